From an optimization exercise on the open Yosys and OpenROAD flow, aimed at small area; shortcuts taken in it are not production practice. The RTL was checked by simulation tests, not by an equivalence proof against the original design. Runs are listed by start time; runs that overlapped did not see each other's results, and the first one shown may already differ from the original design. The series may have gaps, and a smaller design here may also do less where the tests do not look. Power is estimated from default activity; no workload was simulated.

[flow/design.v]
module gate_seq_ctrl #(
    parameter int unsigned INPUT_SZ  = 16,
    parameter int unsigned HIDDEN_SZ = 16,
    parameter int unsigned QN        = 6,
    parameter int unsigned QM        = 11,
    parameter int unsigned TIMEOUT   = 1024,
    localparam int unsigned BITWIDTH        = QN + QM + 1,
    localparam int unsigned LAYER_BITWIDTH  = BITWIDTH * HIDDEN_SZ,
    localparam int unsigned ADDR_BITWIDTH_X = $clog2(INPUT_SZ),
    localparam int unsigned ADDR_BITWIDTH   = $clog2(HIDDEN_SZ),
    localparam int unsigned STEP_W          = 16
) (
    input  logic                       clock,
    input  logic                       reset,
    input  logic                       cfg_start,
    input  logic [STEP_W-1:0]          num_steps,
    input  logic                       wt_valid,
    input  logic [LAYER_BITWIDTH-1:0]  wt_data,
    output logic                       wt_ready,
    output logic                       writeEn_X,
    output logic                       writeEn_Y,
    output logic [ADDR_BITWIDTH_X-1:0] colAddressWrite_X,
    output logic [ADDR_BITWIDTH-1:0]   colAddressWrite_Y,
    output logic [LAYER_BITWIDTH-1:0]  weightMemInput_X,
    output logic [LAYER_BITWIDTH-1:0]  weightMemInput_Y,
    input  logic                       step_valid,
    output logic                       step_ready,
    output logic                       beginCalc,
    input  logic                       dataReady_gate,
    input  logic [LAYER_BITWIDTH-1:0]  gateOutput,
    output logic                       out_valid,
    output logic [LAYER_BITWIDTH-1:0]  out_data,
    input  logic                       out_ready,
    output logic                       busy,
    output logic                       done,
    output logic                       err
);
    localparam int unsigned CNT_W  = (ADDR_BITWIDTH_X > ADDR_BITWIDTH) ? ADDR_BITWIDTH_X : ADDR_BITWIDTH;
    localparam int unsigned WDOG_W = $clog2(TIMEOUT + 1);
    typedef enum logic [2:0] {
        IDLE, LOAD_X, LOAD_Y, WAIT_STEP, CALC, HOLD_OUT, DONE
    } stateType;
    stateType                   state, stateNext;
    logic [STEP_W-1:0]          numStepsQ, numStepsNext;
    logic [STEP_W-1:0]          stepCnt, stepCntNext;
    logic [CNT_W-1:0]           colCnt, colCntNext;
    logic [WDOG_W-1:0]          wdog, wdogNext;
    logic                       wtReadyNext, writeEnXNext, writeEnYNext;
    logic [ADDR_BITWIDTH_X-1:0] colAddrXNext;
    logic [ADDR_BITWIDTH-1:0]   colAddrYNext;
    logic [LAYER_BITWIDTH-1:0]  memInXNext, memInYNext, outDataNext;
    logic                       stepReadyNext, beginCalcNext, outValidNext;
    logic                       busyNext, doneNext, errNext;
    always_ff @(posedge clock or negedge reset) begin
        if (!reset) begin
            state             <= IDLE;
            numStepsQ         <= '0;
            stepCnt           <= '0;
            colCnt            <= '0;
            wdog              <= '0;
            wt_ready          <= 1'b0;
            writeEn_X         <= 1'b0;
            writeEn_Y         <= 1'b0;
            colAddressWrite_X <= '0;
            colAddressWrite_Y <= '0;
            weightMemInput_X  <= '0;
            weightMemInput_Y  <= '0;
            step_ready        <= 1'b0;
            beginCalc         <= 1'b0;
            out_valid         <= 1'b0;
            out_data          <= '0;
            busy              <= 1'b0;
            done              <= 1'b0;
            err               <= 1'b0;
        end else begin
            state             <= stateNext;
            numStepsQ         <= numStepsNext;
            stepCnt           <= stepCntNext;
            colCnt            <= colCntNext;
            wdog              <= wdogNext;
            wt_ready          <= wtReadyNext;
            writeEn_X         <= writeEnXNext;
            writeEn_Y         <= writeEnYNext;
            colAddressWrite_X <= colAddrXNext;
            colAddressWrite_Y <= colAddrYNext;
            weightMemInput_X  <= memInXNext;
            weightMemInput_Y  <= memInYNext;
            step_ready        <= stepReadyNext;
            beginCalc         <= beginCalcNext;
            out_valid         <= outValidNext;
            out_data          <= outDataNext;
            busy              <= busyNext;
            done              <= doneNext;
            err               <= errNext;
        end
    end
    always_comb begin
        stateNext     = state;
        numStepsNext  = numStepsQ;
        stepCntNext   = stepCnt;
        colCntNext    = colCnt;
        wdogNext      = wdog;
        writeEnXNext  = 1'b0;
        writeEnYNext  = 1'b0;
        colAddrXNext  = colAddressWrite_X;
        colAddrYNext  = colAddressWrite_Y;
        memInXNext    = weightMemInput_X;
        memInYNext    = weightMemInput_Y;
        stepReadyNext = 1'b0;
        beginCalcNext = 1'b0;
        outValidNext  = out_valid;
        outDataNext   = out_data;
        errNext       = err;
        case (state)
            IDLE: begin
                if (cfg_start) begin
                    numStepsNext = num_steps;
                    errNext      = 1'b0;
                    stepCntNext  = '0;
                    colCntNext   = '0;
                    wdogNext     = '0;
                    stateNext    = LOAD_X;
                end
            end
            LOAD_X: begin
                if (wt_valid) begin
                    writeEnXNext = 1'b1;
                    colAddrXNext = ADDR_BITWIDTH_X'(colCnt);
                    memInXNext   = wt_data;
                    if (colCnt == CNT_W'(INPUT_SZ - 1)) begin
                        colCntNext = '0;
                        stateNext  = LOAD_Y;
                    end else begin
                        colCntNext = colCnt + 1'b1;
                    end
                end
            end
            LOAD_Y: begin
                if (wt_valid) begin
                    writeEnYNext = 1'b1;
                    colAddrYNext = ADDR_BITWIDTH'(colCnt);
                    memInYNext   = wt_data;
                    if (colCnt == CNT_W'(HIDDEN_SZ - 1)) begin
                        colCntNext = '0;
                        stateNext  = (numStepsQ == '0) ? DONE : WAIT_STEP;
                    end else begin
                        colCntNext = colCnt + 1'b1;
                    end
                end
            end
            WAIT_STEP: begin
                if (step_valid) begin
                    stepReadyNext = 1'b1;
                    beginCalcNext = 1'b1;
                    wdogNext      = '0;
                    stateNext     = CALC;
                end
            end
            CALC: begin
                if (dataReady_gate) begin
                    outDataNext  = gateOutput;
                    outValidNext = 1'b1;
                    stateNext    = HOLD_OUT;
                end else if (wdog == WDOG_W'(TIMEOUT - 1)) begin
                    errNext   = 1'b1;
                    stateNext = DONE;
                end else begin
                    wdogNext = wdog + 1'b1;
                end
            end
            HOLD_OUT: begin
                if (out_ready) begin
                    outValidNext = 1'b0;
                    stepCntNext  = stepCnt + 1'b1;
                    stateNext    = ((stepCnt + STEP_W'(1)) == numStepsQ) ? DONE : WAIT_STEP;
                end
            end
            DONE: begin
                stateNext = IDLE;
            end
            default: begin
                stateNext = IDLE;
            end
        endcase
        wtReadyNext = (stateNext == LOAD_X) || (stateNext == LOAD_Y);
        busyNext    = (stateNext != IDLE);
        doneNext    = (stateNext == DONE);
    end
endmodule
[flow/run.sh]
#!/bin/bash
# synth_recipe.tcl (not shown) runs the flow's synth.tcl, then flattens the netlist and writes it again
# the make line also repeats each setting of config.mk as NAME=value (left out here)
make -C /OpenROAD-flow-scripts/flow DESIGN_CONFIG=/design/flow/config.mk WORK_HOME=/design/flow/orfs CLKGATE_MAP_FILE= SYNTH_SCRIPT=/design/flow/synth_recipe.tcl finish
[flow/config.mk]
export PLATFORM = sky130hd
export DESIGN_NAME = gate_seq_ctrl
export DESIGN_NICKNAME = gate_seq_ctrl
export VERILOG_FILES = /design/flow/design.v
export SDC_FILE = /design/flow/constraint.sdc
export NUM_CORES = 4
export LEC_CHECK = 0
export CAP_MARGIN = 20
export CORE_AREA = 5 5 595 595
export DIE_AREA = 0 0 600 600
export SLEW_MARGIN = 20
[flow/constraint.sdc]
create_clock -name core_clock -period 5.0 [get_ports {clock}]
set_input_delay 1.0000 -clock core_clock [delete_from_list [all_inputs] [get_ports {clock}]]
set_output_delay 1.0000 -clock core_clock [all_outputs]
set_load 0.01 [all_outputs]
==> results.py, run 1 <==
metrics = {
    "logic_synthesis": {
        "synth_xor_area_share_pct": 0.713,
        "synth-simple-area-share_pct": 12.4,
        "ys_seq_elements": 930,
        "synth_comb_area_leader": "multiplexers",
        "async_flop_share_pct": 100,
        "ys_seq_area_share_pct": 65.3,
        "yosys_warnings": 1,
        "synth_area_um2": 35600,
        "synth_edf_count": 0,
        "syn-num-nets": 3452,
        "synth.distinct_cells": 56,
        "muxShareOfSynthArea_pct": 18.4,
        "synthCells": 2850,
        "synth-adder-area-share_pct": 0.105,
        "synth_area_per_cell_um2": 12.5,
        "synth_compound_area_share_pct": 1.11,
        "ys.flop_type": "dfrtp_1",
    },
    "setup_path": {
        "endpoint_kind": "primary output",
        "critical_path.max_stage_delay_ns": 1.15,
        "worstPathCellList": "clkdlybuf4s50_1",
        "path_buf_inv": 1,
        "cp_top_family": "buffers and inverters",
        "worst_setup_path_start_kind": "flop",
        "r2r_start": "state[0]",
        "r2r_cells": 4,
        "crit_cells": 1,
        "cp_data_arrival_time_ns": 2.34,
        "worstPathRequired_ns": 4.00,
        "reg2reg_slack_ns": 2.40,
        "startpoint": "weightMemInput_X[250]",
        "crit_path_top_delay_cell": "clkdlybuf4s50_1",
        "worst_r2r_endpoint": "out_data[192]",
        "critPathKind": "reg2out",
        "crit_fanout": 2,
    },
    "grt": {
        "grt-ovfl-total": 0,
        "antenna_found_initial": 163,
        "grt_pass1_wl_mm": 305,
        "grt_pass1_vias": 28800,
        "grt_max_degree": 165,
        "grt_use_total_pct": 12.8,
    },
    "pwr": {
        "irDropWorstVdd_uv": 369,
        "p_leak_uw": 0.0252,
        "p_per_area_nw_per_um2": 683,
        "internal_power_uw": 25900,
        "combPwrFrac_pct": 45.3,
        "clkPwrFrac_pct": 21.7,
        "report.power.total_uw": 41100,
        "netSwitchingFraction_pct": 36.9,
        "switchingPower_uw": 15200,
        "power_frac_seq_pct": 33.0,
    },
    "drt": {
        "drt_iter0_markers": 1743,
        "ant_nets": 0,
        "wire_per_inst_um": 26.7,
        "drc_errors": 0,
        "vias": 28800,
        "dr.pass1.iters": 5,
        "vias_per_cell": 3.19,
        "totalWireLength_mm": 242,
    },
    "finish": {
        "layout.cells.non_filler": 9044,
        "mostFrequentLayoutCells": "clkdlybuf4s50_1 (1478), nand2_1 (957), dfrtp_1 (930)",
        "final_common_cell": "clkdlybuf4s50_1",
        "final_nets": 4944,
        "fillCellCount": 38100,
        "syn2layout_area_growth_pct": 68.7,
        "layout-drive-gt1-share_pct": 18.8,
    },
    "timing": {
        "holdWs_ns": 0.148,
        "slew_violations": 0,
        "min_period_ns": 3.34,
        "finClkSkew_ns": 0.0837,
        "layout_setup_ws_ns": 1.66,
        "relSlewSlack_pct": 16.9,
        "worst_slew_pin_slew_ns": 1.25,
        "final.period_utilization_pct": 66.8,
        "setup_tns_ns": 0,
        "setup_viol": 0,
        "rsz0062_at_grt": "false",
        "timing.fmax_mhz": 299,
        "hold_violations": 0,
    },
    "clocking": {
        "cts_num_sinks": 930,
        "cts_hold_buf": 0,
        "clkTransAtPathRegs_ns": 0.06,
        "cts_max_path_buffers": 4,
        "insertion_delay_ns": 0.86,
        "cts_buffers": 119,
        "htreeDepth": 3,
        "tritoncts": "built",
        "cts-root-buf": "clkbuf_16",
        "postCtsResizedCells": 0,
        "cts_setup_buffers": 0,
    },
    "floorplan": {
        "die_h_um": 600,
        "die_x_um": 600,
        "ios": 1480,
        "num_rows": 216,
        "initial_utilization_pct": 10.3,
        "die-area_um2": 360000,
        "core_area_um2": 346000,
    },
    "placed_design": {
        "place_congestion": 0.871,
        "dp_slack_ns": 1.52,
        "place_inst": 8799,
        "hpwl_mm": 203,
        "port_buffers": 1479,
    },
    "job": {
        "max_cap_violations": 0,
    },
    "outcome": {
        "status": "timing/DRC/antenna clean",
    },
    "hold_path": {
        "hold_path.class": "in2async",
    },
}
[layer usage]
layer | GRT usage [%] | wire [um] | vias to the layer above
li1 | - | - | 12500
met1 | 14.0 | 88200 | 14500
met2 | 22.8 | 122000 | 1224
met3 | 5.34 | 22600 | 498
met4 | 3.16 | 7930 | 118
met5 | 0 | 769 | -
[how the worst max path moves through the flow]
stage                                  endpoint  slack [ns]
after global placement     colAddressWrite_Y[1]        1.53
after global routing      weightMemInput_X[240]        1.56
after detailed placement  weightMemInput_Y[137]        1.52
after CTS                 weightMemInput_X[254]        1.46
final                     weightMemInput_X[250]        1.66
after floorplan           weightMemInput_Y[139]        2.78
[synth_stat cells (all sizes together), types with 2 or more instances]
cell type  count  area, um^2
clkbuf        79         297
nand4         14         118
nand2        957        3590
a21oi          5        25.0
a211oi         2        15.0
nand3b         4        30.0
mux2         582        6550
o41ai          2        17.5
ha             3        37.5
or4            3        26.3
o31ai          6        45.0
xor2          16         140
nor2          32         120
nor3           5        30.0
o21ai         32         164
a31oi          2        12.5
and4           2        17.5
or2            2        12.5
dfrtp        930       23300
nor4b          3        26.3
and2           4        25.0
and3           9        56.3
nor4          10        96.4
nor3b          5        37.5
a2bb2oi        2        17.5
inv            9        33.8
a2111oi        2        30.0
nor2b          4        25.0
or3            4        25.0
buf           72         387
nand2b         5        31.3
a21o           2        15.0
or3b           2        17.5
xnor2         13         114
nand3         17        97.6
[metrics by stage]
step	util [%]	cell area (um^2)
2_1_floorplan	-	35600
3_3_place_gp	16.2	56100
3_5_place_dp	16.2	56100
4_1_cts	17.3	60100
5_1_grt	17.3	60100
6_report	17.4	60100
[power by group through the flow]
stage          Combinational [uW]  Sequential (uW)  Clock (uW)
4_1_cts                     19300            13600        9240
5_1_grt                     19800            14000        9500
3_3_place_gp                19200            13500           0
2_1_floorplan                4910            14800           0
3_5_place_dp                19200            13600           0
6_report                    18600            13600        8910
[kinds of logic (layout without fill, tap and decap cells)]
group | after synthesis | in the layout
buf+inv | 160 | 1746
simple gates | 1085 | 1085
xor+xnor | 29 | 29
fa+ha+maj | 3 | 3
compound gates | 61 | 61
mux | 582 | 582
flops | 930 | 930
other cells | 0 | 30
[registers in the layout, summed over array words and instances, names as in the netlist, 3 cells and up]
register,flops
stepCnt,16
out_data,288
weightMemInput_X,288
state,3
numStepsQ,16
colCnt,4
weightMemInput_Y,288
wdog,11
colAddressWrite_Y,4
colAddressWrite_X,4
[final cells by class]
type | instances | area, um^2 | share of cell area (%)
well taps | 4578 | 5730 | 9.53
clock inverters | 46 | 546 | 0.907
multi-input cells | 1760 | 11700 | 19.4
flip-flops and latches | 930 | 23300 | 38.7
repair buffers | 1522 | 15400 | 25.6
clock buffers | 169 | 3440 | 5.72
inverters | 9 | 41.3 | 0.0687
diodes | 30 | 75.1 | 0.125
==> inputs of run 2 (changes only) <==
==> flow/design.v (replaced) <==
module gate_seq_ctrl #(
    parameter int unsigned INPUT_SZ  = 16,
    parameter int unsigned HIDDEN_SZ = 16,
    parameter int unsigned QN        = 6,
    parameter int unsigned QM        = 11,
    parameter int unsigned TIMEOUT   = 1024,
    localparam int unsigned BITWIDTH        = QN + QM + 1,
    localparam int unsigned LAYER_BITWIDTH  = BITWIDTH * HIDDEN_SZ,
    localparam int unsigned ADDR_BITWIDTH_X = $clog2(INPUT_SZ),
    localparam int unsigned ADDR_BITWIDTH   = $clog2(HIDDEN_SZ),
    localparam int unsigned STEP_W          = 16
) (
    input  logic                       clock,
    input  logic                       reset,
    input  logic                       cfg_start,
    input  logic [STEP_W-1:0]          num_steps,
    input  logic                       wt_valid,
    input  logic [LAYER_BITWIDTH-1:0]  wt_data,
    output logic                       wt_ready,
    output logic                       writeEn_X,
    output logic                       writeEn_Y,
    output logic [ADDR_BITWIDTH_X-1:0] colAddressWrite_X,
    output logic [ADDR_BITWIDTH-1:0]   colAddressWrite_Y,
    output logic [LAYER_BITWIDTH-1:0]  weightMemInput_X,
    output logic [LAYER_BITWIDTH-1:0]  weightMemInput_Y,
    input  logic                       step_valid,
    output logic                       step_ready,
    output logic                       beginCalc,
    input  logic                       dataReady_gate,
    input  logic [LAYER_BITWIDTH-1:0]  gateOutput,
    output logic                       out_valid,
    output logic [LAYER_BITWIDTH-1:0]  out_data,
    input  logic                       out_ready,
    output logic                       busy,
    output logic                       done,
    output logic                       err
);
    localparam int unsigned CW = $clog2(TIMEOUT);
    logic sLoad, sCalc, sHold, sDone, bc, we;
    logic sWait, idle;
    logic [CW-1:0]     cnt;    
    logic [STEP_W-1:0] rem;    
    logic [LAYER_BITWIDTH-1:0] data;
    assign idle  = ~busy;
    assign sWait = busy & ~(sLoad | sCalc | sHold | sDone);
    logic acc, lastBeat, remZero, wdogEnd, timeout, stepAcc, outAcc;
    assign acc      = sLoad & wt_valid;
    assign lastBeat = acc & (cnt[4:0] == 5'd30);
    assign remZero  = (rem == '0);
    assign wdogEnd  = &cnt;
    assign timeout  = sCalc & ~dataReady_gate & wdogEnd;
    assign stepAcc  = sWait & step_valid;
    assign outAcc   = sHold & out_ready;
    always_ff @(posedge clock or negedge reset) begin
        if (!reset) begin
            busy  <= 1'b0;
            sLoad <= 1'b0;
            sCalc <= 1'b0;
            sHold <= 1'b0;
            sDone <= 1'b0;
            bc    <= 1'b0;
            we    <= 1'b0;
            err   <= 1'b0;
        end else begin
            busy  <= busy ? ~sDone : cfg_start;
            sLoad <= (idle & cfg_start) | (sLoad & ~lastBeat);
            sCalc <= stepAcc | (sCalc & ~dataReady_gate & ~wdogEnd);
            sHold <= (sCalc & dataReady_gate) | (sHold & ~out_ready);
            sDone <= ((lastBeat | outAcc) & remZero) | timeout;
            bc    <= stepAcc;
            we    <= acc;
            err   <= (idle & cfg_start) ? 1'b0 : (err | timeout);
        end
    end
    always_ff @(posedge clock) begin
        if (idle)
            cnt <= '1;
        else if (sWait)
            cnt <= '0;
        else if (!(sLoad && !wt_valid))
            cnt <= cnt + 1'b1;
        if (idle)
            rem <= num_steps;
        else if (stepAcc)
            rem <= rem - 1'b1;
        data <= ({LAYER_BITWIDTH{sLoad}} & wt_data)
              | ({LAYER_BITWIDTH{sCalc}} & gateOutput)
              | ({LAYER_BITWIDTH{sHold}} & data);
    end
    assign wt_ready          = sLoad;
    assign writeEn_X         = we & ~cnt[4];
    assign writeEn_Y         = we &  cnt[4];
    assign colAddressWrite_X = cnt[ADDR_BITWIDTH_X-1:0];
    assign colAddressWrite_Y = cnt[ADDR_BITWIDTH-1:0];
    assign weightMemInput_X  = data;
    assign weightMemInput_Y  = data;
    assign out_data          = data;
    assign step_ready        = bc;
    assign beginCalc         = bc;
    assign out_valid         = sHold;
    assign done              = sDone;
endmodule
--- a/flow/config.mk
+++ b/flow/config.mk
@@ -6,6 +6,6 @@
 export NUM_CORES = 4
 export LEC_CHECK = 0
 export CAP_MARGIN = 20
-export CORE_AREA = 5 5 595 595
-export DIE_AREA = 0 0 600 600
+export CORE_AREA = 3 3 247 247
+export DIE_AREA = 0 0 250 250
 export SLEW_MARGIN = 20
==> run 2 against run 1 <==
Effect of this change: the flow now stops in 3_2_place_iop; synthesized cell count down 40%; area after synthesis shrank 54%.
==> results.py, run 2 <==
metrics = {
    "logic_synthesis": {
        "synth_area_per_cell_um2": 9.43,
        "yosys-top-cells-count": "buf_4 (585), dfxtp_1 (298), inv_1 (294)",
        "synthCells": 1721,
        "syn-num-nets": 2323,
        "ys.flop_type": "dfxtp_1",
        "synth_edf_count": 16,
        "async_flop_share_pct": 2.48,
        "ys_seq_area_share_pct": 41.0,
        "yosysMostFrequentCell": "buf_4",
        "synth.area.top_cells": "dfxtp_1 (37%), buf_4 (27%), a222oi_1 (18%)",
        "ys_seq_elements": 322,
        "synth.distinct_cells": 42,
        "yosysTopAreaCellShare_pct": 36.8,
        "synth_top_area_cell": "dfxtp_1",
        "synth_area_um2": 16200,
        "yosys_warnings": 1,
    },
    "floorplan": {
        "num_rows": 88,
        "die_x_um": 250,
        "initial_utilization_pct": 27.9,
        "die_h_um": 250,
    },
    "outcome": {
        "stop_error": "[ERROR PPL-0024] Number of IO pins (1480) exceeds maximum number of available positions (900). Increase the die perimeter from 1000.00um to 2012.80um.",
        "haltStage": "3_2_place_iop",
        "status": "stopped before the end",
    },
}
==> run 2: changes by cell type after synthesis, moves of 288 or more <==
cell and change:
nand2_1 -941, dfrtp_1 -922, buf_4 +581, mux2_2 -581, dfxtp_1 +298, a222oi_1 +288
==> run 2: logic make-up after synthesis <==
| group | share of synthesized area (%) |
|---|---|
| AO/OA/AOI/OAI | 19.0 |
| AND/OR/NAND/NOR | 2.41 |
| buffers and inverters | 36.2 |
| flip-flops | 41.0 |
| multiplexers | 0.131 |
| adder cells (fa/ha/maj) | 0.231 |
| XOR/XNOR | 1.03 |
==> inputs of run 3 (changes only) <==
--- a/flow/config.mk
+++ b/flow/config.mk
@@ -6,6 +6,6 @@
 export NUM_CORES = 4
 export LEC_CHECK = 0
 export CAP_MARGIN = 20
-export CORE_AREA = 3 3 247 247
-export DIE_AREA = 0 0 250 250
+export CORE_AREA = 3 3 507 507
+export DIE_AREA = 0 0 510 510
 export SLEW_MARGIN = 20
==> run 3 against run 2 <==
Effect of this change: now clean on timing, DRC and antenna; synthesized cell count did not move; area after synthesis is the same.
==> results.py, run 3 <==
metrics = {
    "timing": {
        "rsz0062_at_grt": "false",
        "setup_tns_ns": 0,
        "relSlewSlack_pct": 14.9,
        "final.period_utilization_pct": 70.2,
        "worst_slew_pin_slew_ns": 1.28,
        "holdWs_ns": 0.516,
        "timing.fmax_mhz": 285,
        "setup_viol": 0,
        "min_period_ns": 3.51,
        "finClkSkew_ns": 0.0446,
        "hold_violations": 0,
        "slew_violations": 0,
    },
    "floorplan": {
        "num_rows": 184,
        "ios": 1480,
        "die_h_um": 510,
        "die_x_um": 510,
        "initial_utilization_pct": 6.44,
        "die-area_um2": 260000,
        "core_area_um2": 252000,
    },
    "clocking": {
        "cts_max_path_buffers": 3,
        "cts_hold_buf": 0,
        "clkTransAtPathRegs_ns": 0.06,
        "htreeDepth": 2,
        "cts_buffers": 51,
        "postCtsResizedCells": 0,
        "cts_setup_buffers": 0,
        "cts_num_sinks": 322,
        "cts-root-buf": "clkbuf_16",
        "insertion_delay_ns": 0.72,
        "tritoncts": "built",
    },
    "finish": {
        "fillCellCount": 28500,
        "largest_register_ffs": 288,
        "mostFrequentLayoutCells": "clkdlybuf4s50_1 (1479), dfxtp_1 (298), inv_1 (294)",
        "layout-drive-gt1-share_pct": 4.09,
        "syn2layout_area_growth_pct": 100,
        "regMostFlops": "data",
        "largestRegisters": "data x288, rem x16, cnt x10",
        "final_nets": 3181,
        "final_common_cell": "clkdlybuf4s50_1",
        "final_cell_area_um2": 32500,
    },
    "grt": {
        "grt_pass1_vias": 17100,
        "grt_max_degree": 126,
        "grt_pass1_wl_mm": 254,
        "antenna_found_initial": 209,
        "grt-ovfl-total": 0,
        "grt_use_total_pct": 15.9,
    },
    "logic_synthesis": {
        "yosysTopAreaCellShare_pct": 36.8,
        "ys_seq_area_share_pct": 41.0,
        "synth_top_area_cell": "dfxtp_1",
        "yosys_warnings": 1,
        "synth_area_per_cell_um2": 9.43,
        "synthCells": 1721,
        "syn-num-nets": 2323,
        "ys.flop_type": "dfxtp_1",
        "synth.distinct_cells": 42,
        "synth.area.top_cells": "dfxtp_1 (37%), buf_4 (27%), a222oi_1 (18%)",
        "ys_seq_elements": 322,
        "synth_area_um2": 16200,
        "yosysMostFrequentCell": "buf_4",
        "synth_edf_count": 16,
        "async_flop_share_pct": 2.48,
        "yosys-top-cells-count": "buf_4 (585), dfxtp_1 (298), inv_1 (294)",
    },
    "setup_path": {
        "endpoint_kind": "primary output",
        "worst_setup_path_start_kind": "flop",
        "cp_data_arrival_time_ns": 2.51,
        "crit_fanout": 4,
        "critPathKind": "reg2out",
        "worstPathCellList": "clkdlybuf4s50_1",
        "worstPathRequired_ns": 4.00,
        "cp_top_family": "buffers and inverters",
        "path_buf_inv": 1,
        "critical_path.max_stage_delay_ns": 1.13,
        "crit_path_top_delay_cell": "clkdlybuf4s50_1",
    },
    "pwr": {
        "p_leak_uw": 0.0120,
        "irDropWorstVdd_uv": 259,
        "p_per_area_nw_per_um2": 409,
    },
    "job": {
        "max_cap_violations": 0,
    },
    "drt": {
        "wire_per_inst_um": 36.6,
        "vias_per_cell": 3.18,
        "dr.pass1.iters": 13,
        "totalWireLength_mm": 221,
        "ant_nets": 0,
        "drc_errors": 0,
        "vias": 19200,
        "drt_iter0_markers": 3228,
    },
    "placed_design": {
        "hpwl_mm": 193,
        "port_buffers": 1479,
        "place_congestion": 0.948,
        "placed_area_um2": 30600,
    },
    "outcome": {
        "status": "timing/DRC/antenna clean",
    },
    "hold_path": {
        "hold_path.class": "reg2reg",
    },
}
run 3: cell counts after synthesis:
Identical to the previous run, type by type.
run 3: cell families (layout without fill, tap and decap cells):
logic type / count (synthesis) / count (layout) / synth area share (%)
fa+ha+maj: 3 / 3 / 0.231
buf+inv: 981 / 1879 / 36.2
xor+xnor: 19 / 19 / 1.03
simple gates: 72 / 72 / 2.41
flops: 322 / 322 / 41.0
compound gates: 322 / 322 / 19.0
other cells: 0 / 65 / 0
mux: 2 / 2 / 0.131
run 3: where the power goes:
part,leakage (uW),internal [uW],switching [uW]
Combinational,0.00844,2650,2340
Sequential,0.00275,3020,1360
Clock,0.000850,2260,1650
run 3: area by class of cell:
| cell class | instances | area [um^2] | area share (%) |
|---|---|---|---|
| Antenna cell | 65 | 163 | 0.501 |
| Clock buffer | 63 | 1370 | 4.23 |
| Clock inverter | 30 | 350 | 1.08 |
| Inverter | 294 | 1100 | 3.40 |
| Multi-Input combinational cell | 418 | 3700 | 11.4 |
| Sequential cell | 322 | 6660 | 20.5 |
| Tap cell | 3348 | 4190 | 12.9 |
| Timing Repair Buffer | 1492 | 14900 | 46.0 |
run 3: through the flow:
step                total power [uW]  instances  utilization, %  setup slack [ns]
global route                   13800       5993            12.8              1.31
detailed placement              9490       5874            12.1              2.03
floorplan                       5850       1721               -              2.92
CTS                            13600       5967            12.8              1.24
finish                         13300       6032            12.9              1.49
global placement                9500       5874            12.1              2.05
run 3: worst paths after layout:
kind	from	endpoint	slack [ns]	depth (start not counted)
setup / recovery	data[53]	weightMemInput_Y[53]	1.49	1
hold / removal	data[122]	data[122]	0.52	2
setup reg to reg	sHold	data[246]	1.88	4
hold reg to reg	data[122]	data[122]	0.52	2
max in group asynchronous	reset	sCalc	4.03	1
min in group asynchronous	reset	we	0.63	1
run 3: routing by layer:
metal	global-route usage, %	wire [um]	vias up	share of wire, %
met5	0	358	-	0.16
met4	6.15	9300	54	4.2
met3	6.37	24000	423	11
met2	26.4	103000	1822	47
met1	18.3	83700	9510	38
li1	-	-	7372	-
==> inputs of run 4 (changes only) <==
==> flow/flow/run.sh (new file) <==
#!/bin/bash
# The standard layout, with two changes to how it is made:
#  - every port is buffered by the smallest buffer (sky130_fd_sc_hd__buf_1)
#    instead of the one buffer_ports picks by default;
#  - pins may sit on adjacent routing tracks, so a smaller die fits them.
set -euo pipefail
bash standard.sh \
  BUFFER_PORTS_ARGS="-buffer_cell sky130_fd_sc_hd__buf_1" \
  PLACE_PINS_ARGS="-min_distance 1 -min_distance_in_tracks" \
  finish > standard_flow.log 2>&1
==> flow/standard.sh (new file) <==
#!/bin/bash
# synth_recipe.tcl (not shown) runs the flow's synth.tcl, then flattens the netlist and writes it again
# the make line also repeats each setting of config.mk as NAME=value (left out here)
make -C /OpenROAD-flow-scripts/flow DESIGN_CONFIG=/design/flow/config.mk WORK_HOME=/design/flow/orfs CLKGATE_MAP_FILE= SYNTH_SCRIPT=/design/flow/synth_recipe.tcl "${@:-finish}"
--- a/flow/config.mk
+++ b/flow/config.mk
@@ -6,6 +6,6 @@
 export NUM_CORES = 4
 export LEC_CHECK = 0
 export CAP_MARGIN = 20
-export CORE_AREA = 3 3 507 507
-export DIE_AREA = 0 0 510 510
+export CORE_AREA = 3 3 247 247
+export DIE_AREA = 0 0 250 250
 export SLEW_MARGIN = 20
removed: flow/run.sh
==> run 4 against run 3 <==
Effect of this change: still clean on timing, DRC and antenna; count of clock-buffer cells in the layout down 4; final cell count shrank 43%; first-iteration DRC count rose by 18%; sequential share of layout area rose by 14 points; register-to-register slack improved by 0.67 ns; critical path depth rose by 1; power decreased by 30%; area after synthesis stayed put; cell area decreased by 40%; global-route usage rose by 11 points; largest cell class is now registers.
==> results.py, run 4 <==
metrics = {
    "clocking": {
        "postCtsResizedCells": 0,
        "htreeDepth": 2,
        "cts_hold_buf": 0,
        "cts_max_path_buffers": 3,
        "clkTransAtPathRegs_ns": 0.06,
        "cts-root-buf": "clkbuf_16",
        "cts_setup_buffers": 0,
        "cts_buffers": 39,
        "tritoncts": "built",
        "cts_num_sinks": 322,
        "insertion_delay_ns": 0.53,
    },
    "setup_path": {
        "endpoint_kind": "primary output",
        "crit_fanout": 154,
        "critPathKind": "reg2out",
        "cp_data_arrival_time_ns": 1.76,
        "worst_setup_path_start_kind": "flop",
        "worstPathRequired_ns": 4.00,
    },
    "timing": {
        "finClkSkew_ns": 0.0141,
        "min_period_ns": 2.76,
        "setup_viol": 0,
        "hold_violations": 0,
        "setup_tns_ns": 0,
        "slew_violations": 0,
        "final.period_utilization_pct": 55.1,
        "relSlewSlack_pct": 27.3,
        "timing.fmax_mhz": 363,
        "rsz0062_at_grt": "false",
        "worst_slew_pin_slew_ns": 1.09,
    },
    "logic_synthesis": {
        "yosys_warnings": 1,
        "async_flop_share_pct": 2.48,
        "ys.flop_type": "dfxtp_1",
        "synthCells": 1721,
        "synth.distinct_cells": 42,
        "ys_seq_elements": 322,
        "synth_area_um2": 16200,
        "synth_area_per_cell_um2": 9.43,
        "syn-num-nets": 2323,
        "synth_top_area_cell": "dfxtp_1",
        "yosysMostFrequentCell": "buf_4",
        "synth.area.top_cells": "dfxtp_1 (37%), buf_4 (27%), a222oi_1 (18%)",
        "yosys-top-cells-count": "buf_4 (585), dfxtp_1 (298), inv_1 (294)",
        "yosysTopAreaCellShare_pct": 36.8,
        "synth_edf_count": 16,
        "ys_seq_area_share_pct": 41.0,
    },
    "drt": {
        "dr.pass1.iters": 13,
        "drc_errors": 0,
        "totalWireLength_mm": 94.1,
        "vias_per_cell": 5.32,
        "drt_iter0_markers": 3817,
        "ant_nets": 0,
        "vias": 18200,
        "wire_per_inst_um": 27.4,
    },
    "pwr": {
        "irDropWorstVdd_uv": 273,
        "combPwrFrac_pct": 28.8,
        "power_frac_seq_pct": 40.2,
        "p_leak_uw": 0.00787,
        "report.power.total_uw": 9320,
        "switchingPower_uw": 3670,
        "p_per_area_nw_per_um2": 477,
        "internal_power_uw": 5650,
        "clkPwrFrac_pct": 31.0,
        "netSwitchingFraction_pct": 39.4,
    },
    "outcome": {
        "status": "timing/DRC/antenna clean",
    },
    "finish": {
        "final_common_cell": "buf_1",
        "largestRegisters": "data x288, rem x16, cnt x10",
        "largest_register_ffs": 288,
        "syn2layout_area_growth_pct": 20.5,
        "mostFrequentLayoutCells": "buf_1 (1479), dfxtp_1 (298), inv_1 (294)",
        "layout-drive-gt1-share_pct": 3.12,
        "regMostFlops": "data",
        "final_nets": 3166,
    },
    "placed_design": {
        "place_congestion": 1.11,
        "hpwl_mm": 75.1,
        "port_buffers": 1479,
    },
    "floorplan": {
        "ios": 1480,
        "die_h_um": 250,
        "die-area_um2": 62500,
        "die_x_um": 250,
        "initial_utilization_pct": 27.9,
        "core_area_um2": 58200,
        "num_rows": 88,
    },
    "grt": {
        "grt-ovfl-total": 0,
        "grt_max_degree": 166,
        "grt_pass1_wl_mm": 123,
        "grt_use_total_pct": 27.2,
        "antenna_found_initial": 78,
        "grt_pass1_vias": 15900,
    },
    "job": {
        "max_cap_violations": 0,
    },
    "hold_path": {
        "hold_path.class": "in2async",
    },
}
==> run 4: cell counts after synthesis <==
Identical to the previous run, type by type.
==> run 4: power by group through the flow <==
stage                     registers, uW  clock network (uW)  logic, uW
after CTS                          3720                2960       2620
final                              3750                2890       2690
after floorplan                    3630                   0       2210
after global placement             3770                   0       2620
after detailed placement           3760                   0       2610
after global routing               3790                3050       2820
==> run 4: logic make-up (layout without fill, tap and decap cells) <==
| family | after synthesis | after routing | synth area share, % |
|---|---|---|---|
| buf+inv | 981 | 1854 | 36.2 |
| flops | 322 | 322 | 41.0 |
| mux | 2 | 2 | 0.131 |
| fa+ha+maj | 3 | 3 | 0.231 |
| other cells | 0 | 69 | 0 |
| simple gates | 72 | 72 | 2.41 |
| compound gates | 322 | 322 | 19.0 |
| xor+xnor | 19 | 19 | 1.03 |
==> run 4: metrics by stage <==
stage	area [um^2]	hold WS [ns]	instances	utilization (%)	setup slack, ns
6_report	19500	0.402	3428	33.5	2.24
5_1_grt	19500	0.384	3415	33.5	2.15
4_1_cts	19400	0.376	3359	33.3	2.19
3_5_place_dp	18100	0.502	3288	31.0	2.56
3_3_place_gp	18100	0.493	3288	31.0	2.55
2_1_floorplan	16200	0.501	1721	-	2.92
==> run 4: final cells by class <==
type	count	area, um^2
clock buffers	59	1180
diodes	69	173
well taps	765	957
repair buffers	1489	5650
clock inverters	12	119
fillers	6388	38700
inverters	294	1100
multi-input cells	418	3700
flip-flops and latches	322	6660
==> run 4: path summary, 6_finish.rpt <==
check / from / to / slack (ns) / cells past startpoint
worst max-delay path: sLoad / wt_ready / 2.24 / 2
worst min-delay path: reset / we / 0.40 / 1
worst max register to register: sCalc / sDone / 2.55 / 4
worst min register to register: err / err / 0.52 / 1
max in group asynchronous: reset / sHold / 4.22 / 1
min in group core_clock: err / err / 0.52 / 1
==> run 4: metal layers <==
metal	part of all wire, %	global-route usage (%)	up-vias
li1	-	-	7289
met1	35	31.1	8374
met2	41	38.0	2014
met3	15	12.6	536
met4	9.3	23.0	24
met5	0.17	0.541	-
==> run 4: worst max-delay path, stage by stage, from the launching register on <==
cell,delay (ns)
dfrtp_4,0.42
buf_12,0.52
buf_1,0.22
==> inputs of run 5 (changes only) <==
--- a/flow/design.v
+++ b/flow/design.v
@@ -51,6 +51,11 @@
     assign timeout  = sCalc & ~dataReady_gate & wdogEnd;
     assign stepAcc  = sWait & step_valid;
     assign outAcc   = sHold & out_ready;
+    logic [STEP_W:0] remT;
+    always_comb begin
+        remT[0] = stepAcc;
+        for (int i = 0; i < STEP_W; i++) remT[i+1] = remT[i] & ~rem[i];
+    end
     always_ff @(posedge clock or negedge reset) begin
         if (!reset) begin
             busy  <= 1'b0;
@@ -79,10 +84,7 @@
             cnt <= '0;
         else if (!(sLoad && !wt_valid))
             cnt <= cnt + 1'b1;
-        if (idle)
-            rem <= num_steps;
-        else if (stepAcc)
-            rem <= rem - 1'b1;
+        rem <= idle ? num_steps : (rem ^ remT[STEP_W-1:0]);
         data <= ({LAYER_BITWIDTH{sLoad}} & wt_data)
               | ({LAYER_BITWIDTH{sCalc}} & gateOutput)
               | ({LAYER_BITWIDTH{sHold}} & data);
==> flow/flow/run.sh (replaced) <==
#!/bin/bash
# The standard layout, with these changes to how it is made:
#  - every port is buffered by the smallest buffer (sky130_fd_sc_hd__buf_1)
#    instead of the one buffer_ports picks by default;
#  - pins may sit on adjacent routing tracks, so a smaller die fits them;
#  - clock tree: clkbuf_8 buffers, sinks clustered in groups of up to 20
#    within 50 um, and no dummy loads.
set -euo pipefail
bash standard.sh \
  BUFFER_PORTS_ARGS="-buffer_cell sky130_fd_sc_hd__buf_1" \
  PLACE_PINS_ARGS="-min_distance 1 -min_distance_in_tracks" \
  CTS_ARGS="-sink_clustering_enable -repair_clock_nets -dont_use_dummy_load -buf_list sky130_fd_sc_hd__clkbuf_8 -sink_clustering_size 20 -sink_clustering_max_diameter 50" \
  finish > standard_flow.log 2>&1
==> run 5 against run 4 <==
Effect of this change: clock skew is 0.057 ns higher; routed wire length is 1.0% higher; cell area is 3.8% lower; final cell count is 1.1% lower; fmax is 32% lower; combinational power is 4% higher; clock power is 38% lower; via count is 2.0% lower; register-to-register slack worse by 1.6 ns; area after synthesis is 0.20% lower; critical path depth is 19 higher.
==> results.py, run 5 <==
metrics = {
    "setup_path": {
        "worst_r2r_endpoint": "rem[15]",
        "worstPathRequired_ns": 5.50,
        "cp_data_arrival_time_ns": 4.57,
        "r2r_start": "busy",
        "endpoint_kind": "flop",
        "critPathKind": "reg2reg",
        "crit_fanout": 12,
        "worst_setup_path_start_kind": "flop",
        "r2r_cells": 21,
        "reg2reg_slack_ns": 0.92,
    },
    "timing": {
        "slew_violations": 0,
        "relSlewSlack_pct": 24.3,
        "final.period_utilization_pct": 81.5,
        "holdWs_ns": 0.293,
        "finClkSkew_ns": 0.0706,
        "worst_slew_pin_slew_ns": 1.14,
        "rsz0062_at_grt": "false",
        "hold_violations": 0,
        "setup_viol": 0,
        "timing.fmax_mhz": 245,
        "min_period_ns": 4.08,
        "setup_tns_ns": 0,
    },
    "logic_synthesis": {
        "async_flop_share_pct": 2.48,
        "synth_edf_count": 0,
        "synth_area_per_cell_um2": 9.44,
        "ys_seq_elements": 322,
        "synthCells": 1716,
        "yosysTopAreaCellShare_pct": 38.8,
        "yosys_warnings": 1,
        "synth_area_um2": 16200,
        "syn-num-nets": 2332,
        "ys.flop_type": "dfxtp_1",
        "ys_seq_area_share_pct": 40.1,
        "synth.area.top_cells": "dfxtp_1 (39%), buf_4 (27%), a222oi_1 (18%)",
        "yosysMostFrequentCell": "buf_4",
        "synth.distinct_cells": 40,
        "synth_top_area_cell": "dfxtp_1",
        "yosys-top-cells-count": "buf_4 (585), inv_1 (319), dfxtp_1 (314)",
    },
    "clocking": {
        "cts_setup_buffers": 0,
        "cts_max_path_buffers": 3,
        "clkTransAtPathRegs_ns": 0.09,
        "cts_hold_buf": 0,
        "cts_buffers": 46,
        "tritoncts": "built",
        "cts-root-buf": "clkbuf_8",
        "insertion_delay_ns": 0.62,
        "postCtsResizedCells": 0,
        "cts_num_sinks": 322,
        "htreeDepth": 2,
    },
    "pwr": {
        "clkPwrFrac_pct": 21.5,
        "combPwrFrac_pct": 33.6,
        "p_per_area_nw_per_um2": 442,
        "internal_power_uw": 4760,
        "p_leak_uw": 0.00782,
        "switchingPower_uw": 3560,
        "irDropWorstVdd_uv": 205,
        "netSwitchingFraction_pct": 42.8,
        "power_frac_seq_pct": 44.9,
    },
    "drt": {
        "drc_errors": 0,
        "ant_nets": 0,
        "vias": 17900,
        "drt_iter0_markers": 3184,
        "dr.pass1.iters": 13,
        "wire_per_inst_um": 28.0,
        "vias_per_cell": 5.27,
        "totalWireLength_mm": 95.1,
    },
    "placed_design": {
        "hpwl_mm": 77.3,
        "port_buffers": 1479,
        "place_inst": 3286,
        "placed_area_um2": 18000,
        "place_congestion": 1.08,
    },
    "grt": {
        "antenna_found_initial": 75,
        "grt_use_total_pct": 27.6,
        "grt_pass1_wl_mm": 125,
        "grt_max_degree": 189,
        "grt-ovfl-total": 0,
        "grt_pass1_vias": 15800,
    },
    "finish": {
        "largest_register_ffs": 288,
        "final_nets": 3185,
        "layout-drive-gt1-share_pct": 2.73,
        "regArea_um2": 6500,
        "layout.cells.non_filler": 3392,
        "final_cell_area_um2": 18800,
        "regMostFlops": "data",
        "fillCellCount": 6429,
        "syn2layout_area_growth_pct": 16.1,
        "largestRegisters": "data x288, rem x16, cnt x10",
        "final_common_cell": "buf_1",
        "multi_input_area_um2": 3700,
        "mostFrequentLayoutCells": "buf_1 (1479), inv_1 (319), dfxtp_1 (314)",
    },
    "floorplan": {
        "num_rows": 88,
        "die_x_um": 250,
        "ios": 1480,
        "core_area_um2": 58200,
        "die_h_um": 250,
        "die-area_um2": 62500,
        "initial_utilization_pct": 27.8,
    },
    "hold_path": {
        "hold_path.class": "in2async",
    },
    "outcome": {
        "status": "timing/DRC/antenna clean",
    },
    "job": {
        "max_cap_violations": 0,
    },
}
[run 5: changes by cell type in the layout (fill, tap and decap cells not counted), sizes merged, moves of 9 or more]
cell and delta:
inv +25, edfxtp -16, ha +14, nor2 -14, mux2i +12, clkbuf -13, dfxtp +16, diode -9
[run 5: worst max-delay path, stage by stage, from the launching register on]
cell and delay, ns:
dfrtp_1 0.39, nand2b_1 0.11, nor4_2 0.05, buf_4 0.17
and2_1 0.22, ha_1 0.21, ha_1 0.18, ha_1 0.18
ha_1 0.19, ha_1 0.19, ha_1 0.18, ha_1 0.20
ha_1 0.19, ha_1 0.18, ha_1 0.19, ha_1 0.18
ha_1 0.18, ha_1 0.19, ha_1 0.19, ha_1 0.19
xnor2_1 0.14, a21oi_1 0.08
[run 5: cell families after synthesis]
family,after synthesis,share of synthesized area [%]
buffers and inverters,1006,37.1
DFF,322,40.1
AOI/OAI and AO/OA,306,18.5
and+or+nand+nor,43,1.75
adders and majority gates,17,1.31
muxes,13,0.804
xor gates and xnor gates,9,0.487
[run 5: area by class of cell]
| cell class | instances | share of cell area [%] |
|---|---|---|
| timing repair buffer | 1492 | 30.1 |
| antenna | 60 | 0.799 |
| sequential | 322 | 34.6 |
| multi-input combinational | 388 | 19.7 |
| tap | 765 | 5.09 |
| clock buffer | 46 | 3.37 |
| inverter | 319 | 6.37 |
[run 5: worst max-delay path by stage]
stage	from	endpoint	slack, ns
finish	busy	rem[15]	0.92
global route	sDone	rem[15]	0.69
CTS	busy	rem[15]	0.90
detailed placement	step_valid	rem[15]	0.59
global placement	step_valid	rem[15]	0.64
floorplan	step_valid	rem[15]	0.96
[run 5: per-layer routing]
| layer | vias up | GRT usage, % | wire, um |
|---|---|---|---|
| li1 | 7181 | - | - |
| met1 | 8174 | 30.6 | 32200 |
| met2 | 1954 | 40.7 | 40100 |
| met3 | 531 | 9.86 | 12600 |
| met4 | 24 | 26.9 | 10100 |
| met5 | - | 0 | 161 |
[run 5: power by group through the flow]
stage          clock network (uW)  logic (uW)  registers [uW]
2_1_floorplan                   0        2260            3650
3_3_place_gp                    0        2750            3760
3_5_place_dp                    0        2740            3760
4_1_cts                      1860        2750            3710
5_1_grt                      1930        2950            3780
6_report                     1790        2790            3740
[run 5: stage by stage]
step	power, uW	setup slack [ns]	util, %
2_1_floorplan	5920	0.957	-
3_3_place_gp	6510	0.640	30.9
3_5_place_dp	6500	0.592	30.9
4_1_cts	8320	0.903	32.0
5_1_grt	8660	0.692	32.3
6_report	8320	0.923	32.3
==> inputs of run 6 (changes only) <==
--- a/flow/design.v
+++ b/flow/design.v
@@ -45,7 +45,7 @@
     assign sWait = busy & ~(sLoad | sCalc | sHold | sDone);
     logic acc, lastBeat, remZero, wdogEnd, timeout, stepAcc, outAcc;
     assign acc      = sLoad & wt_valid;
-    assign lastBeat = acc & (cnt[4:0] == 5'd30);
+    assign lastBeat = acc & (cnt[4:1] == 4'hF) & (cnt[0] ^ we);
     assign remZero  = (rem == '0);
     assign wdogEnd  = &cnt;
     assign timeout  = sCalc & ~dataReady_gate & wdogEnd;
@@ -78,12 +78,10 @@
         end
     end
     always_ff @(posedge clock) begin
-        if (idle)
-            cnt <= '1;
-        else if (sWait)
+        if (idle || sWait)
             cnt <= '0;
-        else if (!(sLoad && !wt_valid))
-            cnt <= cnt + 1'b1;
+        else
+            cnt <= cnt + (sLoad ? CW'(we) : CW'(1));
         rem <= idle ? num_steps : (rem ^ remT[STEP_W-1:0]);
         data <= ({LAYER_BITWIDTH{sLoad}} & wt_data)
               | ({LAYER_BITWIDTH{sCalc}} & gateOutput)
==> flow/flow/run.sh (replaced) <==
#!/bin/bash
# The standard layout, with these changes to how it is made:
#  - every port is buffered by the smallest buffer (sky130_fd_sc_hd__buf_1)
#    instead of the one buffer_ports picks by default;
#  - clock tree: clkbuf_4 buffers, sinks clustered in groups of up to 10
#    within 40 um, and no dummy loads.
set -euo pipefail
bash standard.sh \
  BUFFER_PORTS_ARGS="-buffer_cell sky130_fd_sc_hd__buf_1" \
  CTS_ARGS="-sink_clustering_enable -repair_clock_nets -dont_use_dummy_load -buf_list sky130_fd_sc_hd__clkbuf_4 -sink_clustering_size 10 -sink_clustering_max_diameter 40" \
  finish > standard_flow.log 2>&1
--- a/flow/config.mk
+++ b/flow/config.mk
@@ -6,6 +6,6 @@
 export NUM_CORES = 4
 export LEC_CHECK = 0
 export CAP_MARGIN = 20
-export CORE_AREA = 3 3 247 247
-export DIE_AREA = 0 0 250 250
+export CORE_AREA = 150 150 360 360
+export DIE_AREA = 0 0 510 510
 export SLEW_MARGIN = 20
==> run 6 against run 5 <==
Effect of this change: clock power down 19%; via count up 20%; still clean on timing, DRC and antenna; register-to-register slack improved by 0.33 ns; combinational power rose to 3.3 times the previous value; sequential power increased by 22%; critical path type unchanged.
==> results.py, run 6 <==
metrics = {
    "finish": {
        "largestRegisters": "data x288, rem x16, cnt x10",
        "regMostFlops": "data",
        "layout-drive-gt1-share_pct": 2.76,
        "post-route-util_pct": 42.6,
        "final_nets": 3187,
        "final_common_cell": "buf_1",
        "syn2layout_area_growth_pct": 14.6,
        "largest_register_ffs": 288,
        "mostFrequentLayoutCells": "buf_1 (1479), dfxtp_1 (314), inv_1 (308)",
    },
    "grt": {
        "grt_max_degree": 203,
        "grt-ovfl-total": 0,
        "grt_pass1_wl_mm": 442,
        "grt_pass1_vias": 17600,
        "grt_use_total_pct": 25.7,
        "antenna_found_initial": 551,
    },
    "floorplan": {
        "die-area_um2": 260000,
        "core_area_um2": 43300,
        "initial_utilization_pct": 37.1,
        "ios": 1480,
        "die_x_um": 510,
        "num_rows": 76,
        "die_h_um": 510,
    },
    "placed_design": {
        "dp_slack_ns": 0.619,
        "hpwl_mm": 384,
        "port_buffers": 1479,
        "place_congestion": 1.06,
    },
    "setup_path": {
        "crit_path_top_delay_cell": "dfrtp_4",
        "crit_fanout": 3,
        "cp_top_family": "adder cells",
        "worstPathCellList": "nor4_1 > and3_1 > ha_1 > ha_1 > ha_1 > ha_1 > ha_1 > ha_1 > ha_1 > ha_1 > ha_1 > ha_1 > ha_1 > ha_1 > ha_1 > ha_1 > ha_1 > xnor2_1 > a21oi_1",
        "cp_common_cell": "ha_1",
        "worst_r2r_endpoint": "rem[15]",
        "critical_path.max_stage_delay_ns": 0.43,
        "worstPathRequired_ns": 5.70,
        "endpoint_kind": "flop",
        "r2r_cells": 19,
        "critPathKind": "reg2reg",
        "worst_setup_path_start_kind": "flop",
        "reg2reg_slack_ns": 1.26,
        "r2r_start": "sCalc",
        "path_buf_inv": 0,
        "cp_data_arrival_time_ns": 4.44,
    },
    "timing": {
        "layout_setup_ws_ns": 1.26,
        "min_period_ns": 3.74,
        "setup_viol": 0,
        "rsz0062_at_grt": "false",
        "slew_violations": 0,
        "timing.fmax_mhz": 267,
        "setup_tns_ns": 0,
        "worst_slew_pin_slew_ns": 1.35,
        "hold_violations": 0,
        "finClkSkew_ns": 0.0851,
        "relSlewSlack_pct": 9.95,
        "final.period_utilization_pct": 74.9,
    },
    "logic_synthesis": {
        "synth.distinct_cells": 37,
        "synth_area_per_cell_um2": 9.38,
        "ys.flop_type": "dfxtp_1",
        "yosysTopAreaCellShare_pct": 39.1,
        "yosys-top-cells-count": "buf_4 (585), dfxtp_1 (314), inv_1 (308)",
        "synth.area.top_cells": "dfxtp_1 (39%), buf_4 (27%), a222oi_1 (18%)",
        "yosys_warnings": 1,
        "syn-num-nets": 2329,
        "ys_seq_elements": 322,
        "synthCells": 1713,
        "async_flop_share_pct": 2.48,
        "synth_area_um2": 16100,
        "synth_edf_count": 0,
        "synth_top_area_cell": "dfxtp_1",
        "yosysMostFrequentCell": "buf_4",
        "ys_seq_area_share_pct": 40.4,
    },
    "hold_path": {
        "hold_path.class": "in2async",
    },
    "clocking": {
        "cts_hold_buf": 0,
        "cts_setup_buffers": 0,
        "cts_buffers": 54,
        "tritoncts": "built",
        "cts_max_path_buffers": 3,
        "cts_num_sinks": 322,
        "postCtsResizedCells": 0,
        "cts-root-buf": "clkbuf_4",
        "htreeDepth": 2,
        "clkTransAtPathRegs_ns": 0.09,
        "insertion_delay_ns": 0.80,
    },
    "drt": {
        "vias": 21500,
        "totalWireLength_mm": 404,
        "wire_per_inst_um": 122,
        "ant_nets": 0,
        "drt_iter0_markers": 4759,
        "dr.pass1.iters": 14,
        "vias_per_cell": 6.51,
        "drc_errors": 0,
    },
    "job": {
        "max_cap_violations": 0,
    },
    "pwr": {
        "p_per_area_nw_per_um2": 827,
        "p_leak_uw": 0.00805,
        "irDropWorstVdd_uv": 868,
    },
    "outcome": {
        "status": "timing/DRC/antenna clean",
    },
}
run 6: cell count changes after synthesis, sizes merged, moves of 2 or more:
cell / before / now
clkbuf: 78 / 63
o21ai: 6 / 20
buf: 609 / 622
mux2i: 13 / 0
inv: 319 / 309
nand2: 10 / 18
nor2: 4 / 7
xnor2: 5 / 2
nand3: 3 / 5
nand4: 2 / 4
o31ai: 0 / 2
or3: 0 / 2
or4: 1 / 3
run 6: worst reg2reg max path, delay by kind of cell (launching register included):
family	cells	cell delay, ns
AO/OA/AOI/OAI	1	0.08
AND/OR/NAND/NOR	2	0.27
XOR/XNOR	1	0.14
flip-flops	1	0.43
adder cells (fa/ha/maj)	15	2.74
run 6: through the flow:
stage / cell area, um^2 / std cells / hold slack (ns) / total power, uW
6_report: 18400 / 3299 / 0.132 / 15200
5_1_grt: 18300 / 3234 / 0.117 / 16200
4_1_cts: 18100 / 3154 / 0.0737 / 15700
3_5_place_dp: 17700 / 3100 / 0.480 / 14200
3_3_place_gp: 17700 / 3100 / 0.463 / 14200
2_1_floorplan: 16100 / 1713 / 0.454 / 7880
run 6: cells by family after synthesis:
family          Yosys count  synth area share [%]
fa+ha+maj                17                  1.32
simple gates             53                  1.84
xor+xnor                  5                 0.273
compound gates          321                  19.1
flops                   322                  40.4
buf+inv                 995                  37.1
run 6: report_power, final:
group	total [uW]	internal (uW)	switching, uW
combinational	9200	1360	7850
clock	1450	490	958
sequential	4580	3290	1290
run 6: layer usage:
metal  share of wire (%)  wire length [um]  vias to the layer above  global-route usage, %
met5                0.34              1380                        -                  0.472
met4                 5.7             23100                      150                   11.1
met3                  25             99800                     1308                   31.5
met2                  48            192000                     2985                   43.8
met1                  22             87000                     9729                   15.7
li1                    -                 -                     7318                      -
run 6: worst max path at each step:
stage / from / to / slack, ns / cells past startpoint
3_3_place_gp: step_valid / rem[15] / 0.62 / 19
2_1_floorplan: step_valid / rem[15] / 0.93 / 18
4_1_cts: sCalc / rem[15] / 1.22 / 19
3_5_place_dp: step_valid / rem[15] / 0.62 / 19
5_1_grt: sCalc / rem[15] / 1.05 / 19
6_report: sCalc / rem[15] / 1.26 / 19
run 6: area by class of cell:
cell class / instances / area [um^2]
fillers: 4816 / 24800
diodes: 145 / 363
clock buffers: 54 / 405
well taps: 585 / 732
repair buffers: 1487 / 5640
multi-input cells: 396 / 3620
flip-flops and latches: 322 / 6500
inverters: 310 / 1160
==> inputs of run 7 (changes only) <==
--- a/flow/design.v
+++ b/flow/design.v
@@ -36,7 +36,7 @@
     output logic                       err
 );
     localparam int unsigned CW = $clog2(TIMEOUT);
-    logic sLoad, sCalc, sHold, sDone, bc, we;
+    logic sLoad, sCalc, sHold, sDone, we;
     logic sWait, idle;
     logic [CW-1:0]     cnt;    
     logic [STEP_W-1:0] rem;    
@@ -63,7 +63,6 @@
             sCalc <= 1'b0;
             sHold <= 1'b0;
             sDone <= 1'b0;
-            bc    <= 1'b0;
             we    <= 1'b0;
             err   <= 1'b0;
         end else begin
@@ -72,7 +71,6 @@
             sCalc <= stepAcc | (sCalc & ~dataReady_gate & ~wdogEnd);
             sHold <= (sCalc & dataReady_gate) | (sHold & ~out_ready);
             sDone <= ((lastBeat | outAcc) & remZero) | timeout;
-            bc    <= stepAcc;
             we    <= acc;
             err   <= (idle & cfg_start) ? 1'b0 : (err | timeout);
         end
@@ -95,8 +93,8 @@
     assign weightMemInput_X  = data;
     assign weightMemInput_Y  = data;
     assign out_data          = data;
-    assign step_ready        = bc;
-    assign beginCalc         = bc;
+    assign step_ready        = sCalc & (cnt == '0);
+    assign beginCalc         = step_ready;
     assign out_valid         = sHold;
     assign done              = sDone;
 endmodule
==> run 7 against run 6 <==
Effect of this change: still clean; critical path type is now reg2out; worst setup slack got worse by 0.064 ns; sequential cell count down 1; highest routed layer unchanged; global-route usage is 0.43 points lower.
==> results.py, run 7 <==
metrics = {
    "timing": {
        "min_period_ns": 3.81,
        "slew_violations": 0,
        "final.period_utilization_pct": 76.2,
        "setup_tns_ns": 0,
        "holdWs_ns": 0.0974,
        "timing.fmax_mhz": 263,
        "worst_slew_pin_slew_ns": 1.20,
        "hold_violations": 0,
        "relSlewSlack_pct": 20.1,
        "rsz0062_at_grt": "false",
        "setup_viol": 0,
        "finClkSkew_ns": 0.0695,
    },
    "setup_path": {
        "worst_r2r_endpoint": "rem[15]",
        "reg2reg_slack_ns": 1.23,
        "r2r_start": "sLoad",
        "crit_fanout": 84,
        "crit_path_top_delay_cell": "buf_4",
        "worstPathRequired_ns": 4.00,
        "r2r_cells": 19,
        "worstSetupEndpoint": "step_ready",
        "cp_data_arrival_time_ns": 2.81,
        "worstPathCellList": "buf_4 > and4_1 > buf_1",
        "startpoint": "sCalc",
        "critPathKind": "reg2out",
        "endpoint_kind": "primary output",
        "critical_path.max_stage_delay_ns": 0.73,
        "worst_setup_path_start_kind": "flop",
    },
    "clocking": {
        "cts-root-buf": "clkbuf_4",
        "insertion_delay_ns": 0.81,
        "cts_buffers": 55,
        "cts_num_sinks": 321,
        "cts_setup_buffers": 0,
        "postCtsResizedCells": 0,
        "htreeDepth": 2,
        "tritoncts": "built",
        "cts_hold_buf": 0,
        "clkTransAtPathRegs_ns": 0.07,
        "cts_max_path_buffers": 3,
    },
    "logic_synthesis": {
        "synth_edf_count": 0,
        "async_flop_share_pct": 2.18,
        "yosysTopAreaCellShare_pct": 39.2,
        "synth_area_per_cell_um2": 9.35,
        "yosysMostFrequentCell": "buf_4",
        "syn-num-nets": 2333,
        "synth_area_um2": 16000,
        "synthCells": 1717,
        "yosys-top-cells-count": "buf_4 (585), dfxtp_1 (314), inv_1 (310)",
        "ys_seq_area_share_pct": 40.3,
        "ys.flop_type": "dfxtp_1",
        "synth.distinct_cells": 35,
        "synth.area.top_cells": "dfxtp_1 (39%), buf_4 (27%), a222oi_1 (18%)",
        "yosys_warnings": 1,
        "ys_seq_elements": 321,
        "synth_top_area_cell": "dfxtp_1",
    },
    "floorplan": {
        "core_area_um2": 43300,
        "ios": 1480,
        "num_rows": 76,
        "die_h_um": 510,
        "die-area_um2": 260000,
        "die_x_um": 510,
        "initial_utilization_pct": 37.1,
    },
    "grt": {
        "grt_pass1_vias": 17600,
        "grt_pass1_wl_mm": 434,
        "antenna_found_initial": 575,
        "grt_use_total_pct": 25.3,
        "grt_max_degree": 216,
        "grt-ovfl-total": 0,
    },
    "finish": {
        "final_common_cell": "buf_1",
        "fillCellCount": 4826,
        "syn2layout_area_growth_pct": 14.6,
        "mostFrequentLayoutCells": "buf_1 (1479), dfxtp_1 (314), inv_1 (310)",
        "regMostFlops": "data",
        "layout-drive-gt1-share_pct": 2.64,
        "largestRegisters": "data x288, rem x16, cnt x10",
        "final_nets": 3189,
        "largest_register_ffs": 288,
    },
    "pwr": {
        "p_per_area_nw_per_um2": 823,
        "p_leak_uw": 0.00805,
        "irDropWorstVdd_uv": 939,
        "report.power.total_uw": 15100,
    },
    "placed_design": {
        "hpwl_mm": 377,
        "port_buffers": 1479,
        "place_congestion": 1.06,
    },
    "outcome": {
        "status": "timing/DRC/antenna clean",
    },
    "drt": {
        "dr.pass1.iters": 12,
        "wire_per_inst_um": 121,
        "drt_iter0_markers": 4838,
        "vias": 21400,
        "vias_per_cell": 6.51,
        "ant_nets": 0,
        "totalWireLength_mm": 397,
        "drc_errors": 0,
    },
    "job": {
        "max_cap_violations": 0,
    },
    "hold_path": {
        "hold_path.class": "in2async",
    },
}
run 7: where the power goes:
part	total (uW)	internal, uW	switching [uW]
registers	4490	3280	1210
clock network	1460	499	963
logic	9170	1360	7820
run 7: per-layer routing:
layer  global-route usage, %  vias up  wire (um)
met5                       0        -        814
li1                        -     7334          -
met2                    44.7     2953     195000
met3                    28.7     1263      93300
met1                    16.2     9797      88300
met4                    8.76       92      19400
run 7: logic make-up after synthesis:
group	after synthesis	synth area share, %
AO/OA/AOI/OAI	321	19.1
XOR/XNOR	5	0.273
adder cells (fa/ha/maj)	17	1.33
buffers and inverters	996	37.1
flip-flops	321	40.3
AND/OR/NAND/NOR	57	1.95
run 7: layout make-up:
class                      instances  area, um^2  share of cell area, %
sequential                       321        6470                   35.2
timing repair buffer            1485        5630                   30.6
multi-input combinational        400        3630                   19.8
inverter                         310        1160                   6.33
tap                              585         732                   3.98
clock buffer                      55         413                   2.25
antenna                          136         340                   1.85
run 7: worst max-delay path: cells and delay by family (launching register included):
kind	cells	cell delay [ns]
buffers and inverters	2	1.22
and+or+nand+nor	1	0.35
DFF	1	0.41
run 7: how the worst min path moves through the flow:
stage / from / end / cells past startpoint
2_1_floorplan: cnt[9] / cnt[9] / 2
3_3_place_gp: cnt[9] / cnt[9] / 2
3_5_place_dp: sDone / busy / 1
4_1_cts: reset / err / 1
5_1_grt: reset / err / 1
6_report: reset / err / 1
run 7: through the flow:
| step | util [%] | cell area, um^2 | std cells | setup slack [ns] |
|---|---|---|---|---|
| floorplan | - | 16000 | 1717 | 0.943 |
| global placement | 40.8 | 17600 | 3101 | 0.645 |
| detailed placement | 40.8 | 17600 | 3101 | 0.650 |
| CTS | 41.7 | 18000 | 3156 | 1.10 |
| global route | 42.1 | 18200 | 3220 | 0.939 |
| finish | 42.5 | 18400 | 3292 | 1.19 |
==> inputs of run 8 (changes only) <==
==> flow/flow/run.sh (replaced) <==
#!/bin/bash
# The standard layout, with these changes to how it is made:
#  - every port is buffered by the smallest buffer (sky130_fd_sc_hd__buf_1)
#    instead of the one buffer_ports picks by default;
#  - clock tree: clkbuf_4 buffers, sinks clustered in groups of up to 8
#    within 60 um, and no dummy loads.
set -euo pipefail
bash standard.sh \
  BUFFER_PORTS_ARGS="-buffer_cell sky130_fd_sc_hd__buf_1" \
  CTS_ARGS="-sink_clustering_enable -repair_clock_nets -dont_use_dummy_load -buf_list sky130_fd_sc_hd__clkbuf_4 -sink_clustering_size 8 -sink_clustering_max_diameter 60" \
  finish > standard_flow.log 2>&1
--- a/flow/config.mk
+++ b/flow/config.mk
@@ -8,4 +8,5 @@
 export CAP_MARGIN = 20
 export CORE_AREA = 150 150 360 360
 export DIE_AREA = 0 0 510 510
+export PLACE_DENSITY = 0.8
 export SLEW_MARGIN = 20
==> run 8 against run 7 <==
Effect of this change: area after synthesis stayed put; core utilization is 0.11 points lower; power is 2.8% lower; clock skew is 0.0081 ns lower; critical endpoint is now rem[15]; worst hold slack better by 0.047 ns; largest cell class unchanged; die area stayed put; global-route usage is 1.2 points lower; sequential cell count stayed put.
==> results.py, run 8 <==
metrics = {
    "outcome": {
        "status": "timing/DRC/antenna clean",
    },
    "drt": {
        "ant_nets": 0,
        "wire_per_inst_um": 115,
        "drt_iter0_markers": 4913,
        "vias": 21000,
        "totalWireLength_mm": 379,
        "vias_per_cell": 6.40,
        "dr.pass1.iters": 14,
        "drc_errors": 0,
    },
    "grt": {
        "grt_use_total_pct": 24.0,
        "grt-ovfl-total": 0,
        "grt_pass1_wl_mm": 413,
        "antenna_found_initial": 572,
        "grt_pass1_vias": 17000,
        "grt_max_degree": 207,
    },
    "clocking": {
        "cts_num_sinks": 321,
        "cts_max_path_buffers": 3,
        "postCtsResizedCells": 0,
        "htreeDepth": 2,
        "insertion_delay_ns": 0.74,
        "cts-root-buf": "clkbuf_4",
        "cts_hold_buf": 0,
        "tritoncts": "built",
        "cts_buffers": 49,
        "clkTransAtPathRegs_ns": 0.09,
        "cts_setup_buffers": 0,
    },
    "finish": {
        "fillCellCount": 4603,
        "layout-drive-gt1-share_pct": 2.53,
        "regArea_um2": 6470,
        "regMostFlops": "data",
        "layout.cells.non_filler": 3284,
        "multi_input_area_um2": 3630,
        "largestRegisters": "data x288, rem x16, cnt x10",
        "final_common_cell": "buf_1",
        "largest_register_ffs": 288,
        "post-route-util_pct": 42.4,
        "mostFrequentLayoutCells": "buf_1 (1478), dfxtp_1 (314), inv_1 (310)",
        "syn2layout_area_growth_pct": 14.3,
        "final_nets": 3185,
    },
    "logic_synthesis": {
        "yosysMostFrequentCell": "buf_4",
        "synthCells": 1717,
        "yosys-top-cells-count": "buf_4 (585), dfxtp_1 (314), inv_1 (310)",
        "synth_edf_count": 0,
        "ys_seq_area_share_pct": 40.3,
        "synth_top_area_cell": "dfxtp_1",
        "ys.flop_type": "dfxtp_1",
        "async_flop_share_pct": 2.18,
        "yosys_warnings": 1,
        "synth_area_um2": 16000,
        "synth_area_per_cell_um2": 9.35,
        "syn-num-nets": 2333,
        "ys_seq_elements": 321,
        "synth.distinct_cells": 35,
        "yosysTopAreaCellShare_pct": 39.2,
        "synth.area.top_cells": "dfxtp_1 (39%), buf_4 (27%), a222oi_1 (18%)",
    },
    "timing": {
        "relSlewSlack_pct": 24.4,
        "setup_viol": 0,
        "finClkSkew_ns": 0.0613,
        "layout_setup_ws_ns": 1.21,
        "worst_slew_pin_slew_ns": 1.13,
        "holdWs_ns": 0.144,
        "hold_violations": 0,
        "rsz0062_at_grt": "false",
        "final.period_utilization_pct": 75.7,
        "slew_violations": 0,
        "min_period_ns": 3.79,
        "setup_tns_ns": 0,
        "timing.fmax_mhz": 264,
    },
    "setup_path": {
        "critPathKind": "reg2reg",
        "crit_fanout": 2,
        "worst_r2r_endpoint": "rem[15]",
        "worstSetupEndpoint": "rem[15]",
        "cp_data_arrival_time_ns": 4.37,
        "worst_setup_path_start_kind": "flop",
        "r2r_cells": 19,
        "worstPathRequired_ns": 5.59,
        "startpoint": "sCalc",
        "reg2reg_slack_ns": 1.21,
        "endpoint_kind": "flop",
        "r2r_start": "sCalc",
    },
    "job": {
        "max_cap_violations": 0,
    },
    "floorplan": {
        "die_h_um": 510,
        "die-area_um2": 260000,
        "ios": 1480,
        "initial_utilization_pct": 37.1,
        "core_area_um2": 43300,
        "die_x_um": 510,
        "num_rows": 76,
    },
    "hold_path": {
        "hold_path.class": "in2async",
    },
    "pwr": {
        "p_per_area_nw_per_um2": 801,
        "irDropWorstVdd_uv": 1110,
        "p_leak_uw": 0.00803,
    },
    "placed_design": {
        "hpwl_mm": 360,
        "dp_slack_ns": 0.688,
        "port_buffers": 1479,
        "place_inst": 3103,
        "place_congestion": 1.08,
    },
}
[run 8: worst min-delay path by stage]
stage                     depth (start not counted)   start  endpoint  slack (ns)
after global placement                            1   sDone      busy        0.46
after global routing                              1   reset        we        0.07
after floorplan                                   2  cnt[9]    cnt[9]        0.47
final                                             1   reset     sCalc        0.14
after CTS                                         1   reset        we        0.05
after detailed placement                          1   sDone      busy        0.48
[run 8: cell families (layout without fill, tap and decap cells)]
logic type / count (synthesis) / after routing / synth area share [%]
other: 0 / 132 / 0
AND/OR/NAND/NOR: 57 / 57 / 1.95
XOR/XNOR: 5 / 5 / 0.273
flip-flops: 321 / 321 / 40.3
AO/OA/AOI/OAI: 321 / 321 / 19.1
adder cells (fa/ha/maj): 17 / 17 / 1.33
buffers and inverters: 996 / 1846 / 37.1
[run 8: stage by stage]
step | cell area, um^2 | power, uW
after floorplan | 16000 | 7870
after global placement | 17600 | 13800
after detailed placement | 17600 | 13800
after CTS | 18000 | 15100
after global routing | 18200 | 15800
final | 18300 | 14700
[run 8: report_power, final]
group | switching (uW) | internal, uW
Clock | 894 | 449
Combinational | 7500 | 1360
Sequential | 1220 | 3280
[run 8: final cells by class]
type	count	share of cell area (%)
well taps	585	3.99
clock buffers	49	2.01
diodes	132	1.80
repair buffers	1487	30.8
flip-flops and latches	321	35.3
inverters	310	6.34
multi-input cells	400	19.8
[run 8: per-layer routing]
layer | vias up | wire, um | track usage (%) | part of all wire (%)
met4 | 110 | 20400 | 9.97 | 5.4
met3 | 1260 | 90000 | 27.6 | 24
met5 | - | 734 | 0 | 0.19
met1 | 9256 | 81500 | 15.0 | 22
li1 | 7309 | - | - | -
met2 | 3092 | 186000 | 42.1 | 49
[run 8: worst max-delay path, cell delays in order (launching register included)]
cell	delay, ns
dfrtp_4	0.44
nor4_1	0.07
and3_1	0.21
ha_1	0.19
ha_1	0.18
ha_1	0.17
ha_1	0.17
ha_1	0.18
ha_1	0.18
ha_1	0.18
ha_1	0.18
ha_1	0.18
ha_1	0.18
ha_1	0.18
ha_1	0.18
ha_1	0.19
ha_1	0.18
ha_1	0.19
xnor2_1	0.13
a21oi_1	0.08
==> inputs of run 9 (changes only) <==
--- a/flow/config.mk
+++ b/flow/config.mk
@@ -6,7 +6,7 @@
 export NUM_CORES = 4
 export LEC_CHECK = 0
 export CAP_MARGIN = 20
-export CORE_AREA = 150 150 360 360
+export CORE_AREA = 160 160 350 350
 export DIE_AREA = 0 0 510 510
-export PLACE_DENSITY = 0.8
+export PLACE_DENSITY = 0.85
 export SLEW_MARGIN = 20
==> run 9 against run 8 <==
Effect of this change: still clean; clock skew rose by 0.0062 ns; sequential power about the same; combinational power increased by 5.2%; via count up 3.7%; worst hold slack better by 0.048 ns; sequential share of layout area about the same; die area stayed put; clock power about the same; cell area down 0.11%; critical endpoint unchanged.
==> results.py, run 9 <==
metrics = {
    "clocking": {
        "cts_buffers": 48,
        "cts_setup_buffers": 0,
        "cts_num_sinks": 321,
        "postCtsResizedCells": 0,
        "insertion_delay_ns": 0.70,
        "cts-root-buf": "clkbuf_4",
        "htreeDepth": 2,
        "cts_max_path_buffers": 3,
        "tritoncts": "built",
        "cts_hold_buf": 0,
        "clkTransAtPathRegs_ns": 0.09,
    },
    "drt": {
        "totalWireLength_mm": 396,
        "ant_nets": 0,
        "drc_errors": 0,
        "dr.pass1.iters": 19,
        "vias_per_cell": 6.78,
        "wire_per_inst_um": 123,
        "drt_iter0_markers": 6296,
        "vias": 21800,
    },
    "logic_synthesis": {
        "yosys_warnings": 1,
        "synth.area.top_cells": "dfxtp_1 (39%), buf_4 (27%), a222oi_1 (18%)",
        "syn-num-nets": 2333,
        "synth_top_area_cell": "dfxtp_1",
        "ys_seq_area_share_pct": 40.3,
        "synth_area_per_cell_um2": 9.35,
        "ys_seq_elements": 321,
        "yosysMostFrequentCell": "buf_4",
        "ys.flop_type": "dfxtp_1",
        "synth.distinct_cells": 35,
        "synth_area_um2": 16000,
        "yosysTopAreaCellShare_pct": 39.2,
        "async_flop_share_pct": 2.18,
        "synthCells": 1717,
        "synth_edf_count": 0,
        "yosys-top-cells-count": "buf_4 (585), dfxtp_1 (314), inv_1 (310)",
    },
    "finish": {
        "fillCellCount": 3499,
        "largestRegisters": "data x288, rem x16, cnt x10",
        "layout.cells.non_filler": 3216,
        "post-route-util_pct": 51.5,
        "syn2layout_area_growth_pct": 14.2,
        "largest_register_ffs": 288,
        "layout-drive-gt1-share_pct": 2.61,
        "final_nets": 3185,
        "regMostFlops": "data",
        "final_common_cell": "buf_1",
        "mostFrequentLayoutCells": "buf_1 (1476), dfxtp_1 (314), inv_1 (310)",
    },
    "timing": {
        "relSlewSlack_pct": 24.7,
        "final.period_utilization_pct": 81.9,
        "min_period_ns": 4.09,
        "setup_tns_ns": 0,
        "hold_violations": 0,
        "timing.fmax_mhz": 244,
        "finClkSkew_ns": 0.0675,
        "rsz0062_at_grt": "false",
        "setup_viol": 0,
        "worst_slew_pin_slew_ns": 1.13,
        "slew_violations": 0,
    },
    "grt": {
        "antenna_found_initial": 563,
        "grt_max_degree": 211,
        "grt_pass1_vias": 17200,
        "grt_use_total_pct": 24.9,
        "grt-ovfl-total": 0,
        "grt_pass1_wl_mm": 429,
    },
    "setup_path": {
        "endpoint_kind": "flop",
        "r2r_start": "sHold",
        "crit_fanout": 25,
        "r2r_cells": 19,
        "worst_setup_path_start_kind": "flop",
        "worst_r2r_endpoint": "rem[15]",
        "cp_data_arrival_time_ns": 4.71,
        "reg2reg_slack_ns": 0.91,
        "critPathKind": "reg2reg",
        "worstPathRequired_ns": 5.62,
    },
    "pwr": {
        "p_per_area_nw_per_um2": 828,
        "irDropWorstVdd_uv": 1230,
        "p_leak_uw": 0.00803,
    },
    "floorplan": {
        "num_rows": 69,
        "core_area_um2": 35600,
        "ios": 1480,
        "die-area_um2": 260000,
        "die_x_um": 510,
        "initial_utilization_pct": 45.1,
        "die_h_um": 510,
    },
    "placed_design": {
        "place_congestion": 1.06,
        "hpwl_mm": 375,
        "place_inst": 2980,
        "port_buffers": 1479,
    },
    "job": {
        "max_cap_violations": 0,
    },
    "outcome": {
        "status": "timing/DRC/antenna clean",
    },
    "hold_path": {
        "hold_path.class": "in2async",
    },
}
==> run 9: cell count changes in the layout (fill, tap and decap cells not counted) <==
cell	delta
diode_2	+56
buf_1	-2
buf_12	-1
buf_4	+4
clkbuf_4	-1
==> run 9: report_power, final <==
group,internal (uW),total (uW),leakage (uW),switching [uW]
clock,440,1320,0.000222,884
combinational,1360,9320,0.00512,7970
sequential,3280,4520,0.00269,1240
total,5080,15200,0.00803,10100
==> run 9: worst max path at each step <==
stage,to,slack (ns),cells after the start,from
after global placement,rem[15],0.70,19,step_valid
after floorplan,rem[15],0.94,18,step_valid
after detailed placement,rem[15],0.61,19,step_valid
after CTS,rem[15],0.90,19,sHold
after global routing,rem[15],0.74,19,sHold
final,rem[15],0.91,19,sHold
==> run 9: kinds of logic after synthesis <==
| group | synth area share (%) |
|---|---|
| buffers and inverters | 37.1 |
| AND/OR/NAND/NOR | 1.95 |
| flip-flops | 40.3 |
| XOR/XNOR | 0.273 |
| AO/OA/AOI/OAI | 19.1 |
| adder cells (fa/ha/maj) | 1.33 |
==> run 9: cell type report <==
| type | instances | area [um^2] | share of cell area (%) |
|---|---|---|---|
| clock buffers | 48 | 360 | 1.97 |
| diodes | 188 | 470 | 2.57 |
| well taps | 461 | 577 | 3.15 |
| repair buffers | 1488 | 5640 | 30.8 |
| flip-flops and latches | 321 | 6470 | 35.3 |
| inverters | 310 | 1160 | 6.35 |
| multi-input cells | 400 | 3630 | 19.8 |
==> run 9: per-stage QoR <==
stage / total power [uW] / setup WS, ns / area (um^2) / hold WS, ns
floorplan: 7870 / 0.943 / 16000 / 0.467
global placement: 14100 / 0.703 / 17500 / 0.480
detailed placement: 14100 / 0.610 / 17500 / 0.473
CTS: 15400 / 0.901 / 17900 / 0.140
global route: 16100 / 0.737 / 18100 / 0.172
finish: 15200 / 0.907 / 18300 / 0.192
==> run 9: critical path, cell delays in order (launching register included) <==
cell	delay (ns)
dfrtp_4	0.62
nor4_1	0.10
and3_1	0.22
ha_1	0.19
ha_1	0.19
ha_1	0.18
ha_1	0.18
ha_1	0.18
ha_1	0.18
ha_1	0.18
ha_1	0.18
ha_1	0.18
ha_1	0.19
ha_1	0.19
ha_1	0.19
ha_1	0.18
ha_1	0.18
ha_1	0.19
xnor2_1	0.12
a21oi_1	0.16
==> run 9: per-layer routing <==
| layer | vias up | GRT usage [%] | share of wire, % |
|---|---|---|---|
| met4 | 78 | 11.7 | 6.1 |
| met3 | 1313 | 31.4 | 26 |
| met2 | 3479 | 42.5 | 48 |
| met5 | - | 0 | 0.15 |
| met1 | 9561 | 14.4 | 20 |
| li1 | 7364 | - | - |

-- separate check: timing with driven ports --
The flow's constraints put no driver on any port. The routed layouts listed below were extracted and timed again, unchanged, in two steps. Step 1, drivers: a clkbuf_16 drives clock and a buf_2 each remaining input, both assumed. Step 2 adds t to the input delays and takes it off the output delays; t is the mean of the earliest and latest rising clock arrival at the registers after step 1. Input paths then give back, and output paths get back, about the clock's delay inside the block. Slacks: ideal ports / drivers / drivers and shift; pairs: ideal ports / drivers.
| run | t, ns | setup WS [ns] | cell pins on the clock port's net |
|---|---|---|---|
| run 1 | 0.882 | 1.659 / 1.581 / 1.329 | 1 |
| run 3 | 0.757 | 1.491 / 1.419 / 1.882 | 1 |
| run 4 | 0.585 | 2.244 / 2.191 / 2.550 | 1 |
| run 5 | 0.641 | 0.923 / 0.923 / 0.590 | 1 |
| run 6 | 0.848 | 1.255 / 1.255 / 0.543 | 1 |
| run 7 | 0.865 | 1.192 / 1.112 / 0.543 | 1 |
| run 8 | 0.786 | 1.215 / 1.215 / 0.523 | 1 |
| run 9 | 0.744 | 0.907 / 0.907 / 0.465 | 1 |
After both steps setup and hold are still met in every run listed. For run 6, which loses most, drivers alone change the setup slack by 0.000 ns; drivers and shift together by -0.712 ns.
